From an optimization exercise on the open Yosys and OpenROAD flow, aimed at small area and a short achievable clock period; shortcuts taken in it are not production practice. RTL that was checked went through simulation tests only; none was proved equivalent to the original. Runs are listed by start time; runs that overlapped did not see each other's results, and the first one shown may already differ from the original design. The series may have gaps, and a smaller design here may also do less where the tests do not look. The RTL of runs 6 to 8, 10 and 11 was laid out without a check of its function. Power and IR drop assume default switching activity.

`flow/constraint.sdc`:
```
create_clock -name core_clock -period 7.0 [get_ports {clk}]
set_input_delay 1.4000 -clock core_clock [delete_from_list [all_inputs] [get_ports {clk}]]
set_output_delay 1.4000 -clock core_clock [all_outputs]
set_load 0.01 [all_outputs]
```
`flow/design.v`:
```
`timescale 1ns/100ps
`default_nettype none
package snf_wdat_pkg;
    localparam int FLIT_DATA_W = 256;
    localparam int FLIT_BE_W   = 32;
    localparam int DATAID_W    = 2;
    localparam int TXNID_W     = 12;
    localparam int BEAT_W      = 128;
    localparam int BEAT_STRB_W = 16;
    localparam int LINE_W      = 2 * FLIT_DATA_W;
    localparam int LINE_STRB_W = 2 * FLIT_BE_W;
    localparam int BANKS       = LINE_W / BEAT_W;
    localparam int BANK_IDX_W  = $clog2(BANKS);
    localparam int SIZE_W = 3;
    localparam logic [SIZE_W-1:0] SIZE_LINE = 3'd6;
    typedef enum logic [3:0] {
        DAT_COPYBACK_WRDATA    = 4'h2,
        DAT_NONCOPYBACK_WRDATA = 4'h3,
        DAT_WRITEDATACANCEL    = 4'h7
    } dat_opcode_e;
endpackage
`default_nettype wire
`timescale 1ns/100ps
`default_nettype none
import snf_wdat_pkg::*;
module snf_wdat_top
#(
    parameter int NUM_ENTRIES = 4,
    localparam int IDX_W = $clog2(NUM_ENTRIES)
) (
    input  wire logic                   clk,
    input  wire logic                   rst,
    input  wire logic                   alloc_valid,
    input  wire logic [IDX_W-1:0]       alloc_idx,
    input  wire logic [5:0]             alloc_offset,
    input  wire logic [SIZE_W-1:0]      alloc_size,
    input  wire logic [BANK_IDX_W-1:0]  alloc_axlen,
    input  wire logic                   retire_valid,
    input  wire logic [IDX_W-1:0]       retire_idx,
    input  wire logic                   wr_start_valid,
    input  wire logic [IDX_W-1:0]       wr_start_idx,
    input  wire logic                   dat_valid,
    input  wire logic [TXNID_W-1:0]     dat_txnid,
    input  wire logic [3:0]             dat_opcode,
    input  wire logic [DATAID_W-1:0]    dat_dataid,
    input  wire logic [FLIT_BE_W-1:0]   dat_be,
    input  wire logic [FLIT_DATA_W-1:0] dat_data,
    output logic                        rxdat_ok,
    output logic      [IDX_W-1:0]       rxdat_ok_idx,
    output logic      [BEAT_W-1:0]      wdata,
    output logic      [BEAT_STRB_W-1:0] wstrb,
    output logic                        wlast,
    output logic                        wvalid,
    input  wire logic                   wready
);
    localparam int NE = NUM_ENTRIES;
    localparam int NS = NE * BANKS;
    logic [NE-1:0][1:0][FLIT_DATA_W-1:0] half_data;
    logic [NE-1:0][1:0][FLIT_BE_W-1:0]   half_strb;
    logic [NE-1:0][1:0]             half_vld;
    logic [NE-1:0]         line_size;    
    logic [NE-1:0]         got_one;      
    logic [NE-1:0][BANK_IDX_W-1:0] first_q;
    logic [NE-1:0][BANK_IDX_W-1:0] last_q;
    logic                  ok_q;
    logic [IDX_W-1:0]      ok_idx_q;
    logic [IDX_W-1:0]      dat_idx;
    logic                  flit_hi;
    logic                  merge_en;
    logic                  flit_done;
    assign dat_idx   = dat_txnid[IDX_W-1:0];
    assign flit_hi   = dat_dataid[1];
    assign merge_en  = dat_valid && (dat_opcode != DAT_WRITEDATACANCEL) && !dat_dataid[0];
    assign flit_done = !line_size[dat_idx] || got_one[dat_idx];
    always_ff @(posedge clk) begin
        for (int i = 0; i < NE; i++) begin
            for (int h = 0; h < 2; h++) begin
                if (merge_en && dat_idx == IDX_W'(i) && flit_hi == h[0]) begin
                    half_data[i][h] <= dat_data;
                    half_strb[i][h] <= dat_be;
                end
            end
        end
    end
    always_ff @(posedge clk or posedge rst) begin
        if (rst) begin
            for (int i = 0; i < NE; i++) begin
                half_vld[i] <= '0;
                got_one[i]  <= 1'b0;
            end
        end else begin
            for (int i = 0; i < NE; i++) begin
                if (retire_valid && retire_idx == IDX_W'(i)) begin
                    half_vld[i] <= '0;
                end else if (merge_en && dat_idx == IDX_W'(i)) begin
                    half_vld[i][flit_hi] <= 1'b1;
                end
                if (dat_valid && dat_idx == IDX_W'(i)) begin
                    got_one[i] <= !flit_done;
                end
            end
        end
    end
    always_ff @(posedge clk) begin
        for (int i = 0; i < NE; i++) begin
            if (alloc_valid && alloc_idx == IDX_W'(i)) begin
                line_size[i] <= (alloc_size == SIZE_LINE);
                first_q[i]   <= alloc_offset[5:4] & ~alloc_axlen;
                last_q[i]    <= (alloc_offset[5:4] & ~alloc_axlen) + alloc_axlen;
            end
        end
    end
    always_ff @(posedge clk or posedge rst) begin
        if (rst) begin
            ok_q <= 1'b0;
        end else begin
            ok_q <= dat_valid && flit_done;
        end
    end
    always_ff @(posedge clk) begin
        ok_idx_q <= dat_idx;
    end
    assign rxdat_ok     = ok_q;
    assign rxdat_ok_idx = ok_idx_q;
    logic [NE-1:0]         qv_q;
    logic [NE-1:0][IDX_W-1:0] qs_q;
    logic [BANK_IDX_W-1:0] bank_q;
    logic                  wlast_q;
    logic [NS-1:0]         sel_q;
    logic                  pop;
    logic [NE-1:0]         sh_v;
    logic [NE-1:0][IDX_W-1:0] sh_s;
    logic [NE-1:0]         nx_v;
    logic [NE-1:0][IDX_W-1:0] nx_s;
    logic [IDX_W-1:0]      nh;
    logic [BANK_IDX_W-1:0] nb;
    logic                  nlast;
    logic [NS-1:0]         nsel;
    assign pop = qv_q[0] && wready && wlast_q;
    always_comb begin
        for (int k = 0; k < NE; k++) begin
            if (pop) begin
                sh_v[k] = (k + 1 < NE) ? qv_q[(k + 1) % NE] : 1'b0;
                sh_s[k] = qs_q[(k + 1) % NE];
            end else begin
                sh_v[k] = qv_q[k];
                sh_s[k] = qs_q[k];
            end
        end
        for (int k = 0; k < NE; k++) begin
            nx_v[k] = sh_v[k];
            nx_s[k] = sh_s[k];
            if (wr_start_valid && !sh_v[k] && (k == 0 || sh_v[(k + NE - 1) % NE])) begin
                nx_v[k] = 1'b1;
                nx_s[k] = wr_start_idx;
            end
        end
        nh = nx_s[0];
        if (!qv_q[0] || pop) begin
            nb    = first_q[nh];
            nlast = (first_q[nh] == last_q[nh]);
        end else if (wready) begin
            nb    = bank_q + 1'b1;
            nlast = ((bank_q + 1'b1) == last_q[nh]);
        end else begin
            nb    = bank_q;
            nlast = wlast_q;
        end
        for (int s = 0; s < NS; s++) begin
            nsel[s] = (nh == IDX_W'(s / BANKS)) && (nb == BANK_IDX_W'(s % BANKS))
                      && half_vld[s / BANKS][(s % BANKS) / 2];
        end
    end
    always_ff @(posedge clk or posedge rst) begin
        if (rst) begin
            qv_q <= '0;
        end else begin
            qv_q <= nx_v;
        end
    end
    always_ff @(posedge clk) begin
        qs_q    <= nx_s;
        bank_q  <= nb;
        wlast_q <= nlast;
        sel_q   <= nsel;
    end
    always_comb begin
        wdata = '0;
        wstrb = '0;
        for (int s = 0; s < NS; s++) begin
            wdata = wdata | ({BEAT_W{sel_q[s]}}
                    & half_data[s / BANKS][(s % BANKS) / 2][((s % BANKS) % 2) * BEAT_W +: BEAT_W]);
            wstrb = wstrb | ({BEAT_STRB_W{sel_q[s]}}
                    & half_strb[s / BANKS][(s % BANKS) / 2][((s % BANKS) % 2) * BEAT_STRB_W +: BEAT_STRB_W]);
        end
    end
    assign wvalid = qv_q[0];
    assign wlast  = wlast_q;
endmodule
`default_nettype wire
```
`flow/config.mk`:
```
export PLATFORM = sky130hd
export DESIGN_NAME = snf_wdat_top
export DESIGN_NICKNAME = snf_wdat_top
export VERILOG_FILES = /design/flow/design.v
export SDC_FILE = /design/flow/constraint.sdc
export NUM_CORES = 4
export LEC_CHECK = 0
export CAP_MARGIN = 20
export CORE_MARGIN = 2
export CORE_UTILIZATION = 40
export SETUP_SLACK_MARGIN = 0.3
export SLEW_MARGIN = 20
```
`flow/run.sh`:
```
#!/bin/bash
# synth_recipe.tcl (not shown) runs the flow's synth.tcl, then flattens the netlist and writes it again
# the make line also repeats each setting of config.mk as NAME=value (left out here)
make -C /OpenROAD-flow-scripts/flow DESIGN_CONFIG=/design/flow/config.mk WORK_HOME=/design/flow/orfs CLKGATE_MAP_FILE= SYNTH_SCRIPT=/design/flow/synth_recipe.tcl finish
```
==> results_dict.tcl, run 1 <==
set metrics [dict create \
    status "complete, no violations" \
    synth_area_mm2 0.08414 \
    synth_comb_area_leader "compound AO/OA/AOI/OAI gates" \
    synth_fa_ha_area_share_pct 0 \
    hold_viol 0 \
    drv_slew 0 \
    hold_path_class "flip-flop to flip-flop" \
    dieArea_mm2 0.2140 \
    firstDrtPassIters 5 \
    gp_congestion 0.7880 \
    yosysUniqueCellTypes 56 \
    peakVddDrop_mv 0.2647 \
    cts_setup_buffers 0 \
    max_clock_freq_mhz 189.3 \
    postSynthCellCount 4126 \
    antenna_found_initial 48 \
    setup_viol_count_final 0 \
    maxCapViolCount 0 \
    final-seq-area_mm2 0.07092 \
    core-area_mm2 0.2094 \
    worst_path_largest_cell_delay_ns 1.07 \
    antenna_left 0 \
    path_buf_inv 2 \
    clock-sinks 2370 \
    globalRouteTotalUtil_pct 21.65 \
    overflow 0 \
    cts_root_buf "clkbuf_16" \
    syn2layout_area_growth_pct 19.12 \
    ctsHtreeMaxLevel 4 \
    worst_pin_slew_ns 1.204 \
    avgViaCountPerCell 6.052 \
    slowest_stage "dfxtp_4" \
    grt_max_degree 119 \
    skew_ns 0.03586 \
    core.rowCount 168 \
    drc 0 \
    grt_pass1_vias 46100 \
    ys.flop_type "edfxtp_1" \
    end_kind "primary output" \
    fill_cells 17360 \
    die_y_um 462.6 \
    io_pins 479 \
    die_w_um 462.6 \
    relSlewSlack_pct 19.75 \
    finish.net_count 4988 \
    cp-start-kind "flip-flop" \
    clk_pin_slew_ns 0.06 \
    multiInputGateArea_mm2 0.01229 \
    insertion_delay_ns 0.90 \
    crit_required_ns 5.60 \
    rsz0062_at_grt "false" \
    routedWlPerCell_um 30.84 \
    p_per_area_mw_per_mm2 320.8 \
    dp_hpwl_mm 120.4 \
    critPathMaxFanout 53 \
    p_leak_nw 31.20 \
    synth_compound_area_share_pct 12.53 \
    drt-total-wl_mm 236.8 \
    min_period_ns 5.282 \
    whs_ns 0.4956 \
    portBuffers 464 \
    path_class "flip-flop to primary output" \
    avgSynthCellArea_um2 20.39 \
    final.period_utilization_pct 75.46 \
    yosysWarnings 1 \
    syn-num-nets 4456 \
    synth_mux_area_share_pct 0.2156 \
    utilization_pct 47.87 \
    first_iter_violations 4877 \
    cts-resized-gates 0 \
    synth_simple_gate_area_share_pct 1.740 \
    cts.path.max_buffers 3 \
    arrival_ns 3.88 \
    seq_area_frac_synth_pct 84.22 \
    via_count 46460 \
    async_flop_share_pct 0.7173 \
    cts_tree "done" \
    synth-seq-cells 2370 \
    grt_pass1_wl_mm 339.2 \
    synth_xor_area_share_pct 0.03123 \
    initial_core_util_pct 40.19 \
    cts_hold_buffers 0 \
    numCtsBuffers 231 \
    cp_cell_sequence "buf_4 -> a22o_1 -> a221oi_1 -> nand4_1 -> clkdlybuf4s50_1" \
    synth_enable_flop_cells 2331 \
    drive_above_1_share_pct 9.572 \
    crit_family "buffers and inverters" \
]
-- tightest hold or removal path, stage by stage, from the launching register on --
cell and delay, ns:
dfrtp_1 0.34, nor2_1 0.05, nor2_1 0.07
-- worst paths after layout --
kind / from / endpoint / slack (ns) / cells after the start
worst max-delay path: sel_q[5]$_DFF_P_ / wdata[12] / 1.72 / 5
worst min-delay path: half_vld[1]$_DFF_PP0_ / half_vld[1]$_DFF_PP0_ / 0.50 / 2
worst max register to register: wlast_q$_DFFE_PP_ / wlast_q$_DFFE_PP_ / 3.99 / 7
worst min register to register: half_vld[1]$_DFF_PP0_ / half_vld[1]$_DFF_PP0_ / 0.50 / 2
max in group asynchronous: rst / half_vld[5]$_DFF_PP0_ / 5.54 / 2
min in group asynchronous: rst / qv_q[0]$_DFF_PP0_ / 0.95 / 2
-- final cells by class --
class	instances	share of cell area [%]
antenna	14	0.03495
clock buffer	287	6.028
clock inverter	146	1.414
inverter	10	0.03745
multi-input combinational	1480	12.26
sequential	2370	70.76
tap	2805	3.502
timing repair buffer	565	5.960
-- through the flow --
step | cells | total power [mW] | instance area (um2) | setup slack (ns) | setup TNS [ns]
2_1_floorplan | 4126 | 18.02 | 84220 | -2.371 | -1368.42
3_3_place_gp | 7229 | 20.30 | 92720 | 2.185 | 0
3_5_place_dp | 7230 | 20.32 | 92730 | 2.429 | 0
4_1_cts | 7663 | 32.39 | 100200 | 1.635 | 0
5_1_grt | 7674 | 33.14 | 100200 | 1.583 | 0
6_report | 7677 | 32.16 | 100200 | 1.718 | 0
-- report_power, final --
part / switching, mW / internal [mW] / total [mW] / leakage [nW]
clock: 5.35 / 6.81 / 12.2 / 3.63
combinational: 2.16 / 1.66 / 3.82 / 6.11
sequential: 0.248 / 15.9 / 16.2 / 21.5
total: 7.75 / 24.4 / 32.2 / 31.2
-- placed cells by master, fill, tap and decap left out, types with 5 or more instances in the layout --
master,synthesis,final
nor2_1,23,17
edfxtp_1,2331,2331
nand3b_1,5,5
mux2i_1,5,5
o211ai_1,10,10
a22o_1,576,576
diode_2,0,14
nand4_1,145,145
a21oi_1,7,7
a221oi_1,577,577
clkbuf_1,213,52
dfrtp_1,17,17
inv_1,8,8
dfxtp_1,22,6
nand2b_1,9,8
clkinv_2,0,43
clkinv_1,0,65
clkbuf_16,0,232
mux2_2,9,9
buf_4,2,55
buf_12,0,45
nor3b_1,6,5
nand2_1,30,29
o21ai_0,7,7
clkinv_16,0,10
bufinv_16,0,18
nor2_4,0,6
and3b_1,5,5
clkdlybuf4s50_1,0,464
dfxtp_4,0,16
-- cell usage after synthesis, drive strengths merged (4+ instances only) --
master	number	area share, %
a2111oi	5	0.059
a21oi	8	0.052
a221oi	577	6.0
a22o	576	6.0
a31oi	4	0.030
and3	4	0.036
and3b	5	0.052
buf	53	0.27
clkbuf	213	0.95
dfrtp	17	0.51
dfxtp	22	0.52
edfxtp	2331	83
inv	10	0.045
mux2	11	0.16
mux2i	5	0.059
nand2	30	0.13
nand2b	9	0.067
nand3	4	0.024
nand3b	5	0.045
nand4	145	1.1
nor2	23	0.10
nor2b	4	0.030
nor3	5	0.030
nor3b	6	0.054
o211ai	10	0.089
o21ai	9	0.062
o22a	4	0.042
-- per-layer routing --
metal	vias to the layer above	part of all wire (%)	GRT usage (%)
met4	52	2.0	5.511
met2	1875	47	34.16
met3	345	7.3	4.422
li1	19190	-	-
met1	25000	43	30.77
met5	-	0.14	0
-- cells by family after synthesis --
family / Yosys count
simple gates: 250
flops: 2370
buf+inv: 276
mux: 16
compound gates: 1211
xor+xnor: 3
-- flip-flops by register name (all words and copies together), names as in the netlist, 4 cells and up --
signal,flops
got_one,4
half_data,2048
first_q,8
sel_q,16
half_vld,8
qv_q,4
qs_q,8
last_q,8
half_strb,256
line_size,4
==> run 2, diff against run 1 <==
--- a/flow/design.v
+++ b/flow/design.v
@@ -126,7 +126,8 @@
     logic [NE-1:0][IDX_W-1:0] qs_q;
     logic [BANK_IDX_W-1:0] bank_q;
     logic                  wlast_q;
-    logic [NS-1:0]         sel_q;
+    logic [BEAT_W-1:0]     wdata_q;
+    logic [BEAT_STRB_W-1:0] wstrb_q;
     logic                  pop;
     logic [NE-1:0]         sh_v;
     logic [NE-1:0][IDX_W-1:0] sh_s;
@@ -136,6 +137,8 @@
     logic [BANK_IDX_W-1:0] nb;
     logic                  nlast;
     logic [NS-1:0]         nsel;
+    logic [BEAT_W-1:0]     nbeat;
+    logic [BEAT_STRB_W-1:0] nstrb;
     assign pop = qv_q[0] && wready && wlast_q;
     always_comb begin
         for (int k = 0; k < NE; k++) begin
@@ -182,18 +185,21 @@
         qs_q    <= nx_s;
         bank_q  <= nb;
         wlast_q <= nlast;
-        sel_q   <= nsel;
+        wdata_q <= nbeat;
+        wstrb_q <= nstrb;
     end
     always_comb begin
-        wdata = '0;
-        wstrb = '0;
+        nbeat = '0;
+        nstrb = '0;
         for (int s = 0; s < NS; s++) begin
-            wdata = wdata | ({BEAT_W{sel_q[s]}}
+            nbeat = nbeat | ({BEAT_W{nsel[s]}}
                     & half_data[s / BANKS][(s % BANKS) / 2][((s % BANKS) % 2) * BEAT_W +: BEAT_W]);
-            wstrb = wstrb | ({BEAT_STRB_W{sel_q[s]}}
+            nstrb = nstrb | ({BEAT_STRB_W{nsel[s]}}
                     & half_strb[s / BANKS][(s % BANKS) / 2][((s % BANKS) % 2) * BEAT_STRB_W +: BEAT_STRB_W]);
         end
     end
+    assign wdata  = wdata_q;
+    assign wstrb  = wstrb_q;
     assign wvalid = qv_q[0];
     assign wlast  = wlast_q;
 endmodule
--- a/flow/config.mk
+++ b/flow/config.mk
@@ -8,5 +8,5 @@
 export CAP_MARGIN = 20
 export CORE_MARGIN = 2
 export CORE_UTILIZATION = 40
-export SETUP_SLACK_MARGIN = 0.3
+export SETUP_SLACK_MARGIN = 4.0
 export SLEW_MARGIN = 20
==> results_dict.tcl, run 2 <==
set metrics [dict create \
    status "finished with violations" \
    so.violations "antenna violations" \
    avgViaCountPerCell 6.587 \
    synth_common_cells "2331 x edfxtp_1, 488 x nand2_1, 457 x clkbuf_1, 315 x nand3_1, 272 x a21oi_1" \
    mostFrequentLayoutCells "2331 x edfxtp_1, 485 x nand2_1, 314 x nand3_1, 309 x clkdlybuf4s50_1, 305 x clkbuf_16" \
    mostFrequentLayoutCell "edfxtp_1" \
    min_period_ns 3.461 \
    setup_viol_count_final 0 \
    met3_length_mm 48.96 \
    portBuffers 464 \
    cts.path.max_buffers 4 \
    synth_area_mm2 0.09361 \
    grt_pass1_vias 61320 \
    yosysWarnings 1 \
    cp-start-kind "input pin" \
    initial_core_util_pct 40.26 \
    io_pins 479 \
    insertion_delay_ns 0.94 \
    synth_simple_gate_area_share_pct 5.945 \
    final-seq-area_mm2 0.07352 \
    skew_ns 0.06857 \
    p_per_area_mw_per_mm2 430.7 \
    worst_pin_slew_ns 1.033 \
    synth_comb_area_leader "compound AO/OA/AOI/OAI gates" \
    drc 0 \
    p_total_mw 52.39 \
    end_kind "flip-flop" \
    cts_tree "done" \
    multiInputGateArea_mm2 0.02012 \
    avgSynthCellArea_um2 16.11 \
    top_layer_used "met5" \
    arrival_ns 4.18 \
    grt_pass1_wl_mm 498.1 \
    synth_mux_area_share_pct 0.2353 \
    synth_most_common_cell "edfxtp_1" \
    fill_cells 18430 \
    synth_fa_ha_area_share_pct 0 \
    rsz0062_at_grt "true" \
    ys.flop_type "edfxtp_1" \
    antenna_found_initial 87 \
    drive_above_1_share_pct 20.31 \
    die_y_um 487.8 \
    synth_compound_area_share_pct 13.17 \
    utilization_pct 52.31 \
    globalRouteTotalUtil_pct 29.79 \
    synthTopCellsByArea "edfxtp_1 75%, dfxtp_1 3.2%, nand2_1 2.0%, clkbuf_1 1.8%, a222oi_1 1.8%" \
    numCtsBuffers 277 \
    hold_path_class "flip-flop to flip-flop" \
    dr_wl_met2_mm 170.5 \
    ctsHtreeMaxLevel 5 \
    first_iter_violations 11110 \
    core.rowCount 177 \
    peakVddDrop_mv 0.3718 \
    yosysUniqueCellTypes 56 \
    antenna_left 1 \
    hold_viol 0 \
    relSlewSlack_pct 31.10 \
    crit_required_ns 7.72 \
    grt_max_degree 102 \
    met1_length_mm 132.0 \
    via_count 65460 \
    reg.largest.list "half_data: 2048 flops, half_strb: 256 flops, wdata_q: 128 flops" \
    dieArea_mm2 0.2379 \
    synth_enable_flop_cells 2331 \
    dp_hpwl_mm 148.4 \
    postSynthCellCount 5809 \
    synth_top_cell_area_share_pct 74.78 \
    gp_congestion 0.7767 \
    syn-num-nets 6139 \
    finish.net_count 6977 \
    die_w_um 487.8 \
    final.period_utilization_pct 49.45 \
    maxCapViolCount 0 \
    top_register "half_data" \
    async_flop_share_pct 0.6805 \
    clock-sinks 2498 \
    p_leak_nw 39.18 \
    max_clock_freq_mhz 288.9 \
    synth-seq-cells 2498 \
    synth_xor_area_share_pct 0.04678 \
    r2r_slack_ns 3.58 \
    seq_area_frac_synth_pct 78.44 \
    synth_top_area_cell "edfxtp_1" \
    firstDrtPassIters 11 \
    drt-total-wl_mm 371.4 \
    drv_slew 0 \
    path_class "input pin to flip-flop" \
    largest_register_ffs 2048 \
    overflow 0 \
    routedWlPerCell_um 37.38 \
    syn2layout_area_growth_pct 29.93 \
    clk_pin_slew_ns 0.06 \
    cts_root_buf "clkbuf_16" \
    critPathMaxFanout 10 \
    core-area_mm2 0.2325 \
]
==> run 2: cell families after synthesis <==
family                 count (synthesis)
AND/OR/NAND/NOR                     1152
multiplexers                          18
AO/OA/AOI/OAI                       1605
flip-flops                          2498
XOR/XNOR                               5
buffers and inverters                531
==> run 2: report_power, final <==
part           internal [mW]  leakage (nW)  total [mW]  switching, mW
combinational           8.07          12.5        21.1           13.0
sequential              17.0          22.5        17.4          0.358
clock                   8.10          4.17        13.9           5.83
==> run 2: metrics by stage <==
stage,hold slack [ns],instance area (um2),TNS (ns),setup slack (ns),cells
6_report,0.4637,121600,0,3.539,9937
5_1_grt,0.5169,121600,0,3.549,9911
4_1_cts,0.4639,119900,0,3.742,9839
3_5_place_dp,0.4916,102600,0,1.022,8979
3_3_place_gp,0.4796,102600,0,1.081,8977
2_1_floorplan,0.4599,93680,-1368.42,-2.371,5809
==> run 2: metal layers <==
metal | track usage, % | vias to the layer above
met1 | 38.58 | 33280
met3 | 8.507 | 1021
met4 | 14.22 | 84
li1 | - | 25800
met2 | 46.18 | 5274
met5 | 0 | -
==> run 2: layout make-up <==
| class | instances | area share (%) |
|---|---|---|
| Antenna cell | 45 | 0.09258 |
| Timing Repair Buffer | 1066 | 12.72 |
| Inverter | 12 | 0.06378 |
| Timing Repair inverter | 3 | 0.02160 |
| Sequential cell | 2498 | 60.45 |
| Clock inverter | 98 | 0.6306 |
| Tap cell | 3043 | 3.130 |
| Multi-Input combinational cell | 2789 | 16.54 |
| Clock buffer | 383 | 6.353 |
==> run 2: critical path: stages <==
cell,delay [ns]
buf_12,0.12
and4b_2,0.24
or2_4,0.30
buf_6,0.13
o211a_4,0.25
o41ai_4,0.39
buf_6,0.18
buf_6,0.11
buf_12,0.10
buf_16,0.12
nor2_4,0.05
buf_12,0.17
buf_16,0.19
a21oi_4,0.13
nand4_1,0.26
==> run 2: path summary, 6_finish.rpt <==
check / from / endpoint / depth (start not counted)
min in group asynchronous: rst / half_vld[7]$_DFF_PP0_ / 2
min reg2reg: half_data[1800]$_DFFE_PP_ / wdata_q[8]$_DFF_P_ / 2
max in group asynchronous: rst / half_vld[1]$_DFF_PP0_ / 2
max: wready / wstrb_q[15]$_DFF_P_ / 15
max reg2reg: wlast_q$_DFFE_PP_ / wstrb_q[15]$_DFF_P_ / 15
min: half_data[1800]$_DFFE_PP_ / wdata_q[8]$_DFF_P_ / 2
==> run 2: what timing repair did <==
item,in CTS,in global routing
setup endpoints to repair,2357,863
cloned,163,23
resized for setup,959,178
pin swaps,211,146
hold buffers,0,0
setup buffers,216,30
==> run 3, diff against run 2 <==
--- a/flow/design.v
+++ b/flow/design.v
@@ -122,24 +122,45 @@
     end
     assign rxdat_ok     = ok_q;
     assign rxdat_ok_idx = ok_idx_q;
-    logic [NE-1:0]         qv_q;
+    logic [NE-1:0]            qv_q;
     logic [NE-1:0][IDX_W-1:0] qs_q;
-    logic [BANK_IDX_W-1:0] bank_q;
-    logic                  wlast_q;
-    logic [BEAT_W-1:0]     wdata_q;
-    logic [BEAT_STRB_W-1:0] wstrb_q;
-    logic                  pop;
-    logic [NE-1:0]         sh_v;
+    logic [BANK_IDX_W-1:0]    bank_q;
+    logic                     wlast_q;
+    logic [NS-1:0]            cur_q;     
+    logic [NS-1:0]            nxt_q;     
+    logic [BEAT_W-1:0]        wdata_q;
+    logic [BEAT_STRB_W-1:0]   wstrb_q;
+    logic                     take;
+    logic                     hold;
+    logic                     pop;
+    logic                     new_head;
+    logic [NE-1:0]            sh_v;
     logic [NE-1:0][IDX_W-1:0] sh_s;
-    logic [NE-1:0]         nx_v;
+    logic [NE-1:0]            nx_v;
     logic [NE-1:0][IDX_W-1:0] nx_s;
-    logic [IDX_W-1:0]      nh;
-    logic [BANK_IDX_W-1:0] nb;
-    logic                  nlast;
-    logic [NS-1:0]         nsel;
-    logic [BEAT_W-1:0]     nbeat;
-    logic [BEAT_STRB_W-1:0] nstrb;
-    assign pop = qv_q[0] && wready && wlast_q;
+    logic [IDX_W-1:0]         nh;
+    logic [BANK_IDX_W-1:0]    nb;
+    logic [BANK_IDX_W-1:0]    nb_inc;
+    logic                     nlast;
+    logic [NS-1:0]            bank_ok;   
+    logic [NS-1:0]            first_sel;
+    logic [NS-1:0]            start_sel;
+    logic [NS-1:0]            nsel;
+    logic [NS-1:0]            nxt_next;
+    logic [BEAT_W-1:0]        nbeat;
+    logic [BEAT_STRB_W-1:0]   nstrb;
+    assign take     = qv_q[0] && wready;
+    assign hold     = qv_q[0] && !wready;
+    assign pop      = take && wlast_q;
+    assign new_head = wr_start_valid && (!qv_q[0] || (pop && !qv_q[1]));
+    always_comb begin
+        for (int s = 0; s < NS; s++) begin
+            bank_ok[s]   = half_vld[s / BANKS][(s % BANKS) / 2];
+            first_sel[s] = (first_q[s / BANKS] == BANK_IDX_W'(s % BANKS)) && bank_ok[s];
+            start_sel[s] = (wr_start_idx == IDX_W'(s / BANKS)) && first_sel[s];
+        end
+    end
+    assign nsel = ({NS{hold}} & cur_q) | ({NS{take}} & nxt_q) | ({NS{new_head}} & start_sel);
     always_comb begin
         for (int k = 0; k < NE; k++) begin
             if (pop) begin
@@ -169,9 +190,14 @@
             nb    = bank_q;
             nlast = wlast_q;
         end
+        nb_inc = nb + 1'b1;
         for (int s = 0; s < NS; s++) begin
-            nsel[s] = (nh == IDX_W'(s / BANKS)) && (nb == BANK_IDX_W'(s % BANKS))
-                      && half_vld[s / BANKS][(s % BANKS) / 2];
+            if (nlast) begin
+                nxt_next[s] = nx_v[1] && (nx_s[1] == IDX_W'(s / BANKS)) && first_sel[s];
+            end else begin
+                nxt_next[s] = (nh == IDX_W'(s / BANKS)) && (nb_inc == BANK_IDX_W'(s % BANKS))
+                              && bank_ok[s];
+            end
         end
     end
     always_ff @(posedge clk or posedge rst) begin
@@ -185,6 +211,8 @@
         qs_q    <= nx_s;
         bank_q  <= nb;
         wlast_q <= nlast;
+        cur_q   <= nsel;
+        nxt_q   <= nxt_next;
         wdata_q <= nbeat;
         wstrb_q <= nstrb;
     end
--- a/flow/config.mk
+++ b/flow/config.mk
@@ -8,5 +8,5 @@
 export CAP_MARGIN = 20
 export CORE_MARGIN = 2
 export CORE_UTILIZATION = 40
-export SETUP_SLACK_MARGIN = 4.0
+export SETUP_SLACK_MARGIN = 3.8
 export SLEW_MARGIN = 20
==> results_dict.tcl, run 3 <==
set metrics [dict create \
    status "complete, no violations" \
    max_clock_freq_mhz 314.1 \
    skew_ns 0.06111 \
    r2r_slack_ns 3.82 \
    top_register "half_data" \
    numCtsBuffers 278 \
    drt-total-wl_mm 257.0 \
    cts_tree "done" \
    ctsHtreeMaxLevel 5 \
    antenna_found_initial 73 \
    grt_max_degree 108 \
    synthTopCellsByArea "edfxtp_1 80%, dfxtp_1 4.2%, a221oi_1 3.8%, a22o_1 3.7%, a22oi_1 1.9%" \
    synth_area_mm2 0.08779 \
    die_y_um 472.5 \
    reg.largest.list "half_data: 2048 flops, half_strb: 256 flops, wdata_q: 128 flops" \
    routedWlPerCell_um 31.14 \
    final.period_utilization_pct 45.48 \
    core-area_mm2 0.2176 \
    relSlewSlack_pct 28.07 \
    drc 0 \
    insertion_delay_ns 0.95 \
    dpl-instance-area_mm2 0.09729 \
    ys.flop_type "edfxtp_1" \
    clock-sinks 2530 \
    mostFrequentLayoutCells "2328 x edfxtp_1, 379 x a221oi_1, 368 x a22o_1, 315 x clkdlybuf4s50_1, 289 x clkbuf_16" \
    startpoint "dat_valid" \
    gp_congestion 0.7745 \
    rsz0062_at_grt "true" \
    globalRouteTotalUtil_pct 22.42 \
    cts_root_buf "clkbuf_16" \
    hold_path_class "flip-flop to flip-flop" \
    firstDrtPassIters 6 \
    async_flop_share_pct 0.6719 \
    portBuffers 464 \
    synth_top_area_cell "edfxtp_1" \
    utilization_pct 49.33 \
    overflow 0 \
    synth_enable_flop_cells 2328 \
    fin_ws_ns 3.817 \
    postSynthCellCount 4430 \
    pre_cts_ws_ns 1.364 \
    p_per_area_mw_per_mm2 317.3 \
    largest_register_ffs 2048 \
    drv_slew 0 \
    die_w_um 472.5 \
    reg2reg_from "qv_q[0]$_DFF_PP0_" \
    crit_required_ns 7.50 \
    yosysUniqueCellTypes 57 \
    worst_pin_slew_ns 1.079 \
    avgSynthCellArea_um2 19.82 \
    cts.path.max_buffers 4 \
    peakVddDrop_mv 0.2409 \
    whs_ns 0.4336 \
    final_cells 8251 \
    antenna_left 0 \
    stdcell_area_mm2 0.1073 \
    reg2regPathDepth 10 \
    synth_most_common_cell "edfxtp_1" \
    critPathMaxFanout 95 \
    syn-num-nets 4760 \
    clk_pin_slew_ns 0.06 \
    grt_pass1_wl_mm 359.8 \
    maxCapViolCount 0 \
    avgViaCountPerCell 5.942 \
    end_kind "flip-flop" \
    synth_common_cells "2328 x edfxtp_1, 379 x a221oi_1, 368 x a22o_1, 221 x a22oi_1, 185 x dfxtp_1" \
    finish.net_count 5508 \
    synth-seq-cells 2530 \
    dp_hpwl_mm 128.4 \
    min_period_ns 3.183 \
    core.rowCount 171 \
    setup_viol_count_final 0 \
    dieArea_mm2 0.2232 \
    syn2layout_area_growth_pct 22.26 \
    via_count 49030 \
    cts_hold_buffers 0 \
    drive_above_1_share_pct 13.51 \
    first_iter_violations 5606 \
    crit_end "half_data[1517]$_DFFE_PP_" \
    p_total_mw 34.05 \
    yosysWarnings 1 \
    arrival_ns 3.68 \
    dp_cells 7644 \
    seq_area_frac_synth_pct 84.34 \
    initial_core_util_pct 40.34 \
    synth_top_cell_area_share_pct 79.63 \
    hold_viol 0 \
    mostFrequentLayoutCell "edfxtp_1" \
    cp-start-kind "input pin" \
    p_leak_nw 34.71 \
    grt_pass1_vias 48560 \
    io_pins 479 \
    fin_tns_setup_ns 0 \
    path_class "input pin to flip-flop" \
    reg2reg_to "wdata_q[30]$_DFF_P_" \
]
-- run 3: cell types whose count changed in the layout (fill, tap and decap cells not counted), sizes merged, moves of 79 or more --
cell,previous run,this run
a222oi,171,92
a21oi,272,4
dlygate4sd2,58,144
nand2,489,133
a211oi,121,0
buf,577,247
o21ai,149,12
nand3,315,21
a32oi,120,0
and3,146,39
o32ai,145,2
a22o,119,368
a211o,144,0
a221oi,143,379
-- run 3: what timing repair did --
item                                     CTS  global route
gates cloned                              12             2
endpoints found under the setup margin  2360           219
pin swaps                                 19             4
resized for setup                        209            19
setup buffers                             77            17
-- run 3: worst max-delay path: stages --
cell and delay (ns):
clkdlybuf4s50_1 0.63, nor3b_4 0.35, nand2_2 0.22, nor2_4 0.22
buf_12 0.15, buf_16 0.27
-- run 3: cells by family (layout without fill, tap and decap cells) --
kind of cell	Yosys count	in the layout	share of synthesized area [%]
AOI/OAI and AO/OA	1101	1106	10.75
xor gates and xnor gates	5	5	0.04988
buffers and inverters	268	1215	1.196
DFF	2530	2530	84.34
muxes	60	60	0.7697
other	0	15	0
and+or+nand+nor	466	466	2.899
-- run 3: how the worst min path moves through the flow --
stage	from	to	slack (ns)	cells past startpoint
after global placement	half_data[1369]$_DFFE_PP_	wdata_q[89]$_DFF_P_	0.44	2
after CTS	half_data[592]$_DFFE_PP_	wdata_q[80]$_DFF_P_	0.43	2
final	half_data[592]$_DFFE_PP_	wdata_q[80]$_DFF_P_	0.43	2
after global routing	half_data[592]$_DFFE_PP_	wdata_q[80]$_DFF_P_	0.47	2
after detailed placement	half_data[238]$_DFFE_PP_	wdata_q[110]$_DFF_P_	0.44	2
after floorplan	half_data[238]$_DFFE_PP_	wdata_q[110]$_DFF_P_	0.42	2
-- run 3: cell type report --
| class | count | area [um2] |
|---|---|---|
| inverter | 14 | 57.56 |
| clock buffer | 379 | 7757 |
| timing repair buffer | 717 | 7836 |
| clock inverter | 105 | 823.3 |
| tap | 2854 | 3571 |
| multi-input combinational | 1637 | 13200 |
| antenna | 15 | 37.54 |
| sequential | 2530 | 74050 |
| fill | 17540 | 110300 |
-- run 3: per-layer routing --
metal | GRT usage [%] | up-vias | part of all wire (%)
met3 | 6.525 | 483 | 10
met1 | 30.36 | 25550 | 40
met4 | 7.381 | 106 | 2.8
li1 | - | 20520 | -
met2 | 34.81 | 2371 | 46
met5 | 0 | - | 0.27
-- run 3: where the power goes --
group | switching, mW | internal, mW | total, mW
logic | 1.79 | 1.26 | 3.05
clock network | 5.68 | 8.15 | 13.8
registers | 0.175 | 17.0 | 17.2
==> run 4, diff against run 3 <==
--- a/flow/design.v
+++ b/flow/design.v
@@ -72,13 +72,23 @@
     assign flit_hi   = dat_dataid[1];
     assign merge_en  = dat_valid && (dat_opcode != DAT_WRITEDATACANCEL) && !dat_dataid[0];
     assign flit_done = !line_size[dat_idx] || got_one[dat_idx];
-    always_ff @(posedge clk) begin
+    logic [NE-1:0][1:0] half_load;    
+    logic [NE-1:0][1:0] half_hit;     
+    always_comb begin
         for (int i = 0; i < NE; i++) begin
             for (int h = 0; h < 2; h++) begin
-                if (merge_en && dat_idx == IDX_W'(i) && flit_hi == h[0]) begin
-                    half_data[i][h] <= dat_data;
-                    half_strb[i][h] <= dat_be;
-                end
+                half_hit[i][h]  = dat_valid && dat_idx == IDX_W'(i) && flit_hi == h[0];
+                half_load[i][h] = half_hit[i][h] && merge_en;
+            end
+        end
+    end
+    always_ff @(posedge clk) begin
+        for (int i = 0; i < NE; i++) begin
+            for (int h = 0; h < 2; h++) begin
+                half_data[i][h] <= ({FLIT_DATA_W{half_load[i][h]}} & dat_data)
+                                 | ({FLIT_DATA_W{!half_hit[i][h]}} & half_data[i][h]);
+                half_strb[i][h] <= ({FLIT_BE_W{half_load[i][h]}} & dat_be)
+                                 | ({FLIT_BE_W{!half_hit[i][h]}} & half_strb[i][h]);
             end
         end
     end
==> results_dict.tcl, run 4 <==
set metrics [dict create \
    mostFrequentLayoutCell "a22o_1" \
    relSlewSlack_pct 20.97 \
    insertion_delay_ns 0.94 \
    final.period_utilization_pct 46.94 \
    end_kind "flip-flop" \
    peakVddDrop_mv 0.2525 \
    path_class "input pin to flip-flop" \
    cts_hold_buffers 0 \
    fin_ws_ns 3.714 \
    setup_viol_count_final 0 \
    cts_root_buf "clkbuf_16" \
    avgSynthCellArea_um2 11.60 \
    cp-start-kind "input pin" \
    synth_most_common_cell "a22o_1" \
    arrival_ns 4.12 \
    slowest_stage "a32o_2" \
    drc 0 \
    drive_above_1_share_pct 10.23 \
    crit_required_ns 7.84 \
    grt_max_degree 155 \
    max_clock_freq_mhz 304.3 \
    drt-total-wl_mm 335.5 \
    syn-num-nets 7930 \
    die_y_um 473.5 \
    avgViaCountPerCell 6.700 \
    globalRouteTotalUtil_pct 28.50 \
    antenna_found_initial 83 \
    core.rowCount 172 \
    synth_enable_flop_cells 24 \
    synthTopCellsByArea "dfxtp_1 57%, a22o_1 26%, a22oi_1 4.9%, clkbuf_1 3.1%, a221oi_1 2.9%" \
    final-seq-area_mm2 0.05101 \
    critPathMaxFanout 10 \
    dp_cells 10010 \
    cp_cell_sequence "buf_8 -> buf_12 -> nand3b_1 -> a21oi_4 -> nand3_1 -> nor2_4 -> a32o_2 -> a22o_1 -> a221oi_1 -> nand4_1" \
    top_register "half_data" \
    firstDrtPassIters 5 \
    io_pins 479 \
    gp_congestion 0.7919 \
    rsz0062_at_grt "true" \
    synth_common_cells "2597 x a22o_1, 2489 x dfxtp_1, 725 x clkbuf_1, 576 x a22oi_1, 327 x buf_1" \
    synth-seq-cells 2530 \
    drv_slew 0 \
    mostFrequentLayoutCells "2592 x a22o_1, 2465 x dfxtp_1, 576 x a22oi_1, 318 x clkdlybuf4s50_1, 291 x clkbuf_16" \
    synth_area_mm2 0.08817 \
    ys.flop_type "dfxtp_1" \
    fill_cells 19180 \
    core-area_mm2 0.2193 \
    syn2layout_area_growth_pct 19.68 \
    routedWlPerCell_um 31.60 \
    hold_viol 0 \
    dr_wl_met2_mm 150.0 \
    initial_core_util_pct 40.21 \
    met3_length_mm 34.35 \
    grt_pass1_vias 69560 \
    top_layer_used "met5" \
    dieArea_mm2 0.2242 \
    ctsHtreeMaxLevel 5 \
    path_buf_inv 2 \
    cts.path.max_buffers 4 \
    dp_hpwl_mm 161.1 \
    postSynthCellCount 7600 \
    synth_top_cell_area_share_pct 56.51 \
    cts_tree "done" \
    pre_cts_ws_ns 1.345 \
    portBuffers 464 \
    multiInputGateArea_mm2 0.03384 \
    p_leak_nw 41.68 \
    fin_tns_setup_ns 0 \
    grt_pass1_wl_mm 485.3 \
    largest_register_ffs 2048 \
    async_flop_share_pct 0.6719 \
    synth_top_area_cell "dfxtp_1" \
    skew_ns 0.05925 \
    status "complete, no violations" \
    crit_family "compound AO/OA/AOI/OAI gates" \
    maxCapViolCount 0 \
    hold_path_class "flip-flop to flip-flop" \
    min_period_ns 3.286 \
    numCtsBuffers 283 \
    p_total_mw 37.70 \
    finish.net_count 7857 \
    antenna_left 0 \
    p_per_area_mw_per_mm2 357.3 \
    yosysWarnings 1 \
    first_iter_violations 8041 \
    reg.largest.list "half_data: 2048 flops, half_strb: 256 flops, wdata_q: 128 flops" \
    via_count 71140 \
    overflow 0 \
    seq_area_frac_synth_pct 57.81 \
    met1_length_mm 139.0 \
    worst_pin_slew_ns 1.185 \
    clock-sinks 2530 \
    clk_pin_slew_ns 0.06 \
    worst_path_largest_cell_delay_ns 0.85 \
    final_cells 10620 \
    die_w_um 473.5 \
    yosysUniqueCellTypes 51 \
]
==> run 4: changes by cell type in the layout (fill, tap and decap cells not counted), moves of 93 or more <==
cell	previous run	this run
a221oi_1	379	285
a22o_1	368	2592
a22oi_1	220	576
and3_1	39	146
dfxtp_1	176	2465
edfxtp_1	2328	24
nand2_1	132	39
==> run 4: routing by layer <==
layer	vias up	track usage [%]
met5	-	0
met4	90	11.33
met3	751	6.910
met2	4184	44.04
met1	36170	38.20
li1	29940	-
==> run 4: cells by family after synthesis <==
logic type / synth area share [%]
buf+inv: 4.557
compound gates: 33.90
mux: 0.7692
flops: 57.81
simple gates: 2.935
xor+xnor: 0.02981
==> run 4: power breakdown <==
group	switching, mW	internal, mW	leakage [nW]	total (mW)
sequential	1.24	16.7	21.0	18.0
combinational	2.32	2.45	16.2	4.77
clock	6.00	8.97	4.53	15.0
total	9.57	28.1	41.7	37.7
==> run 4: final timing paths <==
check	start	to	slack, ns	depth (start not counted)
setup / recovery	wready	wstrb_q[1]$_DFF_P_	3.71	10
hold / removal	half_data[1244]$_DFF_P_	wdata_q[92]$_DFF_P_	0.47	2
setup reg to reg	first_q[2]$_DFFE_PP_	wstrb_q[11]$_DFF_P_	3.83	5
hold reg to reg	half_data[1244]$_DFF_P_	wdata_q[92]$_DFF_P_	0.47	2
max in group asynchronous	rst	qv_q[0]$_DFF_PP0_	5.45	2
min in group asynchronous	rst	got_one[3]$_DFFE_PP0P_	0.95	2
==> run 4: worst reg2reg max path: stages, from the launching register on <==
cell and delay (ns):
edfxtp_1 0.63, nor2_1 0.93, a22o_2 0.94, a221oi_1 0.24
and3_1 0.22, nand4_1 0.11
==> run 4: what timing repair did <==
action / in CTS / in global routing
setup endpoints to repair: 2387 / 366
setup buffers: 70 / 8
gates resized for setup: 232 / 38
gates cloned: 23 / 6
pin swaps: 22 / 11
==> run 4: cell type report <==
| type | instances | area share [%] |
|---|---|---|
| antenna | 24 | 0.05692 |
| clock buffer | 397 | 7.672 |
| inverter | 7 | 0.02490 |
| tap | 2871 | 3.404 |
| timing repair buffer | 683 | 7.364 |
| multi-input combinational | 4022 | 32.07 |
| sequential | 2530 | 48.35 |
| clock inverter | 84 | 1.060 |
==> run 4: per-stage QoR <==
step	utilization (%)	area, um2	hold WS, ns
global route	48.11	105500	0.4823
finish	48.12	105500	0.4703
detailed placement	43.12	94550	0.4545
global placement	43.12	94550	0.4553
CTS	47.94	105100	0.4671
floorplan	-	89070	0.4422
==> run 5, diff against run 4 <==
==> flow/flow/run.sh (new file) <==
#!/bin/bash
# Standard layout, with plain buffers on the ports in place of the
# default delay-cell buffers.
set -euo pipefail
bash standard.sh "BUFFER_PORTS_ARGS=-buffer_cell sky130_fd_sc_hd__buf_2" finish > standard.log 2>&1
==> flow/standard.sh (new file) <==
#!/bin/bash
# synth_recipe.tcl (not shown) runs the flow's synth.tcl, then flattens the netlist and writes it again
# the make line also repeats each setting of config.mk as NAME=value (left out here)
make -C /OpenROAD-flow-scripts/flow DESIGN_CONFIG=/design/flow/config.mk WORK_HOME=/design/flow/orfs CLKGATE_MAP_FILE= SYNTH_SCRIPT=/design/flow/synth_recipe.tcl "${@:-finish}"
--- a/flow/config.mk
+++ b/flow/config.mk
@@ -8,5 +8,7 @@
 export CAP_MARGIN = 20
 export CORE_MARGIN = 2
 export CORE_UTILIZATION = 40
+export CTS_CLUSTER_DIAMETER = 60
+export CTS_CLUSTER_SIZE = 30
 export SETUP_SLACK_MARGIN = 3.8
 export SLEW_MARGIN = 20
removed: flow/run.sh
==> results_dict.tcl, run 5 <==
set metrics [dict create \
    status "complete, no violations" \
    cp_cell_sequence "buf_2 -> nor2_1 -> nand3_4 -> buf_12 -> a22o_1" \
    mostFrequentLayoutCell "a22o_1" \
    combPwrFrac_pct 13.5 \
    cts_tree "done" \
    core-area_mm2 0.2193 \
    first_iter_violations 7292 \
    intPower_mw 24.06 \
    maxCapViolCount 0 \
    ctsHtreeMaxLevel 4 \
    drv_slew 0 \
    overflow 0 \
    synth_common_cells "2597 x a22o_1, 2489 x dfxtp_1, 725 x clkbuf_1, 576 x a22oi_1, 327 x buf_1" \
    stdcell_area_mm2 0.09930 \
    p_per_area_mw_per_mm2 337.5 \
    r2r_slack_ns 3.83 \
    via_count 70340 \
    numCtsBuffers 162 \
    die_y_um 473.5 \
    p_leak_nw 39.33 \
    peakVddDrop_mv 0.2504 \
    portBuffers 464 \
    min_period_ns 3.332 \
    reg.largest.list "half_data: 2048 flops, half_strb: 256 flops, wdata_q: 128 flops" \
    ys.flop_type "dfxtp_1" \
    cp-start-kind "input pin" \
    fill_cells 19770 \
    insertion_delay_ns 0.87 \
    slowest_stage "nand3_4" \
    drc 0 \
    antenna_found_initial 128 \
    avgViaCountPerCell 6.759 \
    syn-num-nets 7930 \
    synthTopCellsByArea "dfxtp_1 57%, a22o_1 26%, a22oi_1 4.9%, clkbuf_1 3.1%, a221oi_1 2.9%" \
    yosysWarnings 1 \
    fin_tns_setup_ns 0 \
    drt-total-wl_mm 328.0 \
    dieArea_mm2 0.2242 \
    rsz0062_at_grt "true" \
    initial_core_util_pct 40.21 \
    mostFrequentLayoutCells "2592 x a22o_1, 2488 x dfxtp_1, 576 x a22oi_1, 463 x buf_2, 287 x a221oi_1" \
    startpoint "dat_txnid[1]" \
    globalRouteTotalUtil_pct 27.76 \
    gp_congestion 0.7814 \
    synth_top_area_cell "dfxtp_1" \
    seq_area_frac_synth_pct 57.81 \
    grt_max_degree 141 \
    dpl-instance-area_mm2 0.09198 \
    final.period_utilization_pct 47.61 \
    grt_pass1_wl_mm 474.7 \
    synth_most_common_cell "a22o_1" \
    die_w_um 473.5 \
    cts_root_buf "clkbuf_16" \
    worst_pin_slew_ns 1.237 \
    clk_pin_slew_ns 0.10 \
    end_kind "flip-flop" \
    reg2reg_to "wdata_q[39]$_DFF_P_" \
    multiInputGateArea_mm2 0.03372 \
    io_pins 479 \
    cts.path.max_buffers 3 \
    arrival_ns 4.06 \
    synth_top_cell_area_share_pct 56.51 \
    crit_end "half_data[261]$_DFF_P_" \
    p_sw_mw 9.454 \
    max_clock_freq_mhz 300.1 \
    whs_ns 0.4721 \
    hold_viol 0 \
    crit_required_ns 7.73 \
    switching_share_pct 28.21 \
    relSlewSlack_pct 17.55 \
    core.rowCount 172 \
    critPathMaxFanout 129 \
    synth_area_mm2 0.08817 \
    pre_cts_ws_ns 1.589 \
    top_register "half_data" \
    min_path_cells 2 \
    drive_above_1_share_pct 13.97 \
    path_class "input pin to flip-flop" \
    synth_enable_flop_cells 24 \
    skew_ns 0.04991 \
    avgSynthCellArea_um2 11.60 \
    worst_path_largest_cell_delay_ns 0.62 \
    firstDrtPassIters 6 \
    reg2regPathDepth 8 \
    final-seq-area_mm2 0.05098 \
    pwr-share-clk_pct 32.9 \
    reg2reg_from "qv_q[1]$_DFF_PP0_" \
    grt_pass1_vias 68260 \
    routedWlPerCell_um 31.52 \
    syn2layout_area_growth_pct 12.63 \
    synth-seq-cells 2530 \
    largest_register_ffs 2048 \
    seqPwrFrac_pct 53.5 \
    antenna_left 0 \
    async_flop_share_pct 0.6719 \
    finish.net_count 7685 \
    setup_viol_count_final 0 \
    dp_hpwl_mm 156.7 \
    fin_ws_ns 3.668 \
    postSynthCellCount 7600 \
    cts_hold_buffers 0 \
    clock-sinks 2530 \
    hold_path_class "flip-flop to flip-flop" \
    yosysUniqueCellTypes 51 \
]
run 5: cells by family after synthesis:
family / share of synthesized area (%)
AOI/OAI and AO/OA: 33.90
DFF: 57.81
buffers and inverters: 4.557
and+or+nand+nor: 2.935
muxes: 0.7692
xor gates and xnor gates: 0.02981
run 5: what timing repair did:
item	4_1_cts	5_1_grt
resized for setup	30	19
endpoints found under the setup margin	617	1197
setup buffers	46	11
pin swaps	19	7
cloned	17	4
run 5: power groups by stage:
stage	Combinational (mW)	Clock, mW	Sequential, mW
2_1_floorplan	2.94	0	17.9
3_3_place_gp	4.09	0	18.1
3_5_place_dp	4.19	0	18.2
4_1_cts	4.44	11.2	17.9
5_1_grt	4.83	11.7	18.2
6_report	4.54	11.0	17.9
run 5: per-layer routing:
| layer | wire, um | GRT usage (%) | vias up |
|---|---|---|---|
| met5 | 695 | 0 | - |
| met4 | 13070 | 11.69 | 112 |
| met3 | 32130 | 6.826 | 782 |
| met2 | 146400 | 42.94 | 3945 |
| met1 | 135700 | 36.86 | 35930 |
| li1 | - | - | 29570 |
run 5: worst min-delay path by stage:
stage	start	endpoint	slack [ns]
after global placement	half_data[1780]$_DFF_P_	half_data[1780]$_DFF_P_	0.46
after floorplan	half_data[122]$_DFF_P_	half_data[122]$_DFF_P_	0.44
after detailed placement	half_data[585]$_DFF_P_	half_data[585]$_DFF_P_	0.45
final	half_data[1353]$_DFF_P_	wdata_q[73]$_DFF_P_	0.47
after global routing	half_data[754]$_DFF_P_	half_data[754]$_DFF_P_	0.49
after CTS	half_data[1353]$_DFF_P_	wdata_q[73]$_DFF_P_	0.47
run 5: worst max-delay path: cells and delay by family:
family | cells | cell delay, ns
AOI/OAI and AO/OA | 1 | 0.44
and+or+nand+nor | 2 | 1.02
buffers and inverters | 2 | 0.72
run 5: final cells by class:
class / count / area share (%)
diodes: 42 / 0.1058
clock buffers: 173 / 4.250
clock inverters: 130 / 1.806
inverters: 7 / 0.02646
multi-input cells: 4018 / 33.95
flip-flops and latches: 2530 / 51.34
well taps: 2871 / 3.618
repair buffers: 636 / 4.905
run 5: stage by stage:
step	utilization (%)	total power, mW	cells
6_report	45.28	33.51	10410
3_3_place_gp	41.94	22.21	9984
3_5_place_dp	41.94	22.36	9984
5_1_grt	45.27	34.71	10400
4_1_cts	45.10	33.50	10350
2_1_floorplan	-	20.85	7600
==> run 6, diff against run 5 <==
--- a/flow/design.v
+++ b/flow/design.v
@@ -138,10 +138,11 @@
     logic                     wlast_q;
     logic [NS-1:0]            cur_q;     
     logic [NS-1:0]            nxt_q;     
+    logic                     empty_q;   
+    logic                     only_q;    
     logic [BEAT_W-1:0]        wdata_q;
     logic [BEAT_STRB_W-1:0]   wstrb_q;
     logic                     take;
-    logic                     hold;
     logic                     pop;
     logic                     new_head;
     logic [NE-1:0]            sh_v;
@@ -160,9 +161,8 @@
     logic [BEAT_W-1:0]        nbeat;
     logic [BEAT_STRB_W-1:0]   nstrb;
     assign take     = qv_q[0] && wready;
-    assign hold     = qv_q[0] && !wready;
     assign pop      = take && wlast_q;
-    assign new_head = wr_start_valid && (!qv_q[0] || (pop && !qv_q[1]));
+    assign new_head = wr_start_valid && (empty_q || (wready && only_q));
     always_comb begin
         for (int s = 0; s < NS; s++) begin
             bank_ok[s]   = half_vld[s / BANKS][(s % BANKS) / 2];
@@ -170,7 +170,7 @@
             start_sel[s] = (wr_start_idx == IDX_W'(s / BANKS)) && first_sel[s];
         end
     end
-    assign nsel = ({NS{hold}} & cur_q) | ({NS{take}} & nxt_q) | ({NS{new_head}} & start_sel);
+    assign nsel = (wready ? nxt_q : cur_q) | ({NS{new_head}} & start_sel);
     always_comb begin
         for (int k = 0; k < NE; k++) begin
             if (pop) begin
@@ -205,24 +205,30 @@
             if (nlast) begin
                 nxt_next[s] = nx_v[1] && (nx_s[1] == IDX_W'(s / BANKS)) && first_sel[s];
             end else begin
-                nxt_next[s] = (nh == IDX_W'(s / BANKS)) && (nb_inc == BANK_IDX_W'(s % BANKS))
-                              && bank_ok[s];
+                nxt_next[s] = nx_v[0] && (nh == IDX_W'(s / BANKS))
+                              && (nb_inc == BANK_IDX_W'(s % BANKS)) && bank_ok[s];
             end
         end
     end
     always_ff @(posedge clk or posedge rst) begin
         if (rst) begin
-            qv_q <= '0;
-        end else begin
-            qv_q <= nx_v;
+            qv_q    <= '0;
+            empty_q <= 1'b1;
+            only_q  <= 1'b0;
+            cur_q   <= '0;
+            nxt_q   <= '0;
+        end else begin
+            qv_q    <= nx_v;
+            empty_q <= !nx_v[0];
+            only_q  <= nx_v[0] && nlast && !nx_v[1];
+            cur_q   <= nsel;
+            nxt_q   <= nxt_next;
         end
     end
     always_ff @(posedge clk) begin
         qs_q    <= nx_s;
         bank_q  <= nb;
         wlast_q <= nlast;
-        cur_q   <= nsel;
-        nxt_q   <= nxt_next;
         wdata_q <= nbeat;
         wstrb_q <= nstrb;
     end
==> flow/flow/run.sh (replaced) <==
#!/bin/bash
# Standard layout, with plain buffers on the ports in place of the
# default delay-cell buffers, and resizing not held to the same footprint.
set -euo pipefail
bash standard.sh "BUFFER_PORTS_ARGS=-buffer_cell sky130_fd_sc_hd__buf_2" MATCH_CELL_FOOTPRINT=0 finish > standard.log 2>&1
--- a/flow/config.mk
+++ b/flow/config.mk
@@ -10,5 +10,5 @@
 export CORE_UTILIZATION = 40
 export CTS_CLUSTER_DIAMETER = 60
 export CTS_CLUSTER_SIZE = 30
-export SETUP_SLACK_MARGIN = 3.8
+export SETUP_SLACK_MARGIN = 3.9
 export SLEW_MARGIN = 20
==> results_dict.tcl, run 6 <==
set metrics [dict create \
    cts_root_buf "clkbuf_16" \
    die_y_um 473.2 \
    initial_core_util_pct 40.16 \
    dieArea_mm2 0.2239 \
    synth_top_cell_area_share_pct 55.86 \
    rsz0062_at_grt "true" \
    mostFrequentLayoutCells "2880 x a22o_1, 2456 x dfxtp_1, 576 x a221oi_1, 462 x buf_2, 171 x clkbuf_16" \
    first_iter_violations 7705 \
    grt_max_degree 148 \
    grt_pass1_vias 68580 \
    fin_tns_setup_ns 0 \
    combPwrFrac_pct 13.3 \
    synthTopCellsByArea "dfxtp_1 56%, a22o_1 29%, a221oi_1 5.7%, clkbuf_1 3.0%, dfrtp_1 1.4%" \
    startpoint "dat_valid" \
    dp_hpwl_mm 161.9 \
    reg2reg_from "qv_q[0]$_DFF_PP0_" \
    intPower_mw 23.89 \
    critPathMaxFanout 105 \
    portBuffers 464 \
    reg2reg_to "nxt_q[4]$_DFF_PP0_" \
    hold_viol 0 \
    switching_share_pct 28.44 \
    setup_viol_count_final 0 \
    maxCapViolCount 0 \
    dpl-instance-area_mm2 0.09214 \
    firstDrtPassIters 8 \
    clock-sinks 2532 \
    syn2layout_area_growth_pct 12.82 \
    worst_pin_slew_ns 1.253 \
    async_flop_share_pct 2.014 \
    seqPwrFrac_pct 53.7 \
    pre_cts_ws_ns 1.847 \
    fin_ws_ns 3.655 \
    io_pins 479 \
    core-area_mm2 0.2193 \
    p_total_mw 33.38 \
    crit_end "half_data[196]$_DFF_P_" \
    via_count 70420 \
    cts_tree "done" \
    mostFrequentLayoutCell "a22o_1" \
    whs_ns 0.4682 \
    top_register "half_data" \
    min_path_cells 2 \
    p_per_area_mw_per_mm2 336.0 \
    finish.net_count 7560 \
    antenna_left 0 \
    p_leak_nw 40.17 \
    numCtsBuffers 158 \
    die_w_um 473.2 \
    ctsHtreeMaxLevel 4 \
    utilization_pct 45.30 \
    final.period_utilization_pct 47.79 \
    synth_enable_flop_cells 24 \
    end_kind "flip-flop" \
    hold_path_class "flip-flop to flip-flop" \
    dp_cells 9866 \
    status "complete, no violations" \
    drt-total-wl_mm 336.4 \
    cts.path.max_buffers 3 \
    cts_hold_buffers 0 \
    avgSynthCellArea_um2 11.83 \
    core.rowCount 172 \
    synth_top_area_cell "dfxtp_1" \
    ys.flop_type "dfxtp_1" \
    grt_pass1_wl_mm 484.9 \
    synth_area_mm2 0.08806 \
    antenna_found_initial 125 \
    overflow 0 \
    seq_area_frac_synth_pct 58.13 \
    reg2regPathDepth 11 \
    synth_common_cells "2880 x a22o_1, 2457 x dfxtp_1, 711 x clkbuf_1, 576 x a221oi_1, 329 x buf_1" \
    yosysUniqueCellTypes 49 \
    max_clock_freq_mhz 298.9 \
    gp_congestion 0.8106 \
    syn-num-nets 7773 \
    drv_slew 0 \
    insertion_delay_ns 0.89 \
    p_sw_mw 9.492 \
    min_period_ns 3.345 \
    reg.largest.list "half_data: 2048 flops, half_strb: 256 flops, wdata_q: 128 flops" \
    final_cells 10290 \
    drc 0 \
    globalRouteTotalUtil_pct 28.39 \
    routedWlPerCell_um 32.70 \
    relSlewSlack_pct 16.49 \
    cp-start-kind "input pin" \
    pwr-share-clk_pct 33.0 \
    clk_pin_slew_ns 0.10 \
    skew_ns 0.05921 \
    synth-seq-cells 2532 \
    arrival_ns 4.12 \
    crit_required_ns 7.77 \
    avgViaCountPerCell 6.846 \
    fill_cells 19680 \
    peakVddDrop_mv 0.2521 \
    path_class "input pin to flip-flop" \
    synth_most_common_cell "a22o_1" \
    largest_register_ffs 2048 \
    yosysWarnings 1 \
    drive_above_1_share_pct 14.24 \
    postSynthCellCount 7443 \
    stdcell_area_mm2 0.09935 \
    r2r_slack_ns 4.11 \
]
run 6: final cells by class:
class,instances,area [um2],share of cell area (%)
Antenna cell,47,117.6,0.1184
Clock buffer,176,4229,4.257
Clock inverter,122,1735,1.747
Inverter,10,41.29,0.04156
Multi-Input combinational cell,3860,33430,33.65
Sequential cell,2532,51190,51.52
Tap cell,2871,3592,3.616
Timing Repair Buffer,668,5017,5.050
run 6: cells by family (layout without fill, tap and decap cells):
group / count (synthesis) / after routing / share of synthesized area [%]
AO/OA/AOI/OAI: 3497 / 3497 / 34.66
flip-flops: 2532 / 2532 / 58.13
buffers and inverters: 1054 / 976 / 4.513
AND/OR/NAND/NOR: 294 / 297 / 1.911
multiplexers: 61 / 61 / 0.7445
XOR/XNOR: 5 / 5 / 0.04973
other: 0 / 47 / 0
run 6: how the worst min path moves through the flow:
stage / start / endpoint
after CTS: half_data[587]$_DFF_P_ / wdata_q[75]$_DFF_P_
after global placement: half_strb[6]$_DFF_P_ / half_strb[6]$_DFF_P_
after floorplan: half_data[0]$_DFF_P_ / half_data[0]$_DFF_P_
final: half_data[587]$_DFF_P_ / wdata_q[75]$_DFF_P_
after detailed placement: half_data[180]$_DFF_P_ / half_data[180]$_DFF_P_
after global routing: half_strb[87]$_DFF_P_ / half_strb[87]$_DFF_P_
run 6: power by group through the flow:
stage          clock, mW  combinational, mW  sequential, mW
2_1_floorplan          0               2.82            17.9
3_3_place_gp           0               4.05            18.1
3_5_place_dp           0               4.14            18.2
4_1_cts             11.1               4.27            17.9
5_1_grt             11.7               4.70            18.2
6_report            11.0               4.42            17.9
run 6: timing repair:
item / CTS / global route
endpoints found under the hold margin: 0 / 0
gates cloned: 2 / 7
resized for setup: 31 / 53
setup buffers: 39 / 26
pin swaps: 11 / 14
endpoints found under the setup margin: 1469 / 1107
run 6: routing by layer:
layer	wire (um)	track usage (%)
met1	141200	38.90
met2	148000	43.11
met3	33820	6.597
met4	12680	11.19
met5	643	0
run 6: worst max-delay path, stage by stage:
cell and delay, ns:
buf_2 0.38, or4b_4 0.64, nor3_4 0.57, buf_16 0.36
a22o_1 0.28
==> run 7, diff against run 6 <==
--- a/flow/config.mk
+++ b/flow/config.mk
@@ -5,10 +5,10 @@
 export SDC_FILE = /design/flow/constraint.sdc
 export NUM_CORES = 4
 export LEC_CHECK = 0
-export CAP_MARGIN = 20
+export CAP_MARGIN = 50
 export CORE_MARGIN = 2
 export CORE_UTILIZATION = 40
 export CTS_CLUSTER_DIAMETER = 60
 export CTS_CLUSTER_SIZE = 30
 export SETUP_SLACK_MARGIN = 3.9
-export SLEW_MARGIN = 20
+export SLEW_MARGIN = 60
==> results_dict.tcl, run 7 <==
set metrics [dict create \
    skew_ns 0.04632 \
    pwr-share-clk_pct 32.6 \
    mostFrequentLayoutCells "2880 x a22o_1, 2456 x dfxtp_1, 576 x a221oi_1, 462 x buf_2, 166 x clkbuf_16" \
    grt_pass1_wl_mm 485.6 \
    combPwrFrac_pct 13.5 \
    reg2reg_to "nxt_q[1]$_DFF_PP0_" \
    clock-sinks 2532 \
    avgViaCountPerCell 6.841 \
    ys.flop_type "dfxtp_1" \
    p_leak_nw 40.75 \
    arrival_ns 3.91 \
    peakVddDrop_mv 0.2628 \
    dp_cells 9955 \
    r2r_slack_ns 4.03 \
    crit_end "half_data[1724]$_DFF_P_" \
    multiInputGateArea_mm2 0.03347 \
    synthTopCellsByArea "dfxtp_1 56%, a22o_1 29%, a221oi_1 5.7%, clkbuf_1 3.0%, dfrtp_1 1.4%" \
    yosysWarnings 1 \
    core-area_mm2 0.2193 \
    globalRouteTotalUtil_pct 28.40 \
    synth_top_cell_area_share_pct 55.86 \
    drive_above_1_share_pct 14.82 \
    top_register "half_data" \
    final-seq-area_mm2 0.05119 \
    cts_tree "done" \
    largest_register_ffs 2048 \
    rsz0062_at_grt "true" \
    synth_top_area_cell "dfxtp_1" \
    numCtsBuffers 156 \
    avgSynthCellArea_um2 11.83 \
    synth_common_cells "2880 x a22o_1, 2457 x dfxtp_1, 711 x clkbuf_1, 576 x a221oi_1, 329 x buf_1" \
    via_count 70630 \
    io_pins 479 \
    dieArea_mm2 0.2239 \
    routedWlPerCell_um 32.21 \
    switching_share_pct 28.42 \
    seq_area_frac_synth_pct 58.13 \
    maxCapViolCount 0 \
    finish.net_count 7608 \
    mostFrequentLayoutCell "a22o_1" \
    fill_cells 19480 \
    cp-start-kind "input pin" \
    final_cells 10320 \
    ctsHtreeMaxLevel 4 \
    firstDrtPassIters 7 \
    worst_pin_slew_ns 0.7293 \
    seqPwrFrac_pct 54.0 \
    slowest_stage "nand3_4" \
    p_sw_mw 9.448 \
    max_clock_freq_mhz 316.8 \
    path_class "input pin to flip-flop" \
    grt_pass1_vias 69030 \
    cp_cell_sequence "buf_2 -> nor2b_4 -> nand3_4 -> buf_12 -> buf_16 -> buf_16 -> a22o_1" \
    first_iter_violations 7517 \
    reg.largest.list "half_data: 2048 flops, half_strb: 256 flops, wdata_q: 128 flops" \
    relSlewSlack_pct 51.38 \
    yosysUniqueCellTypes 49 \
    cp_common_cell "buf_16" \
    core.rowCount 172 \
    synth_enable_flop_cells 24 \
    overflow 0 \
    drc 0 \
    end_kind "flip-flop" \
    cts_root_buf "clkbuf_16" \
    grt_max_degree 86 \
    fin_tns_setup_ns 0 \
    hold_viol 0 \
    synth_most_common_cell "a22o_1" \
    cts_hold_buffers 0 \
    dp_hpwl_mm 179.7 \
    reg2regPathDepth 11 \
    status "complete, no violations" \
    final.period_utilization_pct 45.09 \
    synth-seq-cells 2532 \
    intPower_mw 23.80 \
    drt-total-wl_mm 332.6 \
    portBuffers 464 \
    hold_path_class "flip-flop to flip-flop" \
    min_period_ns 3.157 \
    die_y_um 473.2 \
    cts.path.max_buffers 3 \
    reg2reg_from "qv_q[0]$_DFF_PP0_" \
    postSynthCellCount 7443 \
    synth_area_mm2 0.08806 \
    setup_viol_count_final 0 \
    die_w_um 473.2 \
    startpoint "dat_valid" \
    antenna_found_initial 128 \
    insertion_delay_ns 0.87 \
    async_flop_share_pct 2.014 \
    critPathMaxFanout 62 \
    worst_path_largest_cell_delay_ns 0.46 \
    p_per_area_mw_per_mm2 329.7 \
    drv_slew 0 \
    crit_required_ns 7.75 \
    clk_pin_slew_ns 0.08 \
    gp_congestion 0.8106 \
    syn2layout_area_growth_pct 14.51 \
    initial_core_util_pct 40.16 \
    antenna_left 0 \
    syn-num-nets 7773 \
]
==> run 7: cell counts after synthesis <==
Identical to the previous run, type by type.
==> run 7: worst min-delay path by stage <==
| stage | endpoint | start | depth (start not counted) | slack [ns] |
|---|---|---|---|---|
| after floorplan | half_data[0]$_DFF_P_ | half_data[0]$_DFF_P_ | 1 | 0.44 |
| after detailed placement | half_data[471]$_DFF_P_ | half_data[471]$_DFF_P_ | 1 | 0.45 |
| after global routing | only_q$_DFF_PP0_ | rst | 3 | 0.48 |
| after CTS | half_data[137]$_DFF_P_ | half_data[137]$_DFF_P_ | 1 | 0.48 |
| final | half_data[105]$_DFF_P_ | half_data[105]$_DFF_P_ | 1 | 0.48 |
| after global placement | half_strb[6]$_DFF_P_ | half_strb[6]$_DFF_P_ | 1 | 0.46 |
==> run 7: cell families (layout without fill, tap and decap cells) <==
logic type / Yosys count / after routing / share of synthesized area (%)
other cells: 0 / 42 / 0
buf+inv: 1054 / 1021 / 4.513
simple gates: 294 / 295 / 1.911
mux: 61 / 61 / 0.7445
compound gates: 3497 / 3497 / 34.66
xor+xnor: 5 / 5 / 0.04973
flops: 2532 / 2532 / 58.13
==> run 7: per-stage QoR <==
stage	total power [mW]	instance area [um2]	worst slack (ns)	utilization, %	hold WS, ns
4_1_cts	33.17	100300	3.823	45.73	0.4804
3_3_place_gp	22.16	92120	1.850	42.01	0.4551
5_1_grt	34.40	100800	3.835	45.97	0.4801
6_report	33.24	100800	3.844	45.98	0.4771
3_5_place_dp	22.43	94190	2.161	42.95	0.4541
2_1_floorplan	20.74	88520	3.306	-	0.4422
==> run 7: power by group through the flow <==
stage                     combinational (mW)  sequential [mW]  clock (mW)
final                                   4.48             17.9        10.8
after global routing                    4.76             18.2        11.5
after CTS                               4.35             17.9        10.9
after detailed placement                4.24             18.2           0
after global placement                  4.05             18.1           0
after floorplan                         2.82             17.9           0
==> run 7: layout make-up <==
type	instances	share of cell area [%]
Antenna cell	42	0.1042
Clock buffer	166	4.013
Clock inverter	125	1.747
Inverter	10	0.04095
Multi-Input combinational cell	3858	33.19
Sequential cell	2532	50.77
Tap cell	2871	3.563
Timing Repair Buffer	720	6.572
==> run 7: repair_timing <==
item / in CTS / in global routing
gates resized for setup: 18 / 33
gates cloned: 3 / 4
pin swaps: 7 / 6
endpoints found under the setup margin: 348 / 264
setup buffers: 16 / 7
==> run 7: per-layer routing <==
layer	part of all wire (%)	vias up	global-route usage, %
li1	-	29370	-
met1	42	36150	39.03
met2	44	4192	43.35
met3	10	825	6.359
met4	3.7	102	10.79
met5	0.18	-	0
==> run 7: critical path, delay by kind of cell <==
kind	cells	cell delay [ns]
AOI/OAI and AO/OA	1	0.25
buffers and inverters	4	1.20
and+or+nand+nor	2	0.90
==> run 8, diff against run 7 <==
--- a/flow/config.mk
+++ b/flow/config.mk
@@ -7,8 +7,9 @@
 export LEC_CHECK = 0
 export CAP_MARGIN = 50
 export CORE_MARGIN = 2
-export CORE_UTILIZATION = 40
+export CORE_UTILIZATION = 65
 export CTS_CLUSTER_DIAMETER = 60
 export CTS_CLUSTER_SIZE = 30
-export SETUP_SLACK_MARGIN = 3.9
+export PLACE_DENSITY = 0.75
+export SETUP_SLACK_MARGIN = 4.0
 export SLEW_MARGIN = 60
==> results_dict.tcl, run 8 <==
set metrics [dict create \
    dp_hpwl_mm 159.1 \
    async_flop_share_pct 2.014 \
    antenna_found_initial 103 \
    status "complete, no violations" \
    overflow 0 \
    drc 0 \
    cp_common_cell "mux2i_4" \
    insertion_delay_ns 0.83 \
    antenna_left 0 \
    portBuffers 464 \
    drv_slew 0 \
    relSlewSlack_pct 57.64 \
    firstDrtPassIters 6 \
    die_w_um 372.1 \
    utilization_pct 73.90 \
    avgSynthCellArea_um2 11.83 \
    synth_area_mm2 0.08806 \
    p_per_area_mw_per_mm2 323.9 \
    hold_viol 0 \
    syn2layout_area_growth_pct 13.27 \
    top_register "half_data" \
    setup_viol_count_final 0 \
    max_clock_freq_mhz 318.4 \
    drt-total-wl_mm 318.7 \
    largest_register_ffs 2048 \
    final.period_utilization_pct 44.87 \
    yosysUniqueCellTypes 49 \
    ctsHtreeMaxLevel 4 \
    maxCapViolCount 0 \
    crit_required_ns 7.69 \
    fin_tns_setup_ns 0 \
    slowest_stage "mux2i_4" \
    clock-sinks 2532 \
    path_class "input pin to flip-flop" \
    die_y_um 372.1 \
    whs_ns 0.4803 \
    worst_path_largest_cell_delay_ns 0.35 \
    grt_max_degree 86 \
    finish.net_count 7630 \
    cp-start-kind "input pin" \
    hold_path_class "flip-flop to flip-flop" \
    mostFrequentLayoutCell "a22o_1" \
    cts_tree "done" \
    dp_cells 8828 \
    clk_pin_slew_ns 0.08 \
    via_count 72200 \
    grt_pass1_wl_mm 449.0 \
    core-area_mm2 0.1350 \
    cts.path.max_buffers 3 \
    grt_pass1_vias 68460 \
    end_kind "flip-flop" \
    peakVddDrop_mv 0.2500 \
    path_buf_inv 3 \
    routedWlPerCell_um 34.47 \
    initial_core_util_pct 65.25 \
    ys.flop_type "dfxtp_1" \
    synth_common_cells "2880 x a22o_1, 2457 x dfxtp_1, 711 x clkbuf_1, 576 x a221oi_1, 329 x buf_1" \
    globalRouteTotalUtil_pct 42.41 \
    core.rowCount 135 \
    seq_area_frac_synth_pct 58.13 \
    final_cells 9247 \
    numCtsBuffers 143 \
    avgViaCountPerCell 7.808 \
    yosysWarnings 1 \
    cp_cell_sequence "buf_8 -> buf_12 -> nand3b_1 -> a21oi_4 -> mux2i_4 -> buf_12 -> mux2i_4 -> mux2i_4 -> xnor2_2 -> mux2i_4 -> nand3_4 -> mux2_4" \
    io_pins 479 \
    synth_enable_flop_cells 24 \
    synth-seq-cells 2532 \
    skew_ns 0.04194 \
    syn-num-nets 7773 \
    postSynthCellCount 7443 \
    p_leak_nw 40.76 \
    min_period_ns 3.141 \
    synth_top_area_cell "dfxtp_1" \
    worst_pin_slew_ns 0.6354 \
    cts_root_buf "clkbuf_16" \
    critPathMaxFanout 7 \
    arrival_ns 3.83 \
    synth_most_common_cell "a22o_1" \
    gp_congestion 0.8331 \
    drive_above_1_share_pct 14.84 \
    rsz0062_at_grt "true" \
    synthTopCellsByArea "dfxtp_1 56%, a22o_1 29%, a221oi_1 5.7%, clkbuf_1 3.0%, dfrtp_1 1.4%" \
    crit_family "multiplexers" \
    synth_top_cell_area_share_pct 55.86 \
    reg.largest.list "half_data: 2048 flops, half_strb: 256 flops, wdata_q: 128 flops" \
    dieArea_mm2 0.1384 \
    first_iter_violations 10440 \
    mostFrequentLayoutCells "2880 x a22o_1, 2455 x dfxtp_1, 574 x a221oi_1, 462 x buf_2, 186 x clkbuf_16" \
]
## run 8: cell counts after synthesis
Identical to the previous run, type by type.
## run 8: stage by stage
stage / area, um2 / setup WS, ns / power (mW)
after floorplan: 88730 / 3.306 / 20.75
after global placement: 90450 / 1.781 / 21.99
after detailed placement: 92500 / 2.013 / 22.29
after CTS: 98260 / 3.899 / 31.92
after global routing: 99720 / 3.794 / 33.25
final: 99740 / 3.859 / 32.31
## run 8: per-layer routing
layer  vias up  wire length (um)  global-route usage (%)
li1      29390                 -                       -
met1     36060            119400                   57.05
met2      5611            137400                   63.00
met3      1051             44960                   11.24
met4        90             16450                   21.53
met5         -               561                       0
## run 8: path summary, 6_finish.rpt
path,from,to,slack (ns),cells past startpoint
worst min-delay path,half_data[1588]$_DFF_P_,half_data[1588]$_DFF_P_,0.48,1
worst max-delay path,wready,nxt_q[12]$_DFF_PP0_,3.86,12
worst min register to register,half_data[1588]$_DFF_P_,half_data[1588]$_DFF_P_,0.48,1
min in group asynchronous,rst,half_vld[0]$_DFF_PP0_,0.62,2
max in group asynchronous,rst,qv_q[0]$_DFF_PP0_,6.02,2
worst max register to register,wlast_q$_DFF_P_,nxt_q[12]$_DFF_PP0_,4.09,10
## run 8: cell families (layout without fill, tap and decap cells)
logic type,Yosys count,after routing,synth area share [%]
buffers and inverters,1054,1017,4.513
AO/OA/AOI/OAI,3497,3497,34.66
AND/OR/NAND/NOR,294,296,1.911
XOR/XNOR,5,5,0.04973
other,0,58,0
flip-flops,2532,2532,58.13
multiplexers,61,61,0.7445
## run 8: final cells by class
| type | instances | area [um2] |
|---|---|---|
| multi-input combinational | 3859 | 33530 |
| sequential | 2532 | 51190 |
| tap | 1781 | 2228 |
| timing repair buffer | 754 | 7656 |
| antenna | 58 | 145.1 |
| fill | 9070 | 35220 |
| clock buffer | 156 | 3730 |
| inverter | 10 | 46.29 |
| clock inverter | 97 | 1215 |
## run 8: what timing repair did
| item | in CTS | in global routing |
|---|---|---|
| pin swaps | 14 | 13 |
| gates resized for setup | 42 | 40 |
| setup buffers | 26 | 27 |
| hold buffers | 0 | 0 |
| gates cloned | 18 | 27 |
| endpoints found under the setup margin | 418 | 451 |
## run 8: worst reg2reg max path: cells and delay by family, from the launching register on
family                    cells  cell delay [ns]
and+or+nand+nor               2             0.40
xor gates and xnor gates      1             0.21
AOI/OAI and AO/OA             1             0.23
muxes                         5             1.32
DFF                           1             0.50
buffers and inverters         1             0.15
## run 8: where the power goes
part | switching [mW] | total (mW) | internal, mW
sequential | 1.26 | 17.9 | 16.7
combinational | 2.31 | 4.63 | 2.31
clock | 5.28 | 9.75 | 4.47
total | 8.85 | 32.3 | 23.5
==> run 9, diff against run 8 <==
--- a/flow/design.v
+++ b/flow/design.v
@@ -135,7 +135,10 @@
     logic [NE-1:0]            qv_q;
     logic [NE-1:0][IDX_W-1:0] qs_q;
     logic [BANK_IDX_W-1:0]    bank_q;
-    logic                     wlast_q;
+    logic                     wlast_q;   
+    logic                     nlast_n_q;  
+    logic                     head_v;
+    logic                     head_last;
     logic [NS-1:0]            cur_q;     
     logic [NS-1:0]            nxt_q;     
     logic                     empty_q;   
@@ -160,8 +163,10 @@
     logic [NS-1:0]            nxt_next;
     logic [BEAT_W-1:0]        nbeat;
     logic [BEAT_STRB_W-1:0]   nstrb;
-    assign take     = qv_q[0] && wready;
-    assign pop      = take && wlast_q;
+    assign head_v    = !empty_q;
+    assign head_last = !nlast_n_q;
+    assign take      = head_v && wready;
+    assign pop       = take && head_last;
     assign new_head = wr_start_valid && (empty_q || (wready && only_q));
     always_comb begin
         for (int s = 0; s < NS; s++) begin
@@ -177,7 +182,7 @@
                 sh_v[k] = (k + 1 < NE) ? qv_q[(k + 1) % NE] : 1'b0;
                 sh_s[k] = qs_q[(k + 1) % NE];
             end else begin
-                sh_v[k] = qv_q[k];
+                sh_v[k] = (k == 0) ? head_v : qv_q[k];
                 sh_s[k] = qs_q[k];
             end
         end
@@ -190,7 +195,7 @@
             end
         end
         nh = nx_s[0];
-        if (!qv_q[0] || pop) begin
+        if (!head_v || pop) begin
             nb    = first_q[nh];
             nlast = (first_q[nh] == last_q[nh]);
         end else if (wready) begin
@@ -198,7 +203,7 @@
             nlast = ((bank_q + 1'b1) == last_q[nh]);
         end else begin
             nb    = bank_q;
-            nlast = wlast_q;
+            nlast = head_last;
         end
         nb_inc = nb + 1'b1;
         for (int s = 0; s < NS; s++) begin
@@ -228,7 +233,8 @@
     always_ff @(posedge clk) begin
         qs_q    <= nx_s;
         bank_q  <= nb;
-        wlast_q <= nlast;
+        wlast_q   <= nlast;
+        nlast_n_q <= !nlast;
         wdata_q <= nbeat;
         wstrb_q <= nstrb;
     end
--- a/flow/config.mk
+++ b/flow/config.mk
@@ -7,9 +7,8 @@
 export LEC_CHECK = 0
 export CAP_MARGIN = 50
 export CORE_MARGIN = 2
-export CORE_UTILIZATION = 65
+export CORE_UTILIZATION = 40
 export CTS_CLUSTER_DIAMETER = 60
 export CTS_CLUSTER_SIZE = 30
-export PLACE_DENSITY = 0.75
-export SETUP_SLACK_MARGIN = 4.0
+export SETUP_SLACK_MARGIN = 3.9
 export SLEW_MARGIN = 60
==> results_dict.tcl, run 9 <==
set metrics [dict create \
    status "complete, no violations" \
    hold_path_class "flip-flop to flip-flop" \
    dp_hpwl_mm 176.5 \
    synth_top_cell_area_share_pct 55.84 \
    peakVddDrop_mv 0.2607 \
    intPower_mw 24.15 \
    avgSynthCellArea_um2 11.84 \
    startpoint "wready" \
    drc 0 \
    cts.path.max_buffers 3 \
    fin_ws_ns 3.693 \
    hold_viol 0 \
    synth_most_common_cell "a22o_1" \
    synth-seq-cells 2533 \
    path_class "input pin to flip-flop" \
    synth_compound_area_share_pct 34.58 \
    synth_simple_gate_area_share_pct 2.006 \
    synth_enable_flop_cells 24 \
    numCtsBuffers 162 \
    overflow 0 \
    antenna_left 0 \
    maxCapViolCount 0 \
    p_per_area_mw_per_mm2 333.4 \
    final.period_utilization_pct 47.24 \
    final-seq-area_mm2 0.05121 \
    switching_share_pct 28.40 \
    drv_slew 0 \
    p_sw_mw 9.579 \
    largest_register_ffs 2048 \
    drt-total-wl_mm 333.7 \
    reg2reg_to "nxt_q[1]$_DFF_PP0_" \
    utilization_pct 46.14 \
    setup_viol_count_final 0 \
    antenna_found_initial 126 \
    finish.net_count 7601 \
    dieArea_mm2 0.2241 \
    initial_core_util_pct 40.18 \
    r2r_slack_ns 3.84 \
    cp-start-kind "input pin" \
    ys.flop_type "dfxtp_1" \
    worst_path_largest_cell_delay_ns 0.36 \
    synth_mux_area_share_pct 0.7426 \
    pre_cts_ws_ns 2.237 \
    cp_cell_sequence "buf_16 -> nor3b_4 -> mux2_4 -> mux2i_4 -> buf_6 -> mux2i_1 -> mux2i_1 -> xor2_1 -> or3_1 -> nor3b_2 -> buf_6 -> buf_6 -> clkinv_8 -> mux2i_1" \
    combPwrFrac_pct 13.4 \
    die_w_um 473.4 \
    via_count 70220 \
    skew_ns 0.04316 \
    grt_pass1_vias 68710 \
    synth_comb_area_leader "compound AO/OA/AOI/OAI gates" \
    synth_xor_area_share_pct 0.04969 \
    mostFrequentLayoutCell "a22o_1" \
    rsz0062_at_grt "true" \
    syn2layout_area_growth_pct 14.81 \
    seq_area_frac_synth_pct 58.11 \
    portBuffers 464 \
    top_register "half_data" \
    path_depth 14 \
    synthTopCellsByArea "dfxtp_1 56%, a22o_1 29%, a221oi_1 5.7%, clkbuf_1 3.0%, dfrtp_1 1.4%" \
    io_pins 479 \
    grt_pass1_wl_mm 483.4 \
    cts_root_buf "clkbuf_16" \
    globalRouteTotalUtil_pct 28.36 \
    syn-num-nets 7773 \
    reg2regPathDepth 13 \
    synth_area_mm2 0.08812 \
    grt_max_degree 87 \
    crit_end "nxt_q[1]$_DFF_PP0_" \
    postSynthCellCount 7443 \
    gp_congestion 0.8298 \
    async_flop_share_pct 2.013 \
    die_y_um 473.4 \
    firstDrtPassIters 6 \
    min_period_ns 3.307 \
    end_kind "flip-flop" \
    synth_top_area_cell "dfxtp_1" \
    first_iter_violations 7764 \
    crit_family "multiplexers" \
    clock-sinks 2533 \
    critPathMaxFanout 8 \
    routedWlPerCell_um 32.27 \
    yosysUniqueCellTypes 52 \
    pwr-share-clk_pct 33.5 \
    synth_fa_ha_area_share_pct 0 \
    slowest_stage "mux2_4" \
    p_leak_nw 40.83 \
    reg2reg_from "empty_q$_DFF_PP1_" \
    yosysWarnings 1 \
    synth_common_cells "2880 x a22o_1, 2458 x dfxtp_1, 696 x clkbuf_1, 576 x a221oi_1, 333 x buf_1" \
    min-delay-start "half_data[267]$_DFF_P_" \
    crit_required_ns 7.76 \
    fill_cells 19490 \
    mostFrequentLayoutCells "2880 x a22o_1, 2458 x dfxtp_1, 576 x a221oi_1, 461 x buf_2, 176 x clkbuf_16" \
    drive_above_1_share_pct 14.57 \
    relSlewSlack_pct 55.23 \
    clk_pin_slew_ns 0.08 \
    core.rowCount 172 \
    multiInputGateArea_mm2 0.03343 \
    path_buf_inv 5 \
    cts_hold_buffers 0 \
    cts_tree "done" \
    avgViaCountPerCell 6.792 \
    core-area_mm2 0.2193 \
    insertion_delay_ns 0.86 \
    reg.largest.list "half_data: 2048 flops, half_strb: 256 flops, wdata_q: 128 flops" \
    arrival_ns 4.07 \
    seqPwrFrac_pct 53.1 \
    fin_tns_setup_ns 0 \
    max_clock_freq_mhz 302.4 \
    ctsHtreeMaxLevel 4 \
    worst_pin_slew_ns 0.6715 \
]
==> run 9: power groups by stage <==
| stage | clock, mW | sequential (mW) | combinational [mW] |
|---|---|---|---|
| 6_report | 11.3 | 17.9 | 4.52 |
| 5_1_grt | 12.0 | 18.1 | 4.79 |
| 4_1_cts | 11.4 | 17.9 | 4.39 |
| 3_5_place_dp | 0 | 18.2 | 4.27 |
| 3_3_place_gp | 0 | 18.1 | 4.08 |
| 2_1_floorplan | 0 | 17.9 | 2.84 |
==> run 9: metrics by stage <==
step | total power [mW] | instances | hold slack (ns) | area, um2
2_1_floorplan | 20.77 | 7443 | 0.4422 | 88660
3_3_place_gp | 22.19 | 9854 | 0.4555 | 92100
3_5_place_dp | 22.44 | 9930 | 0.4545 | 94000
4_1_cts | 33.68 | 10260 | 0.4807 | 100600
5_1_grt | 34.89 | 10320 | 0.4905 | 101100
6_report | 33.73 | 10340 | 0.4801 | 101200
==> run 9: cells by family (layout without fill, tap and decap cells) <==
logic type,Yosys count,count (layout)
AOI/OAI and AO/OA,3490,3490
xor gates and xnor gates,5,5
buffers and inverters,1050,1016
DFF,2533,2533
muxes,61,62
other,0,57
and+or+nand+nor,304,305
==> run 9: final cells by class <==
| cell class | count | area share, % |
|---|---|---|
| Clock inverter | 126 | 1.921 |
| Multi-Input combinational cell | 3862 | 33.04 |
| Timing Repair inverter | 2 | 0.02721 |
| Sequential cell | 2533 | 50.61 |
| Inverter | 7 | 0.03339 |
| Tap cell | 2871 | 3.550 |
| Clock buffer | 178 | 4.273 |
| Antenna cell | 57 | 0.1410 |
| Timing Repair Buffer | 703 | 6.407 |
==> run 9: worst min path at each step <==
stage,cells after the start,slack [ns],to
2_1_floorplan,1,0.44,half_data[132]$_DFF_P_
3_3_place_gp,1,0.46,half_data[1083]$_DFF_P_
3_5_place_dp,1,0.45,half_data[184]$_DFF_P_
4_1_cts,1,0.48,half_data[129]$_DFF_P_
5_1_grt,1,0.49,half_data[207]$_DFF_P_
6_report,1,0.48,half_data[267]$_DFF_P_
==> run 9: timing repair <==
item | in CTS | in global routing
endpoints found under the setup margin | 226 | 411
gates resized for setup | 17 | 15
setup buffers | 15 | 16
gates cloned | 8 | 4
pin swaps | 9 | 9
==> run 9: layer usage <==
| layer | GRT usage [%] | vias to the layer above | share of wire (%) |
|---|---|---|---|
| li1 | - | 29410 | - |
| met5 | 0 | - | 0.16 |
| met3 | 6.115 | 735 | 9.8 |
| met1 | 37.97 | 36080 | 41 |
| met2 | 44.49 | 3899 | 45 |
| met4 | 11.16 | 88 | 3.6 |
==> run 10, diff against run 9 <==
--- a/flow/design.v
+++ b/flow/design.v
@@ -139,7 +139,6 @@
     logic                     nlast_n_q;  
     logic                     head_v;
     logic                     head_last;
-    logic [NS-1:0]            cur_q;     
     logic [NS-1:0]            nxt_q;     
     logic                     empty_q;   
     logic                     only_q;    
@@ -147,6 +146,7 @@
     logic [BEAT_STRB_W-1:0]   wstrb_q;
     logic                     take;
     logic                     pop;
+    logic                     hold;
     logic                     new_head;
     logic [NE-1:0]            sh_v;
     logic [NE-1:0][IDX_W-1:0] sh_s;
@@ -167,7 +167,8 @@
     assign head_last = !nlast_n_q;
     assign take      = head_v && wready;
     assign pop       = take && head_last;
-    assign new_head = wr_start_valid && (empty_q || (wready && only_q));
+    assign hold      = head_v && !wready;
+    assign new_head  = wr_start_valid && (empty_q || only_q);
     always_comb begin
         for (int s = 0; s < NS; s++) begin
             bank_ok[s]   = half_vld[s / BANKS][(s % BANKS) / 2];
@@ -175,7 +176,7 @@
             start_sel[s] = (wr_start_idx == IDX_W'(s / BANKS)) && first_sel[s];
         end
     end
-    assign nsel = (wready ? nxt_q : cur_q) | ({NS{new_head}} & start_sel);
+    assign nsel = nxt_q | ({NS{new_head}} & start_sel);
     always_comb begin
         for (int k = 0; k < NE; k++) begin
             if (pop) begin
@@ -220,13 +221,11 @@
             qv_q    <= '0;
             empty_q <= 1'b1;
             only_q  <= 1'b0;
-            cur_q   <= '0;
             nxt_q   <= '0;
         end else begin
             qv_q    <= nx_v;
             empty_q <= !nx_v[0];
             only_q  <= nx_v[0] && nlast && !nx_v[1];
-            cur_q   <= nsel;
             nxt_q   <= nxt_next;
         end
     end
@@ -235,8 +234,10 @@
         bank_q  <= nb;
         wlast_q   <= nlast;
         nlast_n_q <= !nlast;
-        wdata_q <= nbeat;
-        wstrb_q <= nstrb;
+        if (!hold) begin
+            wdata_q <= nbeat;
+            wstrb_q <= nstrb;
+        end
     end
     always_comb begin
         nbeat = '0;
--- a/flow/config.mk
+++ b/flow/config.mk
@@ -10,5 +10,5 @@
 export CORE_UTILIZATION = 40
 export CTS_CLUSTER_DIAMETER = 60
 export CTS_CLUSTER_SIZE = 30
-export SETUP_SLACK_MARGIN = 3.9
+export SETUP_SLACK_MARGIN = 4.2
 export SLEW_MARGIN = 60
==> results_dict.tcl, run 10 <==
set metrics [dict create \
    grt_pass1_wl_mm 497.8 \
    p_leak_nw 42.91 \
    antenna_found_initial 118 \
    synth_fa_ha_area_share_pct 0 \
    clk_pin_slew_ns 0.08 \
    mostFrequentLayoutCells "2880 x a22o_1, 2314 x dfxtp_1, 421 x buf_2, 332 x a221oi_1, 242 x a221oi_2" \
    insertion_delay_ns 0.88 \
    r2r_slack_ns 3.65 \
    switching_share_pct 28.92 \
    drt-total-wl_mm 369.7 \
    synth_area_mm2 0.08909 \
    synth_comb_area_leader "compound AO/OA/AOI/OAI gates" \
    initial_core_util_pct 40.16 \
    worst_pin_slew_ns 0.6590 \
    cp-start-kind "input pin" \
    arrival_ns 4.19 \
    fin_tns_setup_ns 0 \
    crit_required_ns 7.76 \
    ys.flop_type "dfxtp_1" \
    top_register "half_data" \
    relSlewSlack_pct 56.06 \
    die_w_um 476.0 \
    min_period_ns 3.430 \
    final.period_utilization_pct 49.00 \
    first_iter_violations 8972 \
    drive_above_1_share_pct 19.85 \
    p_sw_mw 9.791 \
    postSynthCellCount 7421 \
    firstDrtPassIters 6 \
    portBuffers 464 \
    avgSynthCellArea_um2 12.01 \
    gp_congestion 0.7961 \
    drv_slew 0 \
    synthTopCellsByArea "dfxtp_1 52%, a22o_1 28%, a221oi_1 5.7%, edfxtp_1 5.7%, clkbuf_1 3.1%" \
    synth_simple_gate_area_share_pct 1.965 \
    yosysUniqueCellTypes 59 \
    status "complete, no violations" \
    fill_cells 19200 \
    clock-sinks 2517 \
    core-area_mm2 0.2219 \
    synth_most_common_cell "a22o_1" \
    largest_register_ffs 2048 \
    reg.largest.list "half_data: 2048 flops, half_strb: 256 flops, wdata_q: 128 flops" \
    synth_enable_flop_cells 168 \
    rsz0062_at_grt "true" \
    mostFrequentLayoutCell "a22o_1" \
    ctsHtreeMaxLevel 4 \
    peakVddDrop_mv 0.1703 \
    grt_pass1_vias 70090 \
    synth_top_cell_area_share_pct 51.99 \
    hold_viol 0 \
    cts_hold_buffers 0 \
    synth_compound_area_share_pct 34.26 \
    drc 0 \
    globalRouteTotalUtil_pct 29.23 \
    pwr-share-clk_pct 32.2 \
    path_class "input pin to flip-flop" \
    synth_xor_area_share_pct 0.05758 \
    min_path_cells 1 \
    synth_mux_area_share_pct 0.5561 \
    numCtsBuffers 159 \
    slowest_stage "or3_1" \
    final-seq-area_mm2 0.05225 \
    avgViaCountPerCell 6.895 \
    via_count 72800 \
    hold_path_class "flip-flop to flip-flop" \
    maxCapViolCount 0 \
    syn-num-nets 7751 \
    finish.net_count 7725 \
    cts.path.max_buffers 3 \
    syn2layout_area_growth_pct 20.05 \
    multiInputGateArea_mm2 0.03495 \
    skew_ns 0.04164 \
    seq_area_frac_synth_pct 58.64 \
    reg2regPathDepth 13 \
    synth-seq-cells 2517 \
    yosysWarnings 1 \
    dieArea_mm2 0.2265 \
    max_clock_freq_mhz 291.5 \
    utilization_pct 48.21 \
    p_per_area_mw_per_mm2 316.6 \
    seqPwrFrac_pct 53.2 \
    die_y_um 476.0 \
    grt_max_degree 89 \
    cts_root_buf "clkbuf_16" \
    synth_top_area_cell "dfxtp_1" \
    synth_common_cells "2880 x a22o_1, 2314 x dfxtp_1, 726 x clkbuf_1, 576 x a221oi_1, 327 x buf_1" \
    io_pins 479 \
    cts_tree "done" \
    async_flop_share_pct 1.391 \
    combPwrFrac_pct 14.6 \
    routedWlPerCell_um 35.02 \
    intPower_mw 24.07 \
    antenna_left 0 \
    dp_hpwl_mm 181.4 \
    overflow 0 \
    critPathMaxFanout 6 \
    cp_cell_sequence "buf_8 -> nor3b_4 -> mux2_4 -> mux2i_4 -> buf_6 -> buf_12 -> mux2i_4 -> mux2i_2 -> xor2_1 -> or3_1 -> nor3b_4 -> bufinv_8 -> buf_12 -> mux2i_2" \
    worst_path_largest_cell_delay_ns 0.35 \
    end_kind "flip-flop" \
    core.rowCount 173 \
    setup_viol_count_final 0 \
]
[run 10: cell types whose count changed after synthesis, moves of 10 or more]
cell and change:
edfxtp_1 +144, dfrtp_1 -16, dfxtp_1 -144, o21ai_1 -13
clkbuf_1 +30, mux2i_1 -19, buf_2 -10
[run 10: timing repair]
| action | in CTS | in global routing |
|---|---|---|
| pin swaps | 9 | 36 |
| setup buffers | 54 | 61 |
| gates resized for setup | 137 | 197 |
| gates cloned | 24 | 60 |
| setup endpoints to repair | 1247 | 683 |
[run 10: worst max-delay path: cells and delay by family]
| kind | cells | cell delay [ns] |
|---|---|---|
| AND/OR/NAND/NOR | 3 | 0.76 |
| multiplexers | 5 | 1.11 |
| XOR/XNOR | 1 | 0.18 |
| buffers and inverters | 5 | 0.72 |
[run 10: power groups by stage]
stage / Combinational, mW / Sequential, mW / Clock (mW)
5_1_grt: 5.18 / 18.2 / 11.5
3_3_place_gp: 4.00 / 18.1 / 0
6_report: 4.95 / 18.0 / 10.9
4_1_cts: 4.52 / 17.9 / 11.0
2_1_floorplan: 2.93 / 17.9 / 0
3_5_place_dp: 4.22 / 18.2 / 0
[run 10: routing by layer]
metal | part of all wire [%] | global-route usage (%) | wire (um) | vias up
li1 | - | - | - | 29790
met1 | 40 | 39.05 | 146300 | 37060
met2 | 45 | 45.72 | 165400 | 4882
met3 | 11 | 6.276 | 40640 | 988
met4 | 4.5 | 12.23 | 16800 | 82
met5 | 0.14 | 0 | 530 | -
[run 10: final cells by class]
class | count | share of cell area [%]
Clock buffer | 169 | 3.814
Antenna cell | 51 | 0.1193
Multi-Input combinational cell | 3842 | 32.68
Clock inverter | 129 | 1.672
Inverter | 8 | 0.04094
Sequential cell | 2517 | 48.85
Tap cell | 2975 | 3.480
Timing Repair Buffer | 867 | 9.346
[run 10: cell families after synthesis]
family / Yosys count
xor+xnor: 5
buf+inv: 1065
mux: 45
compound gates: 3490
flops: 2517
simple gates: 299
[run 10: worst paths after layout]
kind                                          end                   start
setup / recovery              nxt_q[11]$_DFF_PP0_                  wready
hold / removal             half_data[635]$_DFF_P_  half_data[635]$_DFF_P_
setup reg to reg              nxt_q[11]$_DFF_PP0_       empty_q$_DFF_PP1_
hold reg to reg            half_data[635]$_DFF_P_  half_data[635]$_DFF_P_
max in group asynchronous      nxt_q[9]$_DFF_PP0_                     rst
min in group asynchronous  got_one[3]$_DFFE_PP0P_                     rst
[run 10: per-stage QoR]
step / instances / worst slack (ns) / hold WS [ns] / instance area [um2] / power, mW
2_1_floorplan: 7421 / 3.071 / 0.4422 / 91480 / 20.87
3_3_place_gp: 9913 / 2.372 / 0.4552 / 93930 / 22.13
3_5_place_dp: 10010 / 2.285 / 0.4540 / 96310 / 22.42
4_1_cts: 10380 / 3.728 / 0.4801 / 103700 / 33.40
5_1_grt: 10540 / 3.530 / 0.4891 / 106900 / 34.91
6_report: 10560 / 3.570 / 0.4793 / 107000 / 33.86
==> run 11, diff against run 10 <==
--- a/flow/design.v
+++ b/flow/design.v
@@ -62,6 +62,7 @@
     logic [NE-1:0]         got_one;      
     logic [NE-1:0][BANK_IDX_W-1:0] first_q;
     logic [NE-1:0][BANK_IDX_W-1:0] last_q;
+    logic [NE-1:0]         single_q;     
     logic                  ok_q;
     logic [IDX_W-1:0]      ok_idx_q;
     logic [IDX_W-1:0]      dat_idx;
@@ -117,6 +118,7 @@
                 line_size[i] <= (alloc_size == SIZE_LINE);
                 first_q[i]   <= alloc_offset[5:4] & ~alloc_axlen;
                 last_q[i]    <= (alloc_offset[5:4] & ~alloc_axlen) + alloc_axlen;
+                single_q[i]  <= (alloc_axlen == '0);
             end
         end
     end
@@ -135,84 +137,140 @@
     logic [NE-1:0]            qv_q;
     logic [NE-1:0][IDX_W-1:0] qs_q;
     logic [BANK_IDX_W-1:0]    bank_q;
-    logic                     wlast_q;   
+    logic                     wlast_q;    
     logic                     nlast_n_q;  
-    logic                     head_v;
-    logic                     head_last;
-    logic [NS-1:0]            nxt_q;     
-    logic                     empty_q;   
-    logic                     only_q;    
+    logic [NS-1:0]            nxt_q;      
+    logic                     empty_q;    
+    logic                     only_q;     
     logic [BEAT_W-1:0]        wdata_q;
     logic [BEAT_STRB_W-1:0]   wstrb_q;
-    logic                     take;
+    logic                     v0, v1, v2;
+    logic [IDX_W-1:0]         h, s1, s2;
+    logic                     hl;         
+    logic                     rdy, push;
+    logic [IDX_W-1:0]         w;
     logic                     pop;
     logic                     hold;
     logic                     new_head;
+    logic                     adv_last;   
+    logic [NS-1:0]            bank_ok;    
+    logic [NS-1:0]            fs;         
+    logic [NS-1:0]            sec;        
+    logic [NS-1:0]            adv1, adv2;
+    logic [NS-1:0]            f_s1, f_s2, sec_s1;
+    logic [NS-1:0]            a_hold, a_adv, a_pop, a_base;
+    logic [NS-1:0]            f_w, sec_w;
+    logic                     c_f, c_sec;
+    logic [NS-1:0]            nsel;
+    logic [NS-1:0]            nxt_next;
     logic [NE-1:0]            sh_v;
     logic [NE-1:0][IDX_W-1:0] sh_s;
     logic [NE-1:0]            nx_v;
     logic [NE-1:0][IDX_W-1:0] nx_s;
-    logic [IDX_W-1:0]         nh;
     logic [BANK_IDX_W-1:0]    nb;
-    logic [BANK_IDX_W-1:0]    nb_inc;
     logic                     nlast;
-    logic [NS-1:0]            bank_ok;   
-    logic [NS-1:0]            first_sel;
-    logic [NS-1:0]            start_sel;
-    logic [NS-1:0]            nsel;
-    logic [NS-1:0]            nxt_next;
+    logic                     only_next;
     logic [BEAT_W-1:0]        nbeat;
     logic [BEAT_STRB_W-1:0]   nstrb;
-    assign head_v    = !empty_q;
-    assign head_last = !nlast_n_q;
-    assign take      = head_v && wready;
-    assign pop       = take && head_last;
-    assign hold      = head_v && !wready;
-    assign new_head  = wr_start_valid && (empty_q || only_q);
+    assign v0   = !empty_q;
+    assign v1   = qv_q[1];
+    assign v2   = qv_q[2];
+    assign h    = qs_q[0];
+    assign s1   = qs_q[1];
+    assign s2   = qs_q[2];
+    assign hl   = !nlast_n_q;
+    assign rdy  = wready;
+    assign push = wr_start_valid;
+    assign w    = wr_start_idx;
+    assign pop      = v0 && rdy && hl;
+    assign hold     = v0 && !rdy;
+    assign new_head = push && (empty_q || only_q);
+    assign adv_last = ((bank_q + 1'b1) == last_q[h]);
     always_comb begin
         for (int s = 0; s < NS; s++) begin
-            bank_ok[s]   = half_vld[s / BANKS][(s % BANKS) / 2];
-            first_sel[s] = (first_q[s / BANKS] == BANK_IDX_W'(s % BANKS)) && bank_ok[s];
-            start_sel[s] = (wr_start_idx == IDX_W'(s / BANKS)) && first_sel[s];
-        end
-    end
-    assign nsel = nxt_q | ({NS{new_head}} & start_sel);
+            bank_ok[s] = half_vld[s / BANKS][(s % BANKS) / 2];
+            fs[s]      = (first_q[s / BANKS] == BANK_IDX_W'(s % BANKS)) && bank_ok[s];
+            sec[s]     = !single_q[s / BANKS]
+                         && ((first_q[s / BANKS] + 1'b1) == BANK_IDX_W'(s % BANKS)) && bank_ok[s];
+            adv1[s]    = (h == IDX_W'(s / BANKS)) && ((bank_q + 2'd1) == BANK_IDX_W'(s % BANKS))
+                         && bank_ok[s];
+            adv2[s]    = (h == IDX_W'(s / BANKS)) && ((bank_q + 2'd2) == BANK_IDX_W'(s % BANKS))
+                         && bank_ok[s];
+            f_s1[s]    = v1 && (s1 == IDX_W'(s / BANKS)) && fs[s];
+            f_s2[s]    = v2 && (s2 == IDX_W'(s / BANKS)) && fs[s];
+            sec_s1[s]  = v1 && (s1 == IDX_W'(s / BANKS)) && sec[s];
+            f_w[s]     = (w == IDX_W'(s / BANKS)) && fs[s];
+            sec_w[s]   = (w == IDX_W'(s / BANKS)) && sec[s];
+        end
+    end
+    assign a_hold = hl ? f_s1 : adv1;
+    assign a_adv  = adv_last ? f_s1 : adv2;
+    assign a_pop  = single_q[s1] ? f_s2 : sec_s1;
+    assign a_base = !v0 ? '0 : !rdy ? a_hold : hl ? a_pop : a_adv;
+    always_comb begin
+        if (!v0) begin
+            c_f   = 1'b0;
+            c_sec = 1'b1;
+        end else if (!rdy) begin
+            c_f   = hl && !v1;
+            c_sec = 1'b0;
+        end else if (!hl) begin
+            c_f   = adv_last && !v1;
+            c_sec = 1'b0;
+        end else begin
+            c_f   = v1 && single_q[s1] && !v2;
+            c_sec = !v1;
+        end
+    end
+    assign nxt_next = a_base | ({NS{push && c_f}} & f_w) | ({NS{push && c_sec}} & sec_w);
+    assign nsel = nxt_q | ({NS{new_head}} & f_w);
+    always_comb begin
+        if (!v0) begin
+            nb    = first_q[w];
+            nlast = single_q[w];
+        end else if (!rdy) begin
+            nb    = bank_q;
+            nlast = hl;
+        end else if (!hl) begin
+            nb    = bank_q + 1'b1;
+            nlast = adv_last;
+        end else if (v1) begin
+            nb    = first_q[s1];
+            nlast = single_q[s1];
+        end else begin
+            nb    = first_q[w];
+            nlast = single_q[w];
+        end
+    end
+    always_comb begin
+        if (!v0) begin
+            only_next = push && single_q[w];
+        end else if (!rdy) begin
+            only_next = hl && !v1 && !push;
+        end else if (!hl) begin
+            only_next = adv_last && !v1 && !push;
+        end else if (v1) begin
+            only_next = single_q[s1] && !v2 && !push;
+        end else begin
+            only_next = push && single_q[w];
+        end
+    end
     always_comb begin
         for (int k = 0; k < NE; k++) begin
             if (pop) begin
                 sh_v[k] = (k + 1 < NE) ? qv_q[(k + 1) % NE] : 1'b0;
                 sh_s[k] = qs_q[(k + 1) % NE];
             end else begin
-                sh_v[k] = (k == 0) ? head_v : qv_q[k];
+                sh_v[k] = (k == 0) ? v0 : qv_q[k];
                 sh_s[k] = qs_q[k];
             end
         end
         for (int k = 0; k < NE; k++) begin
             nx_v[k] = sh_v[k];
             nx_s[k] = sh_s[k];
-            if (wr_start_valid && !sh_v[k] && (k == 0 || sh_v[(k + NE - 1) % NE])) begin
+            if (push && !sh_v[k] && (k == 0 || sh_v[(k + NE - 1) % NE])) begin
                 nx_v[k] = 1'b1;
-                nx_s[k] = wr_start_idx;
-            end
-        end
-        nh = nx_s[0];
-        if (!head_v || pop) begin
-            nb    = first_q[nh];
-            nlast = (first_q[nh] == last_q[nh]);
-        end else if (wready) begin
-            nb    = bank_q + 1'b1;
-            nlast = ((bank_q + 1'b1) == last_q[nh]);
-        end else begin
-            nb    = bank_q;
-            nlast = head_last;
-        end
-        nb_inc = nb + 1'b1;
-        for (int s = 0; s < NS; s++) begin
-            if (nlast) begin
-                nxt_next[s] = nx_v[1] && (nx_s[1] == IDX_W'(s / BANKS)) && first_sel[s];
-            end else begin
-                nxt_next[s] = nx_v[0] && (nh == IDX_W'(s / BANKS))
-                              && (nb_inc == BANK_IDX_W'(s % BANKS)) && bank_ok[s];
+                nx_s[k] = w;
             end
         end
     end
@@ -225,13 +283,13 @@
         end else begin
             qv_q    <= nx_v;
             empty_q <= !nx_v[0];
-            only_q  <= nx_v[0] && nlast && !nx_v[1];
+            only_q  <= only_next;
             nxt_q   <= nxt_next;
         end
     end
     always_ff @(posedge clk) begin
-        qs_q    <= nx_s;
-        bank_q  <= nb;
+        qs_q      <= nx_s;
+        bank_q    <= nb;
         wlast_q   <= nlast;
         nlast_n_q <= !nlast;
         if (!hold) begin
--- a/flow/config.mk
+++ b/flow/config.mk
@@ -10,5 +10,5 @@
 export CORE_UTILIZATION = 40
 export CTS_CLUSTER_DIAMETER = 60
 export CTS_CLUSTER_SIZE = 30
-export SETUP_SLACK_MARGIN = 4.2
+export SETUP_SLACK_MARGIN = 4.0
 export SLEW_MARGIN = 60
==> results_dict.tcl, run 11 <==
set metrics [dict create \
    status "complete, no violations" \
    max_clock_freq_mhz 322.3 \
    crit_required_ns 5.60 \
    worst_path_largest_cell_delay_ns 0.62 \
    syn-num-nets 7927 \
    cts_root_buf "clkbuf_16" \
    peakVddDrop_mv 0.2083 \
    arrival_ns 1.70 \
    ctsHtreeMaxLevel 4 \
    yosysWarnings 1 \
    die_w_um 480.1 \
    overflow 0 \
    critPathMaxFanout 1 \
    skew_ns 0.07514 \
    maxCapViolCount 0 \
    mostFrequentLayoutCells "2880 x a22o_1, 2308 x dfxtp_1, 481 x a221oi_1, 457 x buf_2, 183 x clkbuf_16" \
    drive_above_1_share_pct 16.01 \
    gp_congestion 0.8732 \
    switching_share_pct 28.50 \
    core.rowCount 174 \
    crit_family "flip-flops" \
    end_kind "primary output" \
    routedWlPerCell_um 33.14 \
    whs_ns 0.4787 \
    fin_tns_setup_ns 0 \
    seq_area_frac_synth_pct 57.82 \
    finish.net_count 7745 \
    met2_usage_pct 44.64 \
    synth-seq-cells 2521 \
    rsz0062_at_grt "true" \
    use_met3_pct 7.283 \
    dp_hpwl_mm 186.3 \
    syn2layout_area_growth_pct 15.28 \
    fill_cells 19980 \
    firstDrtPassIters 6 \
    intPower_mw 24.17 \
    hold_path_class "flip-flop to flip-flop" \
    clk_pin_slew_ns 0.08 \
    via_count 72930 \
    grt_pass1_vias 71610 \
    cts.path.max_buffers 3 \
    grt_pass1_wl_mm 508.3 \
    postSynthCellCount 7593 \
    combPwrFrac_pct 13.3 \
    drt-total-wl_mm 351.2 \
    first_iter_violations 8086 \
    reg.largest.list "half_data: 2048 flops, half_strb: 256 flops, wdata_q: 128 flops" \
    clock-sinks 2521 \
    seqPwrFrac_pct 53.6 \
    path_buf_inv 1 \
    pwr-share-clk_pct 33.1 \
    slowest_stage "edfxtp_1" \
    final.period_utilization_pct 44.33 \
    worst_pin_slew_ns 0.6347 \
    synth_area_mm2 0.09067 \
    min_period_ns 3.103 \
    p_leak_nw 41.61 \
    relSlewSlack_pct 57.69 \
    globalRouteTotalUtil_pct 29.10 \
    hold_viol 0 \
    synthTopCellsByArea "dfxtp_1 51%, a22o_1 28%, edfxtp_1 5.9%, a221oi_1 5.5%, clkbuf_1 2.3%" \
    ys.flop_type "dfxtp_1" \
    async_flop_share_pct 1.388 \
    synth_top_cell_area_share_pct 50.96 \
    antenna_found_initial 138 \
    grtUsageMet1_pct 39.07 \
    grt_max_degree 85 \
    synth_most_common_cell "a22o_1" \
    cts_tree "done" \
    synth_top_area_cell "dfxtp_1" \
    synth_common_cells "2880 x a22o_1, 2308 x dfxtp_1, 573 x a221oi_1, 559 x clkbuf_1, 317 x buf_1" \
    avgSynthCellArea_um2 11.94 \
    p_sw_mw 9.636 \
    antenna_left 0 \
    top_register "half_data" \
    yosysUniqueCellTypes 79 \
    drv_slew 0 \
    synth_enable_flop_cells 178 \
    initial_core_util_pct 40.28 \
    largest_register_ffs 2048 \
    avgViaCountPerCell 6.881 \
    die_y_um 480.1 \
    dieArea_mm2 0.2305 \
    setup_viol_count_final 0 \
    numCtsBuffers 162 \
    path_class "flip-flop to primary output" \
    cp_cell_sequence "buf_2" \
    io_pins 479 \
    insertion_delay_ns 0.89 \
    mostFrequentLayoutCell "a22o_1" \
    core-area_mm2 0.2251 \
    cp-start-kind "flip-flop" \
    grt-busiest-layer "met2" \
    drc 0 \
    portBuffers 464 \
    p_per_area_mw_per_mm2 323.5 \
]
run 11: cell count changes after synthesis, moves of 7 or more:
cell / previous run / this run
buf_4: 0 / 10
nor3_1: 9 / 19
mux2i_1: 27 / 7
o21ai_0: 6 / 24
a31oi_1: 1 / 11
inv_1: 6 / 15
edfxtp_1: 168 / 178
buf_2: 2 / 186
buf_1: 327 / 317
nor2_1: 25 / 33
o211ai_1: 0 / 7
a21oi_1: 1 / 9
clkbuf_1: 726 / 559
run 11: final cells by class:
cell class              instances  area [um2]  share of cell area (%)
diodes                         53       132.6                  0.1269
clock buffers                 178        4324                   4.137
clock inverters               128        1805                   1.727
repair buffers                727        7142                   6.833
well taps                    2992        3744                   3.582
inverters                      16       66.31                 0.06345
multi-input cells            3983       34870                   33.37
flip-flops and latches       2521       52430                   50.16
run 11: repair_timing:
action | in CTS | in global routing
hold buffers | 0 | 0
cloned | 10 | 4
resized for setup | 32 | 16
setup buffers | 8 | 11
pin swaps | 5 | 3
endpoints found under the setup margin | 487 | 196
run 11: final timing paths:
kind / depth (start not counted) / start / slack, ns / end
setup reg to reg: 9 / empty_q$_DFF_PP1_ / 4.03 / wdata_q[80]$_DFFE_PN_
setup / recovery: 1 / wdata_q[75]$_DFFE_PN_ / 3.90 / wdata[75]
hold / removal: 1 / half_data[113]$_DFF_P_ / 0.48 / half_data[113]$_DFF_P_
min in group asynchronous: 3 / rst / 0.60 / nxt_q[2]$_DFF_PP0_
max in group asynchronous: 3 / rst / 6.07 / empty_q$_DFF_PP1_
hold reg to reg: 1 / half_data[113]$_DFF_P_ / 0.48 / half_data[113]$_DFF_P_
run 11: power groups by stage:
stage          combinational (mW)  sequential [mW]  clock, mW
3_5_place_dp                 4.30             18.4          0
4_1_cts                      4.37             18.1       11.3
2_1_floorplan                2.91             18.1          0
6_report                     4.49             18.1       11.2
3_3_place_gp                 4.04             18.3          0
5_1_grt                      4.77             18.4       11.9
run 11: through the flow:
stage | instance area (um2) | util [%] | setup WS [ns] | std cells | power, mW
2_1_floorplan | 91460 | - | 2.759 | 7593 | 20.99
3_3_place_gp | 95070 | 42.23 | 2.491 | 10100 | 22.34
3_5_place_dp | 97430 | 43.28 | 2.495 | 10200 | 22.67
4_1_cts | 103900 | 46.17 | 3.792 | 10520 | 33.79
5_1_grt | 104500 | 46.40 | 3.854 | 10570 | 35.00
6_report | 104500 | 46.43 | 3.897 | 10600 | 33.81
run 11: logic make-up after synthesis:
| family | after synthesis | share of synthesized area (%) |
|---|---|---|
| buffers and inverters | 1090 | 4.827 |
| adder cells (fa/ha/maj) | 4 | 0.05520 |
| flip-flops | 2521 | 57.82 |
| XOR/XNOR | 3 | 0.02898 |
| AO/OA/AOI/OAI | 3585 | 34.53 |
| AND/OR/NAND/NOR | 364 | 2.339 |
| multiplexers | 26 | 0.4002 |
run 11: routing by layer:
layer / vias up / wire (um) / part of all wire, %
met1: 37290 / 143700 / 41
met2: 4392 / 155500 / 44
met3: 925 / 37530 / 11
met4: 108 / 13760 / 3.9
met5: - / 713 / 0.20
li1: 30210 / - / -
==> run 12, diff against run 11 <==
--- a/flow/design.v
+++ b/flow/design.v
@@ -151,6 +151,7 @@
     logic [IDX_W-1:0]         w;
     logic                     pop;
     logic                     hold;
+    logic                     load_beat;
     logic                     new_head;
     logic                     adv_last;   
     logic [NS-1:0]            bank_ok;    
@@ -183,7 +184,8 @@
     assign push = wr_start_valid;
     assign w    = wr_start_idx;
     assign pop      = v0 && rdy && hl;
-    assign hold     = v0 && !rdy;
+    assign hold      = v0 && !rdy;
+    assign load_beat = rdy || (push && empty_q);
     assign new_head = push && (empty_q || only_q);
     assign adv_last = ((bank_q + 1'b1) == last_q[h]);
     always_comb begin
@@ -292,10 +294,8 @@
         bank_q    <= nb;
         wlast_q   <= nlast;
         nlast_n_q <= !nlast;
-        if (!hold) begin
-            wdata_q <= nbeat;
-            wstrb_q <= nstrb;
-        end
+        wdata_q <= ({BEAT_W{load_beat}} & nbeat) | ({BEAT_W{hold}} & wdata_q);
+        wstrb_q <= ({BEAT_STRB_W{load_beat}} & nstrb) | ({BEAT_STRB_W{hold}} & wstrb_q);
     end
     always_comb begin
         nbeat = '0;
==> results_dict.tcl, run 12 <==
set metrics [dict create \
    hold_viol 0 \
    avgSynthCellArea_um2 11.41 \
    clk_pin_slew_ns 0.08 \
    intPower_mw 24.69 \
    dp_hpwl_mm 192.6 \
    p_total_mw 35.86 \
    die_y_um 480.7 \
    critPathMaxFanout 42 \
    synth_mux_area_share_pct 0.4211 \
    skew_ns 0.03954 \
    peakVddDrop_mv 0.2855 \
    cts_tree "done" \
    finish.net_count 8084 \
    gp_congestion 0.8725 \
    drt-total-wl_mm 355.4 \
    yosysUniqueCellTypes 80 \
    seq_area_frac_synth_pct 56.08 \
    routedWlPerCell_um 32.44 \
    hold_path_class "flip-flop to flip-flop" \
    antenna_left 0 \
    synth_area_mm2 0.09091 \
    fin_tns_setup_ns 0 \
    slowest_stage "a22o_1" \
    drc 0 \
    p_leak_nw 41.70 \
    max_clock_freq_mhz 324.9 \
    end_kind "flip-flop" \
    path_class "input pin to flip-flop" \
    synth_comb_area_leader "compound AO/OA/AOI/OAI gates" \
    seqPwrFrac_pct 51.0 \
    dieArea_mm2 0.2311 \
    cp_cell_sequence "buf_4 -> o21a_4 -> buf_4 -> a31o_4 -> buf_12 -> buf_16 -> buf_16 -> buf_4 -> a22o_1 -> a221oi_2 -> nand4_1 -> a22o_1" \
    pre_cts_ws_ns 2.693 \
    initial_core_util_pct 40.12 \
    stdcell_area_mm2 0.1041 \
    globalRouteTotalUtil_pct 29.29 \
    syn-num-nets 8300 \
    dr_wl_met2_mm 156.1 \
    met1_length_mm 146.9 \
    async_flop_share_pct 1.388 \
    synth_common_cells "2769 x a22o_1, 2452 x dfxtp_1, 605 x clkbuf_1, 412 x a22oi_1, 363 x a221oi_1" \
    ctsHtreeMaxLevel 4 \
    switching_share_pct 31.13 \
    met3_length_mm 36.72 \
    yosysWarnings 1 \
    reg.largest.list "half_data: 2048 flops, half_strb: 256 flops, wdata_q: 128 flops" \
    final.period_utilization_pct 43.96 \
    clock-sinks 2521 \
    via_count 74760 \
    insertion_delay_ns 0.87 \
    ys.flop_type "dfxtp_1" \
    rsz0062_at_grt "true" \
    numCtsBuffers 163 \
    combPwrFrac_pct 18.2 \
    p_per_area_mw_per_mm2 344.6 \
    status "complete, no violations" \
    final_cells 10960 \
    fin_ws_ns 3.923 \
    synth_fa_ha_area_share_pct 0.05505 \
    dpl-instance-area_mm2 0.09683 \
    core.rowCount 175 \
    setup_viol_count_final 0 \
    synth_top_area_cell "dfxtp_1" \
    cp-start-kind "input pin" \
    arrival_ns 3.81 \
    synth_compound_area_share_pct 35.10 \
    crit_required_ns 7.74 \
    mostFrequentLayoutCells "2769 x a22o_1, 2449 x dfxtp_1, 458 x buf_2, 412 x a22oi_1, 321 x a221oi_1" \
    grt_pass1_vias 73090 \
    postSynthCellCount 7966 \
    synth_simple_gate_area_share_pct 3.251 \
    synth_xor_area_share_pct 0.05780 \
    top_layer_used "met5" \
    die_w_um 480.7 \
    min_period_ns 3.077 \
    cts_hold_buffers 0 \
    dp_cells 10530 \
    avgViaCountPerCell 6.823 \
    antenna_found_initial 119 \
    grt_pass1_wl_mm 514.7 \
    synth-seq-cells 2521 \
    drive_above_1_share_pct 14.74 \
    p_sw_mw 11.16 \
    portBuffers 464 \
    worst_pin_slew_ns 0.6673 \
    synth_enable_flop_cells 34 \
    top_register "half_data" \
    syn2layout_area_growth_pct 14.45 \
    synth_most_common_cell "a22o_1" \
    synth_top_cell_area_share_pct 53.99 \
    synthTopCellsByArea "dfxtp_1 54%, a22o_1 27%, a221oi_1 3.5%, a22oi_1 3.4%, clkbuf_1 2.5%" \
    maxCapViolCount 0 \
    cp_common_cell "buf_4" \
    firstDrtPassIters 6 \
    core-area_mm2 0.2266 \
    cts_root_buf "clkbuf_16" \
    worst_path_largest_cell_delay_ns 0.25 \
    overflow 0 \
    cts.path.max_buffers 3 \
    drv_slew 0 \
    mostFrequentLayoutCell "a22o_1" \
    pwr-share-clk_pct 30.9 \
    io_pins 479 \
    largest_register_ffs 2048 \
    grt_max_degree 83 \
    first_iter_violations 8139 \
    relSlewSlack_pct 55.51 \
]
run 12: changes by cell type after synthesis, sizes merged, moves of 13 or more:
cell    delta
a21oi     +16
a221oi   -206
a22o     -111
a22oi    +406
buf       -13
clkbuf    +46
dfxtp    +144
edfxtp   -144
nand2    +123
nand4     +50
o21ai     +47
run 12: layout make-up:
type,instances,area (um2)
well taps,3009,3765
inverters,12,45.04
repair buffers,723,7003
flip-flops and latches,2521,50990
multi-input cells,4329,36070
diodes,58,145.1
clock inverters,131,1792
clock buffers,174,4234
fillers,20450,122600
run 12: critical path: cells and delay by family:
family,cells,cell delay (ns)
simple gates,1,0.19
buf+inv,6,1.09
compound gates,5,1.05
run 12: power by group through the flow:
stage / clock network, mW / logic [mW] / registers [mW]
floorplan: 0 / 3.83 / 18.3
finish: 11.1 / 6.52 / 18.3
global placement: 0 / 5.98 / 18.4
CTS: 11.2 / 6.34 / 18.2
global route: 11.7 / 6.88 / 18.5
detailed placement: 0 / 6.24 / 18.5
run 12: logic make-up after synthesis:
family                     count (synthesis)
AOI/OAI and AO/OA                       3742
buffers and inverters                   1119
DFF                                     2521
muxes                                     28
and+or+nand+nor                          546
xor gates and xnor gates                   6
adders and majority gates                  4
run 12: layer usage:
| metal | vias up | global-route usage, % |
|---|---|---|
| li1 | 31250 | - |
| met1 | 38070 | 39.31 |
| met5 | - | 0 |
| met4 | 92 | 12.48 |
| met2 | 4382 | 44.86 |
| met3 | 966 | 6.984 |
run 12: final timing paths:
kind | startpoint | end | slack, ns | cells past startpoint
max in group asynchronous | rst | nxt_q[8]$_DFF_PP0_ | 5.98 | 3
min in group asynchronous | rst | ok_q$_DFF_PP0_ | 0.64 | 3
setup / recovery | wr_start_valid | wdata_q[83]$_DFF_P_ | 3.92 | 12
hold / removal | wdata_q[40]$_DFF_P_ | wdata_q[40]$_DFF_P_ | 0.44 | 2
hold reg to reg | wdata_q[40]$_DFF_P_ | wdata_q[40]$_DFF_P_ | 0.44 | 2
setup reg to reg | empty_q$_DFF_PP1_ | wdata_q[83]$_DFF_P_ | 4.03 | 11
run 12: through the flow:
stage | utilization, % | hold WS [ns]
global placement | 41.71 | 0.4270
global route | 45.88 | 0.4585
detailed placement | 42.73 | 0.4310
floorplan | - | 0.4422
finish | 45.91 | 0.4383
CTS | 45.58 | 0.4434
run 12: timing repair:
action / CTS / global route
pin swaps: 10 / 9
setup buffers: 21 / 20
resized for setup: 28 / 33
gates cloned: 8 / 4
setup endpoints to repair: 652 / 490
==> run 13, diff against run 12 <==
--- a/flow/config.mk
+++ b/flow/config.mk
@@ -7,8 +7,9 @@
 export LEC_CHECK = 0
 export CAP_MARGIN = 50
 export CORE_MARGIN = 2
-export CORE_UTILIZATION = 40
+export CORE_UTILIZATION = 60
 export CTS_CLUSTER_DIAMETER = 60
 export CTS_CLUSTER_SIZE = 30
+export PLACE_DENSITY = 0.7
 export SETUP_SLACK_MARGIN = 4.0
 export SLEW_MARGIN = 60
==> results_dict.tcl, run 13 <==
set metrics [dict create \
    r2r_slack_ns 4.02 \
    top_register "half_data" \
    rsz0062_at_grt "true" \
    hold_viol 0 \
    min-delay-start "wdata_q[70]$_DFF_P_" \
    via_count 75220 \
    drt-total-wl_mm 328.6 \
    crit_family "compound AO/OA/AOI/OAI gates" \
    cts.path.max_buffers 3 \
    gp_congestion 0.8713 \
    drc 0 \
    drive_above_1_share_pct 14.78 \
    overflow 0 \
    portBuffers 464 \
    cts_root_buf "clkbuf_16" \
    die_y_um 393.3 \
    yosysWarnings 1 \
    yosysUniqueCellTypes 80 \
    synth_xor_area_share_pct 0.05780 \
    io_pins 479 \
    async_flop_share_pct 1.388 \
    grt_pass1_wl_mm 482.5 \
    finish.net_count 8080 \
    crit_required_ns 7.73 \
    insertion_delay_ns 0.83 \
    numCtsBuffers 142 \
    reg2reg_from "empty_q$_DFF_PP1_" \
    synthTopCellsByArea "dfxtp_1 54%, a22o_1 27%, a221oi_1 3.5%, a22oi_1 3.4%, clkbuf_1 2.5%" \
    synth_most_common_cell "a22o_1" \
    peakVddDrop_mv 0.2647 \
    final.period_utilization_pct 44.00 \
    cp_cell_sequence "buf_4 -> o21a_4 -> buf_4 -> buf_4 -> a31o_4 -> buf_12 -> a22o_1 -> a221oi_2 -> nand4_1 -> a22o_1" \
    largest_register_ffs 2048 \
    synth_mux_area_share_pct 0.4211 \
    reg.largest.list "half_data: 2048 flops, half_strb: 256 flops, wdata_q: 128 flops" \
    slowest_stage "a31o_4" \
    p_per_area_mw_per_mm2 339.3 \
    max_clock_freq_mhz 324.7 \
    drv_slew 0 \
    first_iter_violations 8864 \
    syn-num-nets 8300 \
    synth_top_cell_area_share_pct 53.99 \
    min_period_ns 3.080 \
    cts_tree "done" \
    initial_core_util_pct 60.56 \
    path_buf_inv 4 \
    grt_max_degree 85 \
    synth_area_mm2 0.09091 \
    antenna_left 0 \
    grt_pass1_vias 72890 \
    dieArea_mm2 0.1547 \
    reg2reg_to "wdata_q[83]$_DFF_P_" \
    worst_pin_slew_ns 0.6686 \
    synth_common_cells "2769 x a22o_1, 2452 x dfxtp_1, 605 x clkbuf_1, 412 x a22oi_1, 363 x a221oi_1" \
    mostFrequentLayoutCells "2769 x a22o_1, 2452 x dfxtp_1, 461 x buf_2, 411 x a22oi_1, 292 x a221oi_1" \
    synth-seq-cells 2521 \
    cts_hold_buffers 0 \
    die_w_um 393.3 \
    core-area_mm2 0.1501 \
    firstDrtPassIters 6 \
    syn2layout_area_growth_pct 12.39 \
    avgViaCountPerCell 7.579 \
    clock-sinks 2521 \
    seq_area_frac_synth_pct 56.08 \
    synth_top_area_cell "dfxtp_1" \
    synth_comb_area_leader "compound AO/OA/AOI/OAI gates" \
    synth_simple_gate_area_share_pct 3.251 \
    worst_path_largest_cell_delay_ns 0.35 \
    routedWlPerCell_um 33.10 \
    path_class "input pin to flip-flop" \
    globalRouteTotalUtil_pct 40.79 \
    ctsHtreeMaxLevel 4 \
    arrival_ns 3.81 \
    mostFrequentLayoutCell "a22o_1" \
    maxCapViolCount 0 \
    p_leak_nw 41.41 \
    clk_pin_slew_ns 0.11 \
    ys.flop_type "dfxtp_1" \
    end_kind "flip-flop" \
    whs_ns 0.4372 \
    cp-start-kind "input pin" \
    core.rowCount 142 \
    antenna_found_initial 105 \
    skew_ns 0.03893 \
    reg2regPathDepth 9 \
    avgSynthCellArea_um2 11.41 \
    synth_compound_area_share_pct 35.10 \
    min_path_cells 2 \
    min_to "wdata_q[70]$_DFF_P_" \
    hold_path_class "flip-flop to flip-flop" \
    status "complete, no violations" \
    synth_enable_flop_cells 34 \
    relSlewSlack_pct 55.42 \
    synth_fa_ha_area_share_pct 0.05505 \
    cp_common_cell "buf_4" \
    fin_tns_setup_ns 0 \
    dp_hpwl_mm 174.1 \
    critPathMaxFanout 40 \
    startpoint "wr_start_valid" \
    setup_viol_count_final 0 \
    postSynthCellCount 7966 \
]
-- run 13: cell counts after synthesis --
Identical to the previous run, type by type.
-- run 13: layout make-up --
cell class                      count  area (um2)
Sequential cell                  2521       50990
Fill cell                       11070       47950
Multi-Input combinational cell   4327       36240
Timing Repair Buffer              742        7173
Clock buffer                      155        3750
Tap cell                         2016        2522
Clock inverter                    106        1349
Antenna cell                       46       115.1
Inverter                           12       45.04
-- run 13: layer usage --
metal | vias up | GRT usage [%] | routed length (um)
met5 | - | 0 | 632
met4 | 94 | 18.53 | 14710
met3 | 1024 | 10.89 | 40690
met2 | 5102 | 61.94 | 143700
met1 | 37790 | 54.37 | 128800
li1 | 31210 | - | -
-- run 13: what timing repair did --
action                     CTS  global route
cloned                      13             8
pin swaps                   12            18
setup buffers               40            19
setup endpoints to repair  358           272
resized for setup           50            68
-- run 13: logic make-up after synthesis --
family / Yosys count
compound gates: 3742
flops: 2521
buf+inv: 1119
simple gates: 546
mux: 28
xor+xnor: 6
fa+ha+maj: 4
-- run 13: how the worst max path moves through the flow --
| stage | endpoint | slack, ns | depth (start not counted) |
|---|---|---|---|
| after CTS | wdata_q[89]$_DFF_P_ | 3.90 | 12 |
| after floorplan | half_strb[140]$_DFF_P_ | 3.97 | 7 |
| after global routing | wdata_q[83]$_DFF_P_ | 3.91 | 12 |
| final | wdata_q[83]$_DFF_P_ | 3.92 | 10 |
| after detailed placement | wdata_q[89]$_DFF_P_ | 2.53 | 12 |
| after global placement | wstrb_q[13]$_DFF_P_ | 2.49 | 8 |
-- run 13: per-stage QoR --
stage	instance area [um2]	utilization (%)	total power, mW	std cells	setup WS [ns]
after global placement	93180	62.06	24.16	9447	2.490
after global routing	102200	68.04	35.80	9913	3.907
after detailed placement	95260	63.45	24.54	9530	2.530
after floorplan	91080	-	22.08	7966	3.971
final	102200	68.06	34.68	9925	3.920
after CTS	101200	67.43	34.37	9844	3.905
-- run 13: tightest hold or removal path: cells and delay by family (launching register included) --
family / cells / cell delay, ns
DFF: 1 / 0.31
and+or+nand+nor: 2 / 0.09
-- run 13: where the power goes --
group          total (mW)  switching [mW]  internal (mW)
Sequential           18.2            1.43           16.8
Clock                9.91            5.42           4.49
Combinational        6.52            3.59           2.94

-- static timing again, ports no longer ideal --
The results above use ideal ports. As a check the final layouts listed here were re-extracted and re-timed, cells and wires unchanged. Step 1: set_driving_cell puts a clkbuf_16 on clk and a buf_2 on each other input, an assumption about the parent block. Step 2 adds t to the input delays and takes it off the output delays; t is the mean of the earliest and latest rising clock arrival at the registers after step 1. Input paths then give back, and output paths get back, about the clock's delay inside the block. Slacks: no drivers / after step 1 / after step 2; pairs: no drivers / after step 1.
run | t, ns | setup slack, ns | cell pins on the clock port's net
run 1 | 0.952 | 1.718 / 1.633 / 2.395 | 1
run 2 | 0.997 | 3.539 / 3.574 / 2.576 | 1
run 3 | 1.002 | 3.817 / 3.779 / 2.827 | 1
run 4 | 1.011 | 3.714 / 3.757 / 2.747 | 1
run 5 | 0.941 | 3.668 / 3.689 / 2.748 | 1
run 6 | 0.942 | 3.655 / 3.716 / 2.774 | 1
run 7 | 0.940 | 3.844 / 3.877 / 2.937 | 1
run 8 | 0.891 | 3.859 / 3.889 / 2.998 | 1
run 9 | 0.931 | 3.693 / 3.621 / 2.689 | 1
run 10 | 0.931 | 3.570 / 3.607 / 2.675 | 1
run 11 | 0.943 | 3.897 / 3.803 / 3.122 | 1
run 12 | 0.936 | 3.923 / 3.960 / 3.042 | 1
run 13 | 0.898 | 3.920 / 3.987 / 3.089 | 1
For run 9, which loses most, drivers alone change the setup slack by -0.072 ns; drivers and shift together by -1.004 ns.
